Background: an optimization exercise with open tools, aiming at small area, a short achievable clock period and few clock cycles per item. Do not read the settings as production practice.
Where RTL was checked, it was by simulation tests only, not by an equivalence proof against the original.
Order is by start time. A run may have started before the one above it ended, and the first run may already hold edits.
The series may have gaps, and a smaller design here may also do less where the tests do not look.
The RTL of runs 1 and 2 was laid out without a check of its function.
Power and IR drop assume default switching activity.

`flow/flow/run.sh`:
```
#!/bin/bash
set -o pipefail
export BUFFER_PORTS_ARGS="-buffer_cell sky130_fd_sc_hd__buf_1"
bash standard.sh > standard_flow.log 2>&1
```
`flow/standard.sh`:
```
#!/bin/bash
# synth_recipe.tcl (not shown) runs the flow's synth.tcl, then flattens the netlist and writes it again
# the make line also repeats each setting of config.mk as NAME=value (left out here)
make -C /OpenROAD-flow-scripts/flow DESIGN_CONFIG=/design/flow/config.mk WORK_HOME=/design/flow/orfs CLKGATE_MAP_FILE= SYNTH_SCRIPT=/design/flow/synth_recipe.tcl "${@:-finish}"
```
`flow/config.mk`:
```
export PLATFORM = sky130hd
export DESIGN_NAME = dt_coef_top
export DESIGN_NICKNAME = dt_coef_top
export VERILOG_FILES = /design/flow/design.v
export SDC_FILE = /design/flow/constraint.sdc
export NUM_CORES = 4
export LEC_CHECK = 0
export ABC_CLOCK_PERIOD_IN_PS = 2300
export CAP_MARGIN = 20
export CORE_MARGIN = 2
export CORE_UTILIZATION = 50
export SETUP_SLACK_MARGIN = 2.4
export SLEW_MARGIN = 20
export TNS_END_PERCENT = 10
```
`flow/constraint.sdc`:
```
create_clock -name core_clock -period 5.0 [get_ports {clk}]
set_input_delay 1.0000 -clock core_clock [delete_from_list [all_inputs] [get_ports {clk}]]
set_output_delay 1.0000 -clock core_clock [all_outputs]
set_load 0.01 [all_outputs]
```
`flow/design.v`:
```
`timescale 1ns/10ps
`default_nettype none
module dt_third (
    input  wire [62:0] x,
    output wire [13:0] s1,       
    input  wire [13:0] s1_q,
    output wire [13:0] s2,       
    input  wire [13:0] s2_q,
    output wire [51:0] frac,     
    output wire [10:0] e_p1,     
    output wire [10:0] e_0,
    output wire [10:0] e_m1,
    output wire [10:0] e_m2
);
    wire [52:0] m  = {1'b1, x[51:0]};
    wire [10:0] e  = x[62:52];
    function automatic [1:0] add3 (input [1:0] p, input [1:0] q);
        reg pz, qz;
        begin
            pz = ~p[1] & ~p[0];
            qz = ~q[1] & ~q[0];
            add3[1] = (pz & q[1]) | (qz & p[1]) | (p[0] & q[0]);
            add3[0] = (pz & q[0]) | (qz & p[0]) | (p[1] & q[1]);
        end
    endfunction
    wire [1:0] dig [0:26];
    genvar i;
    generate
        for (i = 0; i < 26; i = i + 1) begin : g_dig
            assign dig[i] = {m[2*i+1] & ~m[2*i], m[2*i] & ~m[2*i+1]};
        end
    endgenerate
    assign dig[26] = {1'b0, m[52]};
    generate
        for (i = 0; i < 6; i = i + 1) begin : g_grp
            assign s1[2*i+1:2*i] = add3(add3(dig[4*i], dig[4*i+1]), add3(dig[4*i+2], dig[4*i+3]));
        end
    endgenerate
    assign s1[13:12] = add3(add3(dig[24], dig[25]), dig[26]);
    wire [1:0] g0 = s1_q[1:0],  g1 = s1_q[3:2],   g2 = s1_q[5:4],  g3 = s1_q[7:6];
    wire [1:0] g4 = s1_q[9:8],  g5 = s1_q[11:10], g6 = s1_q[13:12];
    wire [1:0] a65   = add3(g6, g5);
    wire [1:0] a6543 = add3(a65, add3(g4, g3));
    wire [1:0] a21   = add3(g2, g1);
    assign s2[1:0]   = add3(a6543, a21);             
    assign s2[3:2]   = add3(a6543, g2);              
    assign s2[5:4]   = a6543;                        
    assign s2[7:6]   = add3(a65, g4);                
    assign s2[9:8]   = a65;                          
    assign s2[11:10] = g6;                           
    assign s2[13:12] = add3(add3(a6543, a21), g0);   
    wire [1:0] ab [0:5];
    assign ab[0] = s2_q[1:0];
    assign ab[1] = s2_q[3:2];
    assign ab[2] = s2_q[5:4];
    assign ab[3] = s2_q[7:6];
    assign ab[4] = s2_q[9:8];
    assign ab[5] = s2_q[11:10];
    wire [1:0] u [0:26];
    generate
        for (i = 0; i < 6; i = i + 1) begin : g_u
            wire [1:0] w32 = add3(dig[4*i+3], dig[4*i+2]);
            assign u[4*i+3] = ab[i];
            assign u[4*i+2] = add3(ab[i], dig[4*i+3]);
            assign u[4*i+1] = add3(ab[i], w32);
            assign u[4*i]   = add3(ab[i], add3(w32, dig[4*i+1]));
        end
    endgenerate
    assign u[26] = 2'd0;
    assign u[25] = dig[26];
    assign u[24] = add3(dig[26], dig[25]);
    wire [52:0] q;
    generate
        for (i = 0; i <= 26; i = i + 1) begin : g_q
            if (2*i+1 <= 52) begin : g_hi
                wire [1:0] uo = add3(u[i], {m[2*i+1], 1'b0});
                assign q[2*i+1] = (u[i] == 2'd2) | ((u[i] == 2'd1) & m[2*i+1]);
                assign q[2*i]   = (uo == 2'd1) | ((uo == 2'd2) & m[2*i]);
            end else begin : g_top
                assign q[2*i]   = (u[i] == 2'd1) | ((u[i] == 2'd2) & m[2*i]);
            end
        end
    endgenerate
    wire [1:0]  b   = s2_q[13:12];
    wire        t   = (m[52:51] == 2'b11);
    wire        z51 = (m[50:0] == 51'd0);
    wire        big = t & ~z51;
    assign frac = big ? {q[50:0], b == 2'd2} : {q[49:0], b};
    wire [10:0] e2 = t ? e - 11'd1 : e - 11'd2;
    assign e_p1 = e2 + 11'd1;
    assign e_0  = e2;
    assign e_m1 = e2 - 11'd1;
    assign e_m2 = e2 - 11'd2;
endmodule
`default_nettype wire
`timescale 1ns/10ps
`default_nettype none
module dt_times2 (
    input  wire [63:0] x,
    input  wire        ez,       
    input  wire        einf,     
    input  wire        eovf,     
    output wire [63:0] y
);
    wire [10:0] e = x[62:52];
    assign y[63]    = x[63];
    assign y[62:52] = ez ? {10'd0, x[51]} : (einf | eovf) ? 11'h7ff : e + 11'd1;
    assign y[51:1]  = ez ? x[50:0] : (eovf ? 51'd0 : x[51:1]);
    assign y[0]     = ~ez & ~eovf & x[0];
endmodule
module dt_three_half_pre (
    input  wire [62:0] p,
    output wire        k2,
    output wire        big,
    output wire        ez,
    output wire        inf
);
    wire [52:0] m = {p[62:52] != 11'd0, p[51:0]};
    assign k2  = (m >= 53'h15555555555556);
    assign big = (m >= 53'h15555555555555);
    assign ez  = (p[62:52] == 11'd0);
    assign inf = (p[62:52] == 11'h7ff) | (big & (p[62:52] == 11'h7fe));
endmodule
module dt_three_half (
    input  wire [62:0] p,
    input  wire        k2,
    input  wire        big,
    input  wire        ez,
    input  wire        inf,
    input  wire [63:0] q,        
    output wire [63:0] st_a,     
    output wire [63:0] st_b,     
    output wire [62:0] st_c      
);
    wire [10:0] e   = p[62:52];
    wire [52:0] m   = {~ez, p[51:0]};
    wire [18:0] sa;
    dt_ks_add #(.W(18)) add_a (.a({m[16:0], 1'b1}), .b(m[17:0]), .cin(k2), .s(sa));
    wire [15:0] fra  = big ? sa[17:2] : sa[16:1];
    wire        tie  = k2 ? (m[1:0] == 2'b10) : m[0];
    wire [15:0] fra2 = inf ? 16'd0 : {fra[15:1], fra[0] & ~tie};
    assign st_a = {sa[18], sa[17], 46'd0, fra2};
    wire [18:0] sb;
    dt_ks_add #(.W(18)) add_b (.a(m[34:17]), .b(m[35:18]), .cin(q[63]), .s(sb));
    wire [17:0] frb  = big ? sb[17:0] : {sb[16:0], q[62]};
    wire [17:0] frb2 = inf ? 18'd0 : frb;
    assign st_b = {sb[18], sb[17], 28'd0, frb2, q[15:0]};
    wire [18:0] sc;
    dt_ks_add #(.W(18)) add_c (.a(m[52:35]), .b({1'b0, m[52:36]}), .cin(q[63]), .s(sc));
    wire [17:0] frc  = big ? sc[17:0] : {sc[16:0], q[62]};
    wire [10:0] ex   = big ? e + 11'd1 : (ez ? {10'd0, sc[17]} : e);
    assign st_c = inf ? {11'h7ff, 52'd0} : {ex, frc, q[33:0]};
endmodule
`default_nettype wire
module dt_ks_add #(
    parameter W = 18
) (
    input  wire [W-1:0] a,
    input  wire [W-1:0] b,
    input  wire         cin,
    output wire [W:0]   s        
);
    localparam L = $clog2(W + 1);
    wire [W:0] g0 = {a & b, cin};
    wire [W:0] p0 = {a ^ b, 1'b0};
    wire [W:0] g [0:L];
    wire [W:0] p [0:L];
    assign g[0] = g0;
    assign p[0] = p0;
    genvar l, k;
    generate
        for (l = 0; l < L; l = l + 1) begin : g_lvl
            for (k = 0; k <= W; k = k + 1) begin : g_bit
                if (k >= (1 << l)) begin : g_op
                    assign g[l+1][k] = g[l][k] | (p[l][k] & g[l][k - (1 << l)]);
                    assign p[l+1][k] = p[l][k] & p[l][k - (1 << l)];
                end else begin : g_pass
                    assign g[l+1][k] = g[l][k];
                    assign p[l+1][k] = p[l][k];
                end
            end
        end
    endgenerate
    assign s = {g[L][W], p0[W:1] ^ g[L][W-1:0]};
endmodule
`timescale 1ns/10ps
`default_nettype none
module dt_coef_top (
    input  wire                   clk,
    input  wire                   rst_n,
    input  wire                   start,
    input  wire [64-1:0]   delta_t,
    output wire                   mul_req_valid,
    input  wire                   mul_req_ready,
    output wire [64-1:0]   mul_req_a,
    output wire [64-1:0]   mul_req_b,
    input  wire                   mul_resp_valid,
    output wire                   mul_resp_ready,
    input  wire [64-1:0]   mul_resp_y,
    output wire [64-1:0]   coef_delta_t2,
    output wire [64-1:0]   coef_dt2,
    output wire [64-1:0]   coef_half_dt2,
    output wire [64-1:0]   coef_three2_dt2,
    output wire [64-1:0]   coef_half_dt3,
    output wire [64-1:0]   coef_third_dt3,
    output wire [64-1:0]   coef_sixth_dt3,
    output wire [64-1:0]   coef_two3_dt3,
    output wire [64-1:0]   coef_quarter_dt4,
    output wire [64-1:0]   coef_sixth_dt4,
    output wire [64-1:0]   coef_twelfth_dt4,
    output wire [64-1:0]   coef_five12_dt4,
    output wire                   done,
    output wire                   valid
);
    reg  [63:0] ra;           
    reg  [63:0] rb;           
    reg  [63:0] xq;           
    reg  [62:0] dt2_q, half2_q, half3_q, third3_q, sixth3_q, two3_q;
    reg  [62:0] quart4_q, sixth4_q, twelf4_q;
    reg         k2_q;         
    reg         big_q;        
    reg  [1:0]  t3_st;        
    reg         fin_q;        
    reg         req_q;        
    reg         busy_q;       
    reg         drop_q;       
    reg         pend_q;       
    reg         fast_q;       
    reg  [3:0]  step;         
    reg  [15:0] sdec;         
    reg  [7:0]  bsel;         
    reg         done_q;
    reg         valid_q;
    wire        take     = req_q & mul_req_ready;
    wire        held     = req_q & ~mul_req_ready;      
    wire        resp     = mul_resp_valid & rdy_q;
    wire        good     = resp & ~drop_q;
    wire        fresh    = start & ~held;               
    wire        stash    = start & held;
    wire        recopy   = resp & drop_q & pend_q;      
    wire        last     = sdec[4'd11];
    wire        fin      = good & last;
    wire        ready    = (fin | fin_q) & t3_st[1];
    wire [63:0] y        = mul_resp_y;
    wire [10:0] ye       = y[62:52];
    wire [10:0] ye_m1    = ye - 11'd1;
    wire [10:0] ye_m2    = ye - 11'd2;
    wire [10:0] ye_p1    = ye + 11'd1;
    function automatic [3:0] nxt (input [3:0] s, input f);
        if (s == 4'd15)
            nxt = 4'd0;
        else if (!f)
            nxt = s + 4'd1;
        else begin
            case (s)
                4'd0:   nxt = 4'd2;
                4'd2:   nxt = 4'd7;
                default: nxt = 4'd11;
            endcase
        end
    endfunction
    function automatic [7:0] bop (input [3:0] s);
        case (s)
            4'd1,
            4'd3:  bop = 8'b0000_0010;
            4'd4: bop = 8'b0000_0100;
            4'd5,
            4'd9: bop = 8'b0000_1000;
            4'd6:   bop = 8'b0001_0000;
            4'd8: bop = 8'b0010_0000;
            4'd10: bop = 8'b0100_0000;
            4'd11: bop = 8'b1000_0000;
            default:   bop = 8'b0000_0001;       
        endcase
    endfunction
    wire [3:0]  nstep = nxt(step, fast_q);
    wire        s_adv = ~fresh & ~recopy & good & ~last;
    wire [3:0]  step_d = fresh ? 4'd0 : recopy ? 4'd15 : s_adv ? nstep : step;
    wire        fast_in = (delta_t[62:52] >= 11'd773) && (delta_t[62:52] <= 11'd1273);
    wire [7:0]  bsel_d = fresh  ? (fast_in ? 8'b0000_0001 : 8'b0000_0010) :
                         recopy ? 8'b0000_0001 :
                         s_adv  ? bop(nxt(nstep, fast_q)) : bsel;
    always @(posedge clk) begin
        step <= step_d;
        sdec <= 16'd1 << step_d;
        bsel <= bsel_d;
    end
    wire [63:0] bnext = ({64{bsel[0]}} & xq)
                      | ({64{bsel[1]}} & 64'h3fe0_0000_0000_0000)
                      | ({64{bsel[2]}} & 64'h3fd5_5555_5555_5555)
                      | ({64{bsel[3]}} & 64'h3fc5_5555_5555_5555)
                      | ({64{bsel[4]}} & 64'h3fe5_5555_5555_5555)
                      | ({64{bsel[5]}} & 64'h3fd0_0000_0000_0000)
                      | ({64{bsel[6]}} & 64'h3fb5_5555_5555_5555)
                      | ({64{bsel[7]}} & 64'h3fda_aaaa_aaaa_aaab);
    wire ra_from_y = sdec[4'd0] | sdec[4'd2] | sdec[4'd7] | sdec[4'd15] | last;
    wire [63:0] x2;
    wire [62:0] three2;
    wire        k2_d, big_d;
    reg         xz_q, xinf_q, xovf_q;
    always @(posedge clk) begin
        xz_q   <= (xq[62:52] == 11'd0);
        xinf_q <= (xq[62:52] == 11'h7ff);
        xovf_q <= (xq[62:52] == 11'h7fe);
    end
    dt_times2 x2_i (
        .x    (xq),
        .ez   (xz_q),
        .einf (xinf_q),
        .eovf (xovf_q),
        .y    (x2)
    );
    wire        ez_d, inf_d;
    reg         ez_q, inf_q;
    dt_three_half_pre t3p_i (
        .p   (dt2_q),
        .k2  (k2_d),
        .big (big_d),
        .ez  (ez_d),
        .inf (inf_d)
    );
    wire [63:0] t3_a, t3_b;
    dt_three_half t3_i (
        .p    (dt2_q),
        .k2   (k2_q),
        .big  (big_q),
        .ez   (ez_q),
        .inf  (inf_q),
        .q    (rb),
        .st_a (t3_a),
        .st_b (t3_b),
        .st_c (three2)
    );
    always @(posedge clk) begin
        k2_q  <= k2_d;
        big_q <= big_d;
        ez_q  <= ez_d;
        inf_q <= inf_d;
    end
    wire [13:0] th_s1, th_s2;
    reg  [13:0] th_s1_q, th_s2_q;
    wire [51:0] th_fr;
    wire [10:0] th_ep1, th_e0, th_em1, th_em2;
    reg         th3_1, th3_2, th3_3, th4_1, th4_2, th4_3;
    reg         rdy_q;        
    dt_third th_i (
        .x    (ra[62:0]),
        .s1   (th_s1),
        .s1_q (th_s1_q),
        .s2   (th_s2),
        .s2_q (th_s2_q),
        .frac (th_fr),
        .e_p1 (th_ep1),
        .e_0  (th_e0),
        .e_m1 (th_em1),
        .e_m2 (th_em2)
    );
    always @(posedge clk) begin
        th_s1_q <= th_s1;
        th_s2_q <= th_s2;
        th3_1   <= good & sdec[4'd2] & fast_q & ~start;
        th3_2   <= th3_1 & ~start;
        th3_3   <= th3_2 & ~start;
        th4_1   <= good & sdec[4'd7] & fast_q & ~start;
        th4_2   <= th4_1 & ~start;
        th4_3   <= th4_2 & ~start;
        rdy_q   <= ~((th3_1 | th4_1) & ~start);
    end
    wire [51:0] th_bus = fast_q ? th_fr : y[51:0];    
    always @(posedge clk or negedge rst_n) begin
        if (!rst_n) begin
            req_q   <= 1'b0;
            busy_q  <= 1'b0;
            drop_q  <= 1'b0;
            pend_q  <= 1'b0;
            done_q  <= 1'b0;
            valid_q <= 1'b0;
            fin_q   <= 1'b0;
            t3_st   <= 2'd0;
        end else begin
            if (take)
                busy_q <= 1'b1;
            else if (resp)
                busy_q <= 1'b0;
            if (fresh) begin
                drop_q <= (busy_q & ~resp) | take;
                req_q  <= ~((busy_q & ~resp) | take);
                pend_q <= 1'b0;
            end else begin
                if (stash)
                    pend_q <= 1'b1;
                else if (resp & drop_q)
                    pend_q <= 1'b0;
                if (take & pend_q)
                    drop_q <= 1'b1;
                else if (resp)
                    drop_q <= 1'b0;
                if (take)
                    req_q <= 1'b0;
                else if (resp & drop_q)
                    req_q <= 1'b1;
                else if (good)
                    req_q <= ~last;
            end
            if (start) begin
                done_q  <= 1'b0;
                valid_q <= 1'b0;
                fin_q   <= 1'b0;
            end else begin
                done_q  <= ready & ~valid_q;
                valid_q <= valid_q | ready;
                if (fin)
                    fin_q <= 1'b1;
            end
            if (fresh | recopy)
                t3_st <= 2'd0;
            else if (take & last)
                t3_st <= 2'd1;
            else if (t3_st != 2'd0 && t3_st != 2'd3)
                t3_st <= t3_st + 2'd1;
        end
    end
    always @(posedge clk) begin
        if (start)
            fast_q <= fast_in;
    end
    wire ra_cp = ~fresh & recopy;
    wire ra_y  = ~fresh & good & ra_from_y;
    wire ra_ld = fresh | ra_cp | ra_y;
    wire rb_cp = ~fresh & recopy;
    wire rb_nx = s_adv;
    wire rb_ta = ~fresh & ~recopy & take & last;
    wire rb_tb = ~fresh & ~recopy & (t3_st == 2'd1);
    wire rb_tc = ~fresh & ~recopy & (t3_st == 2'd2);
    wire rb_ld = fresh | rb_cp | rb_nx | rb_ta | rb_tb | rb_tc;
    always @(posedge clk) begin
        if (ra_ld)
            ra <= ({64{fresh}} & delta_t) | ({64{ra_cp}} & 64'h3ff0_0000_0000_0000) | ({64{ra_y}} & y);
        if (rb_ld)
            rb <= ({64{fresh}} & delta_t) | ({64{rb_cp}} & xq) | ({64{rb_nx}} & bnext)
                | ({64{rb_ta}} & t3_a) | ({64{rb_tb}} & t3_b) | ({64{rb_tc}} & {1'b0, three2});
        if (start)
            xq <= delta_t;
        else if (good & sdec[4'd7])
            xq <= x2;
        if (good & sdec[4'd0])
            dt2_q <= y[62:0];
        if (good & (sdec[4'd0] | sdec[4'd1]))
            half2_q <= {fast_q ? ye_m1 : ye, y[51:0]};
        if (good & (sdec[4'd2] & fast_q | sdec[4'd3]))
            half3_q <= {fast_q ? ye_m1 : ye, y[51:0]};
        if (th3_3 | good & sdec[4'd4])
            third3_q <= {fast_q ? th_e0 : ye, th_bus};
        if (th3_3 | good & sdec[4'd5])
            sixth3_q <= {fast_q ? th_em1 : ye, th_bus};
        if (th3_3 | good & sdec[4'd6])
            two3_q <= {fast_q ? th_ep1 : ye, th_bus};
        if (good & (sdec[4'd7] & fast_q | sdec[4'd8]))
            quart4_q <= {fast_q ? ye_m2 : ye, y[51:0]};
        if (th4_3 | good & sdec[4'd9])
            sixth4_q <= {fast_q ? th_em1 : ye, th_bus};
        if (th4_3 | good & sdec[4'd10])
            twelf4_q <= {fast_q ? th_em2 : ye, th_bus};
    end
    assign mul_req_valid    = req_q;
    assign mul_req_a        = ra;
    assign mul_req_b        = rb;
    assign mul_resp_ready   = rdy_q;
    assign coef_delta_t2    = xq;
    assign coef_dt2         = {1'b0, dt2_q};
    assign coef_half_dt2    = {1'b0, half2_q};
    assign coef_three2_dt2  = rb;
    assign coef_half_dt3    = {xq[63], half3_q};
    assign coef_third_dt3   = {xq[63], third3_q};
    assign coef_sixth_dt3   = {xq[63], sixth3_q};
    assign coef_two3_dt3    = {xq[63], two3_q};
    assign coef_quarter_dt4 = {1'b0, quart4_q};
    assign coef_sixth_dt4   = {1'b0, sixth4_q};
    assign coef_twelfth_dt4 = {1'b0, twelf4_q};
    assign coef_five12_dt4  = ra;
    assign done             = done_q;
    assign valid            = valid_q;
endmodule
`default_nettype wire
```
==> impl_metrics.xml, run 1 <==
<?xml version="1.0" encoding="UTF-8"?>
<metrics>
  <group name="outcome">
    <metric name="run_status" unit="">no timing/DRC/antenna violations</metric>
  </group>
  <group name="job">
    <metric name="max_cap_viol_count" unit="">0</metric>
  </group>
  <group name="global_routing">
    <metric name="grt-ovfl-total" unit="">0</metric>
    <metric name="grt_pass1_vias" unit="">32100</metric>
    <metric name="met2_usage" unit="%">59.1</metric>
    <metric name="grt_antenna_before_repair" unit="">13</metric>
    <metric name="grt-busiest-layer" unit="">met2</metric>
    <metric name="track_usage" unit="%">38.0</metric>
    <metric name="global_route.usage.met3" unit="%">8.90</metric>
    <metric name="use_met1" unit="%">52.2</metric>
    <metric name="grt_first_pass_wirelength" unit="mm">235</metric>
    <metric name="grt_max_degree" unit="">79</metric>
  </group>
  <group name="setup_path">
    <metric name="start_to_end_type_of_the_worst_setup_path" unit="">reg2reg</metric>
    <metric name="critPathRequiredTime" unit="ps">5390</metric>
    <metric name="crit_fanout" unit="">7</metric>
    <metric name="critPathArrivalTime" unit="ps">3540</metric>
    <metric name="start_kind" unit="">register</metric>
    <metric name="crit_path_end_kind" unit="">register</metric>
  </group>
  <group name="timing">
    <metric name="final_hold_vio_count" unit="">0</metric>
    <metric name="worst-slew-pin-transition" unit="ps">1130</metric>
    <metric name="final_min_period_over_clock_period" unit="%">63.0</metric>
    <metric name="fin_setup_tns" unit="ps">0</metric>
    <metric name="final-max-slew-violation-count" unit="">0</metric>
    <metric name="grt_setup_unrepaired" unit="">true</metric>
    <metric name="final-setup-viol-count" unit="">0</metric>
    <metric name="layout_min_cycle_time" unit="ps">3150</metric>
    <metric name="maxClockFrequency" unit="MHz">318</metric>
    <metric name="finClkSkew" unit="ps">37.6</metric>
    <metric name="max-slew-margin-rel" unit="%">24.6</metric>
  </group>
  <group name="cells_and_area">
    <metric name="fin_nets" unit="">5008</metric>
    <metric name="layout.cell_area.non_filler" unit="µm²">52500</metric>
    <metric name="layout-area-overhead-vs-synth" unit="%">25.3</metric>
    <metric name="ratio_of_cells_with_drive_above_1_in_the_final_layout" unit="%">16.3</metric>
    <metric name="most-common-layout-cells" unit="">buf_1 (1026), edfxtp_1 (768), nand2_1 (319)</metric>
    <metric name="n_fill_cell" unit="">6773</metric>
    <metric name="mostFrequentLayoutCell" unit="">buf_1</metric>
  </group>
  <group name="placed_design">
    <metric name="gp_congestion" unit="">0.990</metric>
    <metric name="detailed_place_hpwl" unit="mm">126</metric>
    <metric name="place_area" unit="µm²">46300</metric>
    <metric name="place.port_buffers" unit="">1027</metric>
  </group>
  <group name="pwr">
    <metric name="vdd_ir_drop_max" unit="µV">347</metric>
    <metric name="cellLeakagePower" unit="nW">19.3</metric>
    <metric name="totalPowerFinal" unit="W">0.0286</metric>
    <metric name="power.density_cell_area" unit="nW/µm²">544</metric>
  </group>
  <group name="synthesis">
    <metric name="flip_flop_and_latch_count_after_synthesis" unit="">836</metric>
    <metric name="synthArstFlopShare" unit="%">1.08</metric>
    <metric name="synthesis.area" unit="µm²">41900</metric>
    <metric name="number_of_flops_mapped_to_enable_cells_by_yosys" unit="">768</metric>
    <metric name="post_synth_inst_count" unit="">3555</metric>
    <metric name="ys_dominant_reg_cell" unit="">edfxtp_1</metric>
    <metric name="netlist-cell-type-count" unit="">95</metric>
    <metric name="synth.avg_cell_area" unit="µm²">11.8</metric>
    <metric name="synth_warnings" unit="">3</metric>
    <metric name="ys_seq_area_share" unit="%">58.3</metric>
  </group>
  <group name="routing">
    <metric name="drtIter0Drc" unit="">4958</metric>
    <metric name="detail-route-antenna-nets" unit="">0</metric>
    <metric name="drc" unit="">0</metric>
    <metric name="num_vias" unit="">35600</metric>
    <metric name="detailedRoute.firstPassIterationCount" unit="">8</metric>
    <metric name="post_drt_wl_per_cell" unit="µm">29.5</metric>
    <metric name="routed_wl" unit="mm">172</metric>
    <metric name="via_per_inst" unit="">6.12</metric>
  </group>
  <group name="clocking">
    <metric name="clk_path_buf_depth" unit="">3</metric>
    <metric name="cts.sink_count" unit="">836</metric>
    <metric name="cts_made_buffers" unit="">88</metric>
    <metric name="tritoncts" unit="">done</metric>
    <metric name="path_clk_slew" unit="ps">70</metric>
    <metric name="cts_root_buf" unit="">clkbuf_16</metric>
    <metric name="ctsHtreeMaxLevel" unit="">3</metric>
    <metric name="clock_latency" unit="ps">670</metric>
  </group>
  <group name="floorplanning">
    <metric name="die_height" unit="µm">294</metric>
    <metric name="pin_count" unit="">1033</metric>
    <metric name="die_width" unit="µm">294</metric>
    <metric name="core-area" unit="µm²">83300</metric>
    <metric name="die_area" unit="µm²">86200</metric>
    <metric name="core.rowCount" unit="">106</metric>
    <metric name="start_util" unit="%">50.3</metric>
  </group>
  <group name="worst_hold_path">
    <metric name="hold_class" unit="">in2async</metric>
  </group>
</metrics>
==> final timing paths <==
check                        from            to  slack, ps  cells after the start
max in group asynchronous   rst_n        pend_q       4320                      1
hold reg to reg             th4_2         th4_3        440                      1
hold / removal              rst_n         req_q        300                      1
min in group core_clock     th4_2         th4_3        440                      1
setup reg to reg           ra[12]  twelf4_q[11]       1850                     11
setup / recovery           ra[12]  twelf4_q[11]       1850                     11
==> power breakdown <==
part	switching (W)	leakage, nW	internal (W)
clock network	0.00295	1.42	0.00378
registers	0.00120	7.73	0.00915
logic	0.00713	10.1	0.00437
==> routing by layer <==
metal	share of wire, %	routed length (µm)
met4	4.0	6840
met1	39	67100
met2	46	78500
met3	11	19400
met5	0.024	41
==> cell type report <==
type                       count  area, µm²  share of cell area [%]
timing repair buffer        1301       6030                    11.5
antenna                        5       12.5                  0.0238
clock buffer                 104       2320                    4.42
clock inverter                57        617                    1.17
tap                         1080       1350                    2.57
inverter                     202        758                    1.44
multi-input combinational   2236      17000                    32.3
sequential                   836      24500                    46.6
==> sequential cells by signal (all words and copies together) (netlist names), 8 cells and up <==
signal and flops:
third3_q 63, sixth3_q 63, xq 64, half2_q 63, rb 64, two3_q 63
sdec 13, bsel 8, half3_q 63, twelf4_q 63, dt2_q 63, sixth4_q 63
th_s1_q 14, th_s2_q 14, quart4_q 63, ra 64
==> through the flow <==
stage,worst slack (ps),hold slack (ps),std cells,utilization [%]
after floorplan,1990,402,3559,-
after global placement,1180,418,5430,55.6
after detailed placement,1040,429,5430,55.6
after CTS,1940,285,5746,61.5
after global routing,1790,323,5818,63.1
final,1850,300,5821,63.1
==> worst max-delay path, stage by stage, from the launching register on <==
cell and delay (ps):
edfxtp_1 490, inv_2 130, ha_4 210, nand2b_4 150
and3_4 190, a311o_2 460, and2_4 170, a221oi_2 240
nor2_1 80, a221oi_2 300, mux2i_1 130, mux2_4 330
==> Yosys cell counts, drive strengths merged, types with 42 or more instances <==
cell type / count / area share (%)
edfxtp: 768 / 55
nand2: 337 / 3.0
ha: 208 / 6.2
inv: 202 / 1.8
nor2: 198 / 1.8
o21ai: 170 / 2.0
buf: 165 / 2.7
a21oi: 148 / 1.8
nand3: 124 / 1.5
clkbuf: 123 / 1.1
xnor2: 64 / 1.3
nand2b: 60 / 0.91
dfxtp: 59 / 2.8
a22o: 57 / 1.2
nor3: 55 / 0.66
a31oi: 54 / 0.81
o211ai: 54 / 0.97
a221o: 42 / 1.0
==> cells by family after synthesis <==
group | count (synthesis) | synth area share [%]
xor gates and xnor gates | 104 | 2.17
adders and majority gates | 210 | 6.30
muxes | 62 | 1.58
AOI/OAI and AO/OA | 861 | 14.6
DFF | 836 | 58.3
other | 1 | 0.00894
and+or+nand+nor | 991 | 11.3
buffers and inverters | 490 | 5.65
==> what timing repair did <==
action                     4_1_cts  5_1_grt
setup endpoints to repair      563      630
gates cloned                     3        0
setup buffers                  152       70
hold buffers                     0        0
pin swaps                       66       81
gates resized for setup        164      167
==> run 2: changes to the inputs <==
--- a/flow/design.v
+++ b/flow/design.v
@@ -110,16 +110,20 @@
 endmodule
 module dt_three_half_pre (
     input  wire [62:0] p,
+    output wire [3:0]  cmp,      
+    input  wire [3:0]  cmp_q,
     output wire        k2,
     output wire        big,
-    output wire        ez,
-    output wire        inf
+    output wire        ez
 );
     wire [52:0] m = {p[62:52] != 11'd0, p[51:0]};
-    assign k2  = (m >= 53'h15555555555556);
-    assign big = (m >= 53'h15555555555555);
+    assign cmp[0] = (m[52:26] >  27'h5555555);       
+    assign cmp[1] = (m[52:26] == 27'h5555555);       
+    assign cmp[2] = (m[25:0]  >= 26'h1555555);       
+    assign cmp[3] = (m[25:0]  >  26'h1555555);       
+    assign big = cmp_q[0] | (cmp_q[1] & cmp_q[2]);
+    assign k2  = cmp_q[0] | (cmp_q[1] & cmp_q[3]);
     assign ez  = (p[62:52] == 11'd0);
-    assign inf = (p[62:52] == 11'h7ff) | (big & (p[62:52] == 11'h7fe));
 endmodule
 module dt_three_half (
     input  wire [62:0] p,
@@ -310,14 +314,17 @@
         .eovf (xovf_q),
         .y    (x2)
     );
-    wire        ez_d, inf_d;
+    wire        ez_d;
     reg         ez_q, inf_q;
+    wire [3:0]  cmp_d;
+    reg  [3:0]  cmp_q;
     dt_three_half_pre t3p_i (
-        .p   (dt2_q),
-        .k2  (k2_d),
-        .big (big_d),
-        .ez  (ez_d),
-        .inf (inf_d)
+        .p     (dt2_q),
+        .cmp   (cmp_d),
+        .cmp_q (cmp_q),
+        .k2    (k2_d),
+        .big   (big_d),
+        .ez    (ez_d)
     );
     wire [63:0] t3_a, t3_b;
     dt_three_half t3_i (
@@ -332,10 +339,11 @@
         .st_c (three2)
     );
     always @(posedge clk) begin
+        cmp_q <= cmp_d;
         k2_q  <= k2_d;
         big_q <= big_d;
         ez_q  <= ez_d;
-        inf_q <= inf_d;
+        inf_q <= (dt2_q[62:52] == 11'h7ff) | (big_q & (dt2_q[62:52] == 11'h7fe));
     end
     wire [13:0] th_s1, th_s2;
     reg  [13:0] th_s1_q, th_s2_q;
--- a/flow/config.mk
+++ b/flow/config.mk
@@ -8,7 +8,7 @@
 export ABC_CLOCK_PERIOD_IN_PS = 2300
 export CAP_MARGIN = 20
 export CORE_MARGIN = 2
-export CORE_UTILIZATION = 50
+export CORE_UTILIZATION = 35
 export SETUP_SLACK_MARGIN = 2.4
 export SLEW_MARGIN = 20
 export TNS_END_PERCENT = 10
==> run 2 against run 1 <==
  * Sequential cell count up 4
  * Critical path type unchanged
  * Critical endpoint is now twelf4_q[2]
  * Final cell count up 8.0%
  * Register-to-register slack about the same
  * Combinational power up 5%
  * Worst hold slack worse by 14 ps
  * Still clean
==> impl_metrics.xml, run 2 <==
<?xml version="1.0" encoding="UTF-8"?>
<metrics>
  <group name="setup_path">
    <metric name="start_to_end_type_of_the_worst_setup_path" unit="">reg2reg</metric>
    <metric name="crit_path_end_kind" unit="">register</metric>
    <metric name="critPathRequiredTime" unit="ps">5430</metric>
    <metric name="start_kind" unit="">register</metric>
    <metric name="critPathArrivalTime" unit="ps">3580</metric>
    <metric name="crit_fanout" unit="">5</metric>
  </group>
  <group name="cells_and_area">
    <metric name="most-common-layout-cells" unit="">buf_1 (1026), edfxtp_1 (768), nand2_1 (354)</metric>
    <metric name="mostFrequentLayoutCell" unit="">buf_1</metric>
    <metric name="layout_top_registers" unit="">ra: 64 flops, rb: 64 flops, xq: 64 flops</metric>
    <metric name="ratio_of_cells_with_drive_above_1_in_the_final_layout" unit="%">18.0</metric>
    <metric name="post-route-util" unit="%">45.6</metric>
    <metric name="layout-area-overhead-vs-synth" unit="%">29.3</metric>
    <metric name="n_fill_cell" unit="">10800</metric>
    <metric name="fin_nets" unit="">5010</metric>
    <metric name="final-instance-count-excl-fill" unit="">6288</metric>
    <metric name="layout.cell_area.non_filler" unit="µm²">53900</metric>
  </group>
  <group name="timing">
    <metric name="worst-slew-pin-transition" unit="ps">1140</metric>
    <metric name="layout_min_cycle_time" unit="ps">3150</metric>
    <metric name="finClkSkew" unit="ps">26.6</metric>
    <metric name="final-max-slew-violation-count" unit="">0</metric>
    <metric name="max-slew-margin-rel" unit="%">23.7</metric>
    <metric name="grt_setup_unrepaired" unit="">true</metric>
    <metric name="final_hold_vio_count" unit="">0</metric>
    <metric name="fin_setup_tns" unit="ps">0</metric>
    <metric name="final_min_period_over_clock_period" unit="%">63.0</metric>
    <metric name="maxClockFrequency" unit="MHz">318</metric>
    <metric name="final-setup-viol-count" unit="">0</metric>
  </group>
  <group name="synthesis">
    <metric name="fraction_of_synthesized_cell_area_taken_by_the_top_area_cell_type" unit="%">55.3</metric>
    <metric name="post_synth_inst_count" unit="">3529</metric>
    <metric name="synthesis.area" unit="µm²">41700</metric>
    <metric name="netlist-cell-type-count" unit="">91</metric>
    <metric name="synth_top_cells_by_area" unit="">edfxtp_1 (55%), ha_1 (5.9%), nand2_1 (3.4%)</metric>
    <metric name="synth.most_common_cell" unit="">edfxtp_1</metric>
    <metric name="flip_flop_and_latch_count_after_synthesis" unit="">840</metric>
    <metric name="ys_dominant_reg_cell" unit="">edfxtp_1</metric>
    <metric name="synth_warnings" unit="">3</metric>
    <metric name="synth.avg_cell_area" unit="µm²">11.8</metric>
    <metric name="number_of_flops_mapped_to_enable_cells_by_yosys" unit="">768</metric>
    <metric name="top_cell_type_by_total_area_after_synthesis" unit="">edfxtp_1</metric>
    <metric name="top_cells_by_count_synth" unit="">edfxtp_1 (768), nand2_1 (373), ha_1 (196)</metric>
    <metric name="ys_seq_area_share" unit="%">58.9</metric>
    <metric name="synthArstFlopShare" unit="%">1.07</metric>
  </group>
  <group name="floorplanning">
    <metric name="core-area" unit="µm²">118000</metric>
    <metric name="core.rowCount" unit="">126</metric>
    <metric name="pin_count" unit="">1033</metric>
    <metric name="die_area" unit="µm²">122000</metric>
    <metric name="start_util" unit="%">35.3</metric>
    <metric name="die_height" unit="µm">349</metric>
    <metric name="die_width" unit="µm">349</metric>
  </group>
  <group name="placed_design">
    <metric name="detailed_place_hpwl" unit="mm">137</metric>
    <metric name="place_area" unit="µm²">46800</metric>
    <metric name="place_inst" unit="">5860</metric>
    <metric name="gp_congestion" unit="">0.937</metric>
    <metric name="place.port_buffers" unit="">1027</metric>
  </group>
  <group name="worst_hold_path">
    <metric name="hold_class" unit="">in2async</metric>
  </group>
  <group name="clocking">
    <metric name="clk_path_buf_depth" unit="">3</metric>
    <metric name="postCtsHoldBufs" unit="">0</metric>
    <metric name="cts_made_buffers" unit="">93</metric>
    <metric name="cts.sink_count" unit="">840</metric>
    <metric name="clock_latency" unit="ps">700</metric>
    <metric name="ctsHtreeMaxLevel" unit="">3</metric>
    <metric name="cts_root_buf" unit="">clkbuf_16</metric>
    <metric name="tritoncts" unit="">done</metric>
    <metric name="path_clk_slew" unit="ps">60</metric>
  </group>
  <group name="global_routing">
    <metric name="grt_max_degree" unit="">150</metric>
    <metric name="grt_pass1_vias" unit="">32000</metric>
    <metric name="grt-ovfl-total" unit="">0</metric>
    <metric name="grt_antenna_before_repair" unit="">19</metric>
    <metric name="grt_first_pass_wirelength" unit="mm">248</metric>
    <metric name="track_usage" unit="%">28.7</metric>
  </group>
  <group name="routing">
    <metric name="via_per_inst" unit="">5.65</metric>
    <metric name="detailedRoute.firstPassIterationCount" unit="">7</metric>
    <metric name="drtIter0Drc" unit="">4257</metric>
    <metric name="num_vias" unit="">35500</metric>
    <metric name="post_drt_wl_per_cell" unit="µm">29.7</metric>
    <metric name="detail-route-antenna-nets" unit="">0</metric>
    <metric name="drc" unit="">0</metric>
    <metric name="routed_wl" unit="mm">187</metric>
  </group>
  <group name="pwr">
    <metric name="power.density_cell_area" unit="nW/µm²">554</metric>
    <metric name="vdd_ir_drop_max" unit="µV">279</metric>
    <metric name="cellLeakagePower" unit="nW">19.6</metric>
  </group>
  <group name="job">
    <metric name="max_cap_viol_count" unit="">0</metric>
  </group>
  <group name="outcome">
    <metric name="run_status" unit="">no timing/DRC/antenna violations</metric>
  </group>
</metrics>
==> run 2: final timing paths <==
kind,from,endpoint,slack (ps),cells after the start
max,ra[4],twelf4_q[2],1850,12
min,rst_n,valid_q,290,1
max reg2reg,ra[4],twelf4_q[2],1850,12
min reg2reg,cmp_q[0],big_q,430,1
max in group asynchronous,rst_n,t3_st[1],4310,1
min in group core_clock,cmp_q[0],big_q,430,1
==> run 2: timing repair <==
action	4_1_cts	5_1_grt
setup buffers	154	99
endpoints found under the setup margin	593	757
pin swaps	60	117
gates cloned	5	1
resized for setup	176	243
==> run 2: area by class of cell <==
type	count	area, µm²	area share, %
diodes	2	5.00	0.00929
clock buffers	111	2470	4.58
clock inverters	55	592	1.10
inverters	192	728	1.35
multi-input cells	2224	17200	31.9
flip-flops and latches	840	24600	45.6
well taps	1536	1920	3.57
repair buffers	1328	6380	11.9
==> run 2: routing by layer <==
metal,up-vias,track usage (%),part of all wire [%]
li1,15400,-,-
met1,17800,40.2,42
met2,2050,45.5,46
met3,244,6.12,9.3
met4,10,6.70,2.3
met5,-,0,0.037
==> run 2: cell families (layout without fill, tap and decap cells) <==
family,Yosys count,after routing,synth area share (%)
xor gates and xnor gates,108,108,2.29
and+or+nand+nor,1015,1016,11.5
muxes,79,79,2.01
adders and majority gates,198,198,5.98
other,1,7,0.00900
DFF,840,840,58.9
AOI/OAI and AO/OA,815,818,13.8
buffers and inverters,473,1686,5.53
==> run 2: critical path: stages (launching register included) <==
cell and delay [ps]:
edfxtp_1 510, inv_2 160, ha_4 220, nand2b_4 150, and3_4 200, a311oi_4 330
buf_4 180, nor3_2 40, a311oi_2 290, a31oi_1 70, a221o_1 340, nand2b_4 170
a22o_4 240
==> run 2: metrics by stage <==
step	setup slack [ps]	hold WS, ps	total power [W]
6_report	1850	286	0.0299
5_1_grt	1830	301	0.0310
4_1_cts	1970	248	0.0286
3_5_place_dp	755	421	0.0205
3_3_place_gp	778	420	0.0204
2_1_floorplan	2080	403	0.0169
==> run 2: report_power, final <==
group / switching (W) / internal [W]
logic: 0.00747 / 0.00468
clock network: 0.00304 / 0.00402
registers: 0.00144 / 0.00920
total: 0.0120 / 0.0179
==> run 3: changes to the inputs <==
--- a/flow/design.v
+++ b/flow/design.v
@@ -164,7 +164,7 @@
     input  wire         cin,
     output wire [W:0]   s        
 );
-    localparam L = $clog2(W + 1);
+    localparam L = 5;            
     wire [W:0] g0 = {a & b, cin};
     wire [W:0] p0 = {a ^ b, 1'b0};
     wire [W:0] g [0:L];
==> run 3 against run 2 <==
  * Sequential power about the same
  * Global-route usage unchanged
  * Routed wire length is the same
  * Core utilization is the same
  * Final cell count is the same
  * Synthesized cell count stayed put
  * Sequential cell count is the same
  * Design area unchanged
  * Via count is the same
  * Register-to-register slack hardly changed
  * Critical endpoint unchanged
  * Clock power about the same
  * Sequential share of layout area unchanged
  * Highest routed layer unchanged
==> impl_metrics.xml, run 3 <==
<?xml version="1.0" encoding="UTF-8"?>
<metrics>
  <group name="setup_path">
    <metric name="crit_fanout" unit="">5</metric>
    <metric name="critPathArrivalTime" unit="ps">3580</metric>
    <metric name="start_kind" unit="">register</metric>
    <metric name="startpoint" unit="">ra[4]</metric>
    <metric name="crit_path_end_kind" unit="">register</metric>
    <metric name="start_to_end_type_of_the_worst_setup_path" unit="">reg2reg</metric>
    <metric name="critPathRequiredTime" unit="ps">5430</metric>
    <metric name="worst_r2r_startpoint" unit="">ra[4]</metric>
  </group>
  <group name="synthesis">
    <metric name="number_of_flops_mapped_to_enable_cells_by_yosys" unit="">768</metric>
    <metric name="synthArstFlopShare" unit="%">1.07</metric>
    <metric name="top_cell_type_by_total_area_after_synthesis" unit="">edfxtp_1</metric>
    <metric name="synthesis.area" unit="µm²">41700</metric>
    <metric name="synth_warnings" unit="">3</metric>
    <metric name="synth.most_common_cell" unit="">edfxtp_1</metric>
    <metric name="post_synth_inst_count" unit="">3529</metric>
    <metric name="flip_flop_and_latch_count_after_synthesis" unit="">840</metric>
    <metric name="synth_top_cells_by_area" unit="">edfxtp_1 (55%), ha_1 (5.9%), nand2_1 (3.4%)</metric>
    <metric name="fraction_of_synthesized_cell_area_taken_by_the_top_area_cell_type" unit="%">55.3</metric>
    <metric name="top_cells_by_count_synth" unit="">edfxtp_1 (768), nand2_1 (373), ha_1 (196)</metric>
    <metric name="ys_dominant_reg_cell" unit="">edfxtp_1</metric>
    <metric name="synth.avg_cell_area" unit="µm²">11.8</metric>
    <metric name="ys_seq_area_share" unit="%">58.9</metric>
    <metric name="netlist-cell-type-count" unit="">91</metric>
  </group>
  <group name="routing">
    <metric name="drc" unit="">0</metric>
    <metric name="detailedRoute.firstPassIterationCount" unit="">7</metric>
    <metric name="num_vias" unit="">35500</metric>
    <metric name="post_drt_wl_per_cell" unit="µm">29.7</metric>
    <metric name="routed_wl" unit="mm">187</metric>
    <metric name="via_per_inst" unit="">5.65</metric>
    <metric name="drtIter0Drc" unit="">4257</metric>
    <metric name="detail-route-antenna-nets" unit="">0</metric>
  </group>
  <group name="job">
    <metric name="max_cap_viol_count" unit="">0</metric>
  </group>
  <group name="outcome">
    <metric name="run_status" unit="">no timing/DRC/antenna violations</metric>
  </group>
  <group name="timing">
    <metric name="layout_min_cycle_time" unit="ps">3150</metric>
    <metric name="worst_hold_slack" unit="ps">286</metric>
    <metric name="final-max-slew-violation-count" unit="">0</metric>
    <metric name="finClkSkew" unit="ps">26.6</metric>
    <metric name="maxClockFrequency" unit="MHz">318</metric>
    <metric name="final-setup-viol-count" unit="">0</metric>
    <metric name="final_hold_vio_count" unit="">0</metric>
    <metric name="worst-slew-pin-transition" unit="ps">1140</metric>
    <metric name="fin_setup_tns" unit="ps">0</metric>
    <metric name="final_min_period_over_clock_period" unit="%">63.0</metric>
    <metric name="grt_setup_unrepaired" unit="">true</metric>
    <metric name="max-slew-margin-rel" unit="%">23.7</metric>
  </group>
  <group name="clocking">
    <metric name="tritoncts" unit="">done</metric>
    <metric name="clock_latency" unit="ps">700</metric>
    <metric name="path_clk_slew" unit="ps">60</metric>
    <metric name="cts_root_buf" unit="">clkbuf_16</metric>
    <metric name="cts.sink_count" unit="">840</metric>
    <metric name="cts_made_buffers" unit="">93</metric>
    <metric name="clk_path_buf_depth" unit="">3</metric>
    <metric name="postCtsHoldBufs" unit="">0</metric>
    <metric name="ctsHtreeMaxLevel" unit="">3</metric>
  </group>
  <group name="global_routing">
    <metric name="grt_antenna_before_repair" unit="">19</metric>
    <metric name="grt_max_degree" unit="">150</metric>
    <metric name="grt-ovfl-total" unit="">0</metric>
    <metric name="track_usage" unit="%">28.7</metric>
    <metric name="grt_first_pass_wirelength" unit="mm">248</metric>
    <metric name="grt_pass1_vias" unit="">32000</metric>
  </group>
  <group name="floorplanning">
    <metric name="die_width" unit="µm">349</metric>
    <metric name="start_util" unit="%">35.3</metric>
    <metric name="core-area" unit="µm²">118000</metric>
    <metric name="die_height" unit="µm">349</metric>
    <metric name="die_area" unit="µm²">122000</metric>
    <metric name="pin_count" unit="">1033</metric>
    <metric name="core.rowCount" unit="">126</metric>
  </group>
  <group name="cells_and_area">
    <metric name="layout_top_registers" unit="">ra: 64 flops, rb: 64 flops, xq: 64 flops</metric>
    <metric name="layout-area-overhead-vs-synth" unit="%">29.3</metric>
    <metric name="ratio_of_cells_with_drive_above_1_in_the_final_layout" unit="%">18.0</metric>
    <metric name="fin_nets" unit="">5010</metric>
    <metric name="mostFrequentLayoutCell" unit="">buf_1</metric>
    <metric name="most-common-layout-cells" unit="">buf_1 (1026), edfxtp_1 (768), nand2_1 (354)</metric>
    <metric name="n_fill_cell" unit="">10800</metric>
  </group>
  <group name="placed_design">
    <metric name="gp_congestion" unit="">0.937</metric>
    <metric name="detailed_place_hpwl" unit="mm">137</metric>
    <metric name="place.port_buffers" unit="">1027</metric>
  </group>
  <group name="pwr">
    <metric name="power_switching" unit="W">0.0120</metric>
    <metric name="power.density_cell_area" unit="nW/µm²">554</metric>
    <metric name="vdd_ir_drop_max" unit="µV">279</metric>
    <metric name="cellLeakagePower" unit="nW">19.6</metric>
    <metric name="internal_power" unit="W">0.0179</metric>
    <metric name="power_frac_comb" unit="%">40.7</metric>
    <metric name="pwr-share-seq" unit="%">35.7</metric>
    <metric name="clkPwrFrac" unit="%">23.6</metric>
    <metric name="p_sw_share" unit="%">40.1</metric>
  </group>
  <group name="worst_hold_path">
    <metric name="hold_class" unit="">in2async</metric>
  </group>
</metrics>
-- run 3: cell counts in the layout (fill, tap and decap cells not counted) --
Identical to the previous run, type by type.
-- run 3: through the flow --
step	area, µm²	power, W	instances	util [%]	setup slack [ps]
2_1_floorplan	42200	0.0169	3533	-	2080
3_3_place_gp	46800	0.0204	5859	39.6	778
3_5_place_dp	46800	0.0205	5860	39.6	755
4_1_cts	51900	0.0286	6185	43.9	1970
5_1_grt	53900	0.0310	6286	45.6	1830
6_report	53900	0.0299	6288	45.6	1850
-- run 3: cell type report --
cell class                 count  area [µm²]  share of cell area [%]
tap                         1536        1920                    3.57
timing repair buffer        1328        6380                    11.9
clock inverter                55         592                    1.10
clock buffer                 111        2470                    4.58
antenna                        2        5.00                 0.00929
multi-input combinational   2224       17200                    31.9
sequential                   840       24600                    45.6
inverter                     192         728                    1.35
-- run 3: cells by family after synthesis --
group / count (synthesis) / synth area share (%)
other cells: 1 / 0.00900
compound gates: 815 / 13.8
mux: 79 / 2.01
simple gates: 1015 / 11.5
flops: 840 / 58.9
buf+inv: 473 / 5.53
xor+xnor: 108 / 2.29
fa+ha+maj: 198 / 5.98
-- run 3: what timing repair did --
action / in CTS / in global routing
setup endpoints to repair: 593 / 757
gates resized for setup: 176 / 243
gates cloned: 5 / 1
pin swaps: 60 / 117
setup buffers: 154 / 99
-- run 3: final timing paths --
path	end	cells past startpoint	slack, ps
worst max-delay path	twelf4_q[2]	12	1850
worst min-delay path	valid_q	1	290
worst max register to register	twelf4_q[2]	12	1850
worst min register to register	big_q	1	430
max in group asynchronous	t3_st[1]	1	4310
min in group core_clock	big_q	1	430
-- run 3: critical path: stages, from the launching register on --
cell and delay (ps):
edfxtp_1 510, inv_2 160, ha_4 220, nand2b_4 150, and3_4 200, a311oi_4 330, buf_4 180, nor3_2 40
a311oi_2 290, a31oi_1 70, a221o_1 340, nand2b_4 170, a22o_4 240
-- run 3: power by group through the flow --
stage / registers, W / logic (W) / clock network (W)
floorplan: 0.0102 / 0.00668 / 0
global placement: 0.0109 / 0.00953 / 0
detailed placement: 0.0109 / 0.00960 / 0
CTS: 0.0106 / 0.0109 / 0.00712
global route: 0.0107 / 0.0130 / 0.00738
finish: 0.0106 / 0.0121 / 0.00706
-- run 3: metal layers --
metal	up-vias	global-route usage, %	part of all wire (%)	wire length [µm]
met1	17800	40.2	42	78700
li1	15400	-	-	-
met4	10	6.70	2.3	4330
met2	2050	45.5	46	86100
met5	-	0	0.037	69
met3	244	6.12	9.3	17400
Testbench counts for the RTL of run 3, summed over its fixed seeds: cycles 4,040, sequences 192.
==> run 4: changes to the inputs <==
--- a/flow/design.v
+++ b/flow/design.v
@@ -4,8 +4,8 @@
     input  wire [62:0] x,
     output wire [13:0] s1,       
     input  wire [13:0] s1_q,
-    output wire [13:0] s2,       
-    input  wire [13:0] s2_q,
+    output wire [14:0] s2,       
+    input  wire [14:0] s2_q,
     output wire [51:0] frac,     
     output wire [10:0] e_p1,     
     output wire [10:0] e_0,
@@ -49,6 +49,7 @@
     assign s2[9:8]   = a65;                          
     assign s2[11:10] = g6;                           
     assign s2[13:12] = add3(add3(a6543, a21), g0);   
+    assign s2[14]    = big;                          
     wire [1:0] ab [0:5];
     assign ab[0] = s2_q[1:0];
     assign ab[1] = s2_q[3:2];
@@ -60,10 +61,11 @@
     generate
         for (i = 0; i < 6; i = i + 1) begin : g_u
             wire [1:0] w32 = add3(dig[4*i+3], dig[4*i+2]);
+            wire [1:0] a3  = add3(ab[i], dig[4*i+3]);
             assign u[4*i+3] = ab[i];
-            assign u[4*i+2] = add3(ab[i], dig[4*i+3]);
+            assign u[4*i+2] = a3;
             assign u[4*i+1] = add3(ab[i], w32);
-            assign u[4*i]   = add3(ab[i], add3(w32, dig[4*i+1]));
+            assign u[4*i]   = add3(a3, add3(dig[4*i+2], dig[4*i+1]));
         end
     endgenerate
     assign u[26] = 2'd0;
@@ -81,11 +83,12 @@
             end
         end
     endgenerate
-    wire [1:0]  b   = s2_q[13:12];
     wire        t   = (m[52:51] == 2'b11);
     wire        z51 = (m[50:0] == 51'd0);
     wire        big = t & ~z51;
-    assign frac = big ? {q[50:0], b == 2'd2} : {q[49:0], b};
+    wire [1:0]  b   = s2_q[13:12];
+    wire        bq  = s2_q[14];
+    assign frac = bq ? {q[50:0], b == 2'd2} : {q[49:0], b};
     wire [10:0] e2 = t ? e - 11'd1 : e - 11'd2;
     assign e_p1 = e2 + 11'd1;
     assign e_0  = e2;
@@ -134,26 +137,32 @@
     input  wire [63:0] q,        
     output wire [63:0] st_a,     
     output wire [63:0] st_b,     
-    output wire [62:0] st_c      
+    output wire [63:0] st_c,     
+    output wire [62:0] st_d      
 );
     wire [10:0] e   = p[62:52];
     wire [52:0] m   = {~ez, p[51:0]};
-    wire [18:0] sa;
-    dt_ks_add #(.W(18)) add_a (.a({m[16:0], 1'b1}), .b(m[17:0]), .cin(k2), .s(sa));
-    wire [15:0] fra  = big ? sa[17:2] : sa[16:1];
+    wire [14:0] sa;
+    dt_ks_add #(.W(14)) add_a (.a({m[12:0], 1'b1}), .b(m[13:0]), .cin(k2), .s(sa));
+    wire [11:0] fra  = big ? sa[13:2] : sa[12:1];
     wire        tie  = k2 ? (m[1:0] == 2'b10) : m[0];
-    wire [15:0] fra2 = inf ? 16'd0 : {fra[15:1], fra[0] & ~tie};
-    assign st_a = {sa[18], sa[17], 46'd0, fra2};
-    wire [18:0] sb;
-    dt_ks_add #(.W(18)) add_b (.a(m[34:17]), .b(m[35:18]), .cin(q[63]), .s(sb));
-    wire [17:0] frb  = big ? sb[17:0] : {sb[16:0], q[62]};
-    wire [17:0] frb2 = inf ? 18'd0 : frb;
-    assign st_b = {sb[18], sb[17], 28'd0, frb2, q[15:0]};
-    wire [18:0] sc;
-    dt_ks_add #(.W(18)) add_c (.a(m[52:35]), .b({1'b0, m[52:36]}), .cin(q[63]), .s(sc));
-    wire [17:0] frc  = big ? sc[17:0] : {sc[16:0], q[62]};
-    wire [10:0] ex   = big ? e + 11'd1 : (ez ? {10'd0, sc[17]} : e);
-    assign st_c = inf ? {11'h7ff, 52'd0} : {ex, frc, q[33:0]};
+    wire [11:0] fra2 = inf ? 12'd0 : {fra[11:1], fra[0] & ~tie};
+    assign st_a = {sa[14], sa[13], 50'd0, fra2};
+    wire [14:0] sb;
+    dt_ks_add #(.W(14)) add_b (.a(m[26:13]), .b(m[27:14]), .cin(q[63]), .s(sb));
+    wire [13:0] frb  = big ? sb[13:0] : {sb[12:0], q[62]};
+    wire [13:0] frb2 = inf ? 14'd0 : frb;
+    assign st_b = {sb[14], sb[13], 36'd0, frb2, q[11:0]};
+    wire [14:0] sc;
+    dt_ks_add #(.W(14)) add_c (.a(m[40:27]), .b(m[41:28]), .cin(q[63]), .s(sc));
+    wire [13:0] frc  = big ? sc[13:0] : {sc[12:0], q[62]};
+    wire [13:0] frc2 = inf ? 14'd0 : frc;
+    assign st_c = {sc[14], sc[13], 22'd0, frc2, q[25:0]};
+    wire [12:0] sd;
+    dt_ks_add #(.W(12)) add_d (.a(m[52:41]), .b({1'b0, m[52:42]}), .cin(q[63]), .s(sd));
+    wire [11:0] frd  = big ? sd[11:0] : {sd[10:0], q[62]};
+    wire [10:0] ex   = big ? e + 11'd1 : (ez ? {10'd0, sd[11]} : e);
+    assign st_d = inf ? {11'h7ff, 52'd0} : {ex, frd, q[39:0]};
 endmodule
 `default_nettype wire
 module dt_ks_add #(
@@ -223,7 +232,7 @@
     reg  [62:0] quart4_q, sixth4_q, twelf4_q;
     reg         k2_q;         
     reg         big_q;        
-    reg  [1:0]  t3_st;        
+    reg  [2:0]  t3_st;        
     reg         fin_q;        
     reg         req_q;        
     reg         busy_q;       
@@ -244,7 +253,7 @@
     wire        recopy   = resp & drop_q & pend_q;      
     wire        last     = sdec[4'd11];
     wire        fin      = good & last;
-    wire        ready    = (fin | fin_q) & t3_st[1];
+    wire        ready    = (fin | fin_q) & (t3_st[2] | (t3_st == 3'd3));
     wire [63:0] y        = mul_resp_y;
     wire [10:0] ye       = y[62:52];
     wire [10:0] ye_m1    = ye - 11'd1;
@@ -326,7 +335,7 @@
         .big   (big_d),
         .ez    (ez_d)
     );
-    wire [63:0] t3_a, t3_b;
+    wire [63:0] t3_a, t3_b, t3_c;
     dt_three_half t3_i (
         .p    (dt2_q),
         .k2   (k2_q),
@@ -336,7 +345,8 @@
         .q    (rb),
         .st_a (t3_a),
         .st_b (t3_b),
-        .st_c (three2)
+        .st_c (t3_c),
+        .st_d (three2)
     );
     always @(posedge clk) begin
         cmp_q <= cmp_d;
@@ -345,8 +355,10 @@
         ez_q  <= ez_d;
         inf_q <= (dt2_q[62:52] == 11'h7ff) | (big_q & (dt2_q[62:52] == 11'h7fe));
     end
-    wire [13:0] th_s1, th_s2;
-    reg  [13:0] th_s1_q, th_s2_q;
+    wire [13:0] th_s1;
+    wire [14:0] th_s2;
+    reg  [13:0] th_s1_q;
+    reg  [14:0] th_s2_q;
     wire [51:0] th_fr;
     wire [10:0] th_ep1, th_e0, th_em1, th_em2;
     reg         th3_1, th3_2, th3_3, th4_1, th4_2, th4_3;
@@ -384,7 +396,7 @@
             done_q  <= 1'b0;
             valid_q <= 1'b0;
             fin_q   <= 1'b0;
-            t3_st   <= 2'd0;
+            t3_st   <= 3'd0;
         end else begin
             if (take)
                 busy_q <= 1'b1;
@@ -421,11 +433,11 @@
                     fin_q <= 1'b1;
             end
             if (fresh | recopy)
-                t3_st <= 2'd0;
+                t3_st <= 3'd0;
             else if (take & last)
-                t3_st <= 2'd1;
-            else if (t3_st != 2'd0 && t3_st != 2'd3)
-                t3_st <= t3_st + 2'd1;
+                t3_st <= 3'd1;
+            else if (t3_st != 3'd0 && t3_st != 3'd4)
+                t3_st <= t3_st + 3'd1;
         end
     end
     always @(posedge clk) begin
@@ -438,15 +450,17 @@
     wire rb_cp = ~fresh & recopy;
     wire rb_nx = s_adv;
     wire rb_ta = ~fresh & ~recopy & take & last;
-    wire rb_tb = ~fresh & ~recopy & (t3_st == 2'd1);
-    wire rb_tc = ~fresh & ~recopy & (t3_st == 2'd2);
-    wire rb_ld = fresh | rb_cp | rb_nx | rb_ta | rb_tb | rb_tc;
+    wire rb_tb = ~fresh & ~recopy & (t3_st == 3'd1);
+    wire rb_tc = ~fresh & ~recopy & (t3_st == 3'd2);
+    wire rb_td = ~fresh & ~recopy & (t3_st == 3'd3);
+    wire rb_ld = fresh | rb_cp | rb_nx | rb_ta | rb_tb | rb_tc | rb_td;
     always @(posedge clk) begin
         if (ra_ld)
             ra <= ({64{fresh}} & delta_t) | ({64{ra_cp}} & 64'h3ff0_0000_0000_0000) | ({64{ra_y}} & y);
         if (rb_ld)
             rb <= ({64{fresh}} & delta_t) | ({64{rb_cp}} & xq) | ({64{rb_nx}} & bnext)
-                | ({64{rb_ta}} & t3_a) | ({64{rb_tb}} & t3_b) | ({64{rb_tc}} & {1'b0, three2});
+                | ({64{rb_ta}} & t3_a) | ({64{rb_tb}} & t3_b) | ({64{rb_tc}} & t3_c)
+                | ({64{rb_td}} & {1'b0, three2});
         if (start)
             xq <= delta_t;
         else if (good & sdec[4'd7])
==> run 4 against run 3 <==
  * Synthesized cell count grew 0.71%
  * Routed wire length decreased by 2.9%
  * Non-clock buffer count decreased by 31
  * Final cell count up 1.2%
  * Clock-buffer cell count increased by 4
  * Area after synthesis increased by 0.59%
  * Global-route usage decreased by 0.89 points
  * Fmax increased by 2.3%
  * Via count decreased by 1.7%
  * First-iteration DRC count fell by 15%
==> impl_metrics.xml, run 4 <==
<?xml version="1.0" encoding="UTF-8"?>
<metrics>
  <group name="cells_and_area">
    <metric name="mostFrequentLayoutCell" unit="">buf_1</metric>
    <metric name="ratio_of_cells_with_drive_above_1_in_the_final_layout" unit="%">17.1</metric>
    <metric name="n_fill_cell" unit="">11000</metric>
    <metric name="fin_nets" unit="">5033</metric>
    <metric name="most-common-layout-cells" unit="">buf_1 (1025), edfxtp_1 (768), nand2_1 (333)</metric>
    <metric name="layout_top_registers" unit="">ra: 64 flops, rb: 64 flops, xq: 64 flops</metric>
    <metric name="layout-area-overhead-vs-synth" unit="%">28.4</metric>
    <metric name="area.sequential" unit="µm²">24600</metric>
    <metric name="multi_input_comb_area" unit="µm²">17100</metric>
    <metric name="post-route-util" unit="%">45.5</metric>
    <metric name="layout.cell_area.non_filler" unit="µm²">53800</metric>
  </group>
  <group name="clocking">
    <metric name="tritoncts" unit="">done</metric>
    <metric name="cts_made_buffers" unit="">93</metric>
    <metric name="cts.sink_count" unit="">842</metric>
    <metric name="clock_latency" unit="ps">710</metric>
    <metric name="clk_path_buf_depth" unit="">3</metric>
    <metric name="ctsHtreeMaxLevel" unit="">3</metric>
    <metric name="cts_root_buf" unit="">clkbuf_16</metric>
    <metric name="path_clk_slew" unit="ps">70</metric>
  </group>
  <group name="synthesis">
    <metric name="synth.most_common_cell" unit="">edfxtp_1</metric>
    <metric name="synth_warnings" unit="">4</metric>
    <metric name="top_cells_by_count_synth" unit="">edfxtp_1 (768), nand2_1 (352), nor2_1 (257)</metric>
    <metric name="synth.avg_cell_area" unit="µm²">11.8</metric>
    <metric name="synthArstFlopShare" unit="%">1.19</metric>
    <metric name="flip_flop_and_latch_count_after_synthesis" unit="">842</metric>
    <metric name="number_of_flops_mapped_to_enable_cells_by_yosys" unit="">768</metric>
    <metric name="post_synth_inst_count" unit="">3554</metric>
    <metric name="fraction_of_synthesized_cell_area_taken_by_the_top_area_cell_type" unit="%">55.0</metric>
    <metric name="synth_top_cells_by_area" unit="">edfxtp_1 (55%), ha_1 (6.5%), nand2_1 (3.2%)</metric>
    <metric name="top_cell_type_by_total_area_after_synthesis" unit="">edfxtp_1</metric>
    <metric name="ys_seq_area_share" unit="%">58.7</metric>
    <metric name="netlist-cell-type-count" unit="">88</metric>
    <metric name="ys_dominant_reg_cell" unit="">edfxtp_1</metric>
    <metric name="synthesis.area" unit="µm²">41900</metric>
  </group>
  <group name="setup_path">
    <metric name="crit_path_top_delay_cell" unit="">edfxtp_1</metric>
    <metric name="max_stage_delay" unit="ps">530</metric>
    <metric name="crit_fanout" unit="">5</metric>
    <metric name="critPathRequiredTime" unit="ps">5410</metric>
    <metric name="crit_path_end_kind" unit="">register</metric>
    <metric name="critPathBufInv" unit="">0</metric>
    <metric name="start_to_end_type_of_the_worst_setup_path" unit="">reg2reg</metric>
    <metric name="critPathArrivalTime" unit="ps">3490</metric>
    <metric name="timing.critical_path.cells" unit="">fa_2 -&gt; nand2b_1 -&gt; a21oi_2 -&gt; o21ba_4 -&gt; o2111ai_4 -&gt; nand2_2 -&gt; o41ai_4 -&gt; mux2_4 -&gt; a221oi_2 -&gt; o221ai_1</metric>
    <metric name="path_delay_family" unit="">compound AO/OA/AOI/OAI gates</metric>
    <metric name="start_kind" unit="">register</metric>
  </group>
  <group name="timing">
    <metric name="fin_setup_tns" unit="ps">0</metric>
    <metric name="max-slew-margin-rel" unit="%">28.9</metric>
    <metric name="grt_setup_unrepaired" unit="">true</metric>
    <metric name="final-setup-viol-count" unit="">0</metric>
    <metric name="final_hold_vio_count" unit="">0</metric>
    <metric name="worst-slew-pin-transition" unit="ps">1060</metric>
    <metric name="final_min_period_over_clock_period" unit="%">61.6</metric>
    <metric name="layout_min_cycle_time" unit="ps">3080</metric>
    <metric name="final-max-slew-violation-count" unit="">0</metric>
    <metric name="maxClockFrequency" unit="MHz">325</metric>
    <metric name="finClkSkew" unit="ps">37.6</metric>
  </group>
  <group name="global_routing">
    <metric name="track_usage" unit="%">27.8</metric>
    <metric name="grt-ovfl-total" unit="">0</metric>
    <metric name="grt_pass1_vias" unit="">32100</metric>
    <metric name="grt_max_degree" unit="">65</metric>
    <metric name="grt_first_pass_wirelength" unit="mm">242</metric>
    <metric name="grt_antenna_before_repair" unit="">23</metric>
  </group>
  <group name="routing">
    <metric name="routed_wl" unit="mm">181</metric>
    <metric name="drtIter0Drc" unit="">3639</metric>
    <metric name="num_vias" unit="">34900</metric>
    <metric name="detailedRoute.firstPassIterationCount" unit="">7</metric>
    <metric name="via_per_inst" unit="">5.48</metric>
    <metric name="post_drt_wl_per_cell" unit="µm">28.5</metric>
    <metric name="drc" unit="">0</metric>
    <metric name="detail-route-antenna-nets" unit="">0</metric>
  </group>
  <group name="placed_design">
    <metric name="place_area" unit="µm²">46900</metric>
    <metric name="detailed_place_hpwl" unit="mm">132</metric>
    <metric name="gp_congestion" unit="">0.913</metric>
    <metric name="place.port_buffers" unit="">1027</metric>
  </group>
  <group name="floorplanning">
    <metric name="die_area" unit="µm²">123000</metric>
    <metric name="pin_count" unit="">1033</metric>
    <metric name="die_width" unit="µm">350</metric>
    <metric name="core.rowCount" unit="">126</metric>
    <metric name="core-area" unit="µm²">118000</metric>
    <metric name="die_height" unit="µm">350</metric>
    <metric name="start_util" unit="%">35.4</metric>
  </group>
  <group name="outcome">
    <metric name="run_status" unit="">no timing/DRC/antenna violations</metric>
  </group>
  <group name="pwr">
    <metric name="power.density_cell_area" unit="nW/µm²">544</metric>
    <metric name="cellLeakagePower" unit="nW">19.7</metric>
    <metric name="vdd_ir_drop_max" unit="µV">281</metric>
  </group>
  <group name="job">
    <metric name="max_cap_viol_count" unit="">0</metric>
  </group>
  <group name="worst_hold_path">
    <metric name="hold_class" unit="">in2async</metric>
  </group>
</metrics>
run 4: worst paths after layout:
kind                                start      end  slack (ps)  depth (start not counted)
worst min-delay path                rst_n  valid_q         340                          1
worst min register to register      th4_2    th4_3         440                          1
worst max-delay path            dt2_q[28]   rb[62]        1920                         10
worst max register to register  dt2_q[28]   rb[62]        1920                         10
min in group core_clock             th4_2    th4_3         440                          1
max in group asynchronous           rst_n    req_q        4170                          1
run 4: layer usage:
metal  GRT usage [%]  vias up  part of all wire (%)
met4            9.71       12                   3.4
met2            45.6     1864                    47
met5               0        -                 0.044
met1            36.3    17300                    40
li1                -    15400                     -
met3            5.97      279                   8.7
run 4: worst reg2reg max path, cell delays in order, from the launching register on:
cell and delay [ps]:
edfxtp_1 530, fa_2 410, nand2b_1 100, a21oi_2 70, o21ba_4 240, o2111ai_4 220
nand2_2 100, o41ai_4 380, mux2_4 340, a221oi_2 260, o221ai_1 160
run 4: cells by family (layout without fill, tap and decap cells):
| family | Yosys count | in the layout | share of synthesized area (%) |
|---|---|---|---|
| simple gates | 1038 | 1039 | 11.5 |
| flops | 842 | 842 | 58.7 |
| compound gates | 814 | 817 | 13.8 |
| buf+inv | 462 | 1654 | 5.38 |
| fa+ha+maj | 222 | 222 | 6.68 |
| xor+xnor | 109 | 109 | 2.28 |
| mux | 66 | 66 | 1.68 |
| other cells | 1 | 12 | 0.00895 |
run 4: layout make-up:
cell class	count	share of cell area [%]
antenna	7	0.0325
clock buffer	115	4.67
clock inverter	56	1.29
timing repair buffer	1297	11.4
inverter	186	1.37
tap	1600	3.72
multi-input combinational	2258	31.8
sequential	842	45.7
run 4: per-stage QoR:
| step | instances | worst slack [ps] | hold slack, ps | power (W) |
|---|---|---|---|---|
| finish | 6361 | 1920 | 342 | 0.0293 |
| global route | 6359 | 1850 | 350 | 0.0305 |
| CTS | 6277 | 2040 | 326 | 0.0283 |
| detailed placement | 5951 | 926 | 425 | 0.0197 |
| global placement | 5951 | 802 | 420 | 0.0197 |
| floorplan | 3558 | 2120 | 398 | 0.0163 |
run 4: timing repair:
| action | 4_1_cts | 5_1_grt |
|---|---|---|
| endpoints found under the setup margin | 532 | 665 |
| endpoints found under the hold margin | 0 | 0 |
| resized for setup | 225 | 207 |
| hold buffers | 0 | 0 |
| cloned | 2 | 4 |
| pin swaps | 87 | 73 |
| setup buffers | 153 | 73 |
run 4: report_power, final:
group	internal [W]	leakage, nW	total (W)	switching, W
Combinational	0.00433	10.3	0.0115	0.00718
Clock	0.00431	1.55	0.00734	0.00303
Sequential	0.00913	7.85	0.0104	0.00128
Testbench counts for the RTL of run 4, summed over its fixed seeds: cycles 4,040, sequences 192.
==> run 5: changes to the inputs <==
--- a/flow/design.v
+++ b/flow/design.v
@@ -4,8 +4,8 @@
     input  wire [62:0] x,
     output wire [13:0] s1,       
     input  wire [13:0] s1_q,
-    output wire [14:0] s2,       
-    input  wire [14:0] s2_q,
+    output wire [15:0] s2,       
+    input  wire [15:0] s2_q,
     output wire [51:0] frac,     
     output wire [10:0] e_p1,     
     output wire [10:0] e_0,
@@ -50,6 +50,7 @@
     assign s2[11:10] = g6;                           
     assign s2[13:12] = add3(add3(a6543, a21), g0);   
     assign s2[14]    = big;                          
+    assign s2[15]    = t;                            
     wire [1:0] ab [0:5];
     assign ab[0] = s2_q[1:0];
     assign ab[1] = s2_q[3:2];
@@ -89,11 +90,15 @@
     wire [1:0]  b   = s2_q[13:12];
     wire        bq  = s2_q[14];
     assign frac = bq ? {q[50:0], b == 2'd2} : {q[49:0], b};
-    wire [10:0] e2 = t ? e - 11'd1 : e - 11'd2;
-    assign e_p1 = e2 + 11'd1;
-    assign e_0  = e2;
-    assign e_m1 = e2 - 11'd1;
-    assign e_m2 = e2 - 11'd2;
+    wire        tq = s2_q[15];
+    wire [10:0] d1 = e - 11'd1;
+    wire [10:0] d2 = e - 11'd2;
+    wire [10:0] d3 = e - 11'd3;
+    wire [10:0] d4 = e - 11'd4;
+    assign e_p1 = tq ? e  : d1;
+    assign e_0  = tq ? d1 : d2;
+    assign e_m1 = tq ? d2 : d3;
+    assign e_m2 = tq ? d3 : d4;
 endmodule
 `default_nettype wire
 `timescale 1ns/10ps
@@ -356,9 +361,9 @@
         inf_q <= (dt2_q[62:52] == 11'h7ff) | (big_q & (dt2_q[62:52] == 11'h7fe));
     end
     wire [13:0] th_s1;
-    wire [14:0] th_s2;
+    wire [15:0] th_s2;
     reg  [13:0] th_s1_q;
-    reg  [14:0] th_s2_q;
+    reg  [15:0] th_s2_q;
     wire [51:0] th_fr;
     wire [10:0] th_ep1, th_e0, th_em1, th_em2;
     reg         th3_1, th3_2, th3_3, th4_1, th4_2, th4_3;
--- a/flow/config.mk
+++ b/flow/config.mk
@@ -9,6 +9,7 @@
 export CAP_MARGIN = 20
 export CORE_MARGIN = 2
 export CORE_UTILIZATION = 35
+export PLACE_DENSITY = 0.8
 export SETUP_SLACK_MARGIN = 2.4
 export SLEW_MARGIN = 20
 export TNS_END_PERCENT = 10
==> run 5 against run 4 <==
  * Still clean
  * Setup slack gained 32 ps
  * Synthesized cell count grew 0.28%
  * First-iteration DRC count grew 37%
  * Die area is essentially flat
  * Sequential power is essentially flat
  * Area after synthesis is essentially flat
  * Sequential cell count grew 1
  * Core utilization shrank 1.1 points
  * Clock power shrank 7.2%
  * Fmax grew 1.0%
  * Register-to-register slack gained 30 ps
  * Critical path depth grew 3
==> impl_metrics.xml, run 5 <==
<?xml version="1.0" encoding="UTF-8"?>
<metrics>
  <group name="pwr">
    <metric name="totalPowerFinal" unit="W">0.0283</metric>
    <metric name="power.density_cell_area" unit="nW/µm²">534</metric>
    <metric name="vdd_ir_drop_max" unit="µV">351</metric>
    <metric name="cellLeakagePower" unit="nW">19.3</metric>
  </group>
  <group name="floorplanning">
    <metric name="die_width" unit="µm">350</metric>
    <metric name="die_area" unit="µm²">123000</metric>
    <metric name="core-area" unit="µm²">119000</metric>
    <metric name="pin_count" unit="">1033</metric>
    <metric name="die_height" unit="µm">350</metric>
    <metric name="start_util" unit="%">35.2</metric>
    <metric name="core.rowCount" unit="">127</metric>
  </group>
  <group name="cells_and_area">
    <metric name="area.sequential" unit="µm²">24600</metric>
    <metric name="mostFrequentLayoutCell" unit="">buf_1</metric>
    <metric name="layout_top_registers" unit="">ra: 64 flops, rb: 64 flops, xq: 64 flops</metric>
    <metric name="layout.cell_area.non_filler" unit="µm²">53000</metric>
    <metric name="most-common-layout-cells" unit="">buf_1 (1025), edfxtp_1 (768), nand2_1 (353)</metric>
    <metric name="multi_input_comb_area" unit="µm²">16700</metric>
    <metric name="layout-area-overhead-vs-synth" unit="%">26.3</metric>
    <metric name="n_fill_cell" unit="">10600</metric>
    <metric name="fin_nets" unit="">5007</metric>
    <metric name="ratio_of_cells_with_drive_above_1_in_the_final_layout" unit="%">15.2</metric>
  </group>
  <group name="timing">
    <metric name="grt_setup_unrepaired" unit="">true</metric>
    <metric name="worst-slew-pin-transition" unit="ps">1180</metric>
    <metric name="final-setup-viol-count" unit="">0</metric>
    <metric name="worst_hold_slack" unit="ps">282</metric>
    <metric name="max-slew-margin-rel" unit="%">20.7</metric>
    <metric name="final-max-slew-violation-count" unit="">0</metric>
    <metric name="final_min_period_over_clock_period" unit="%">60.9</metric>
    <metric name="layout_setup_ws" unit="ps">1950</metric>
    <metric name="layout_min_cycle_time" unit="ps">3050</metric>
    <metric name="finClkSkew" unit="ps">27.7</metric>
    <metric name="final_hold_vio_count" unit="">0</metric>
    <metric name="maxClockFrequency" unit="MHz">328</metric>
    <metric name="fin_setup_tns" unit="ps">0</metric>
  </group>
  <group name="synthesis">
    <metric name="synth-compound-area-share" unit="%">14.1</metric>
    <metric name="synth_comb_area_leader" unit="">compound AO/OA/AOI/OAI gates</metric>
    <metric name="synth.most_common_cell" unit="">edfxtp_1</metric>
    <metric name="top_cells_by_count_synth" unit="">edfxtp_1 (768), nand2_1 (366), nor2_1 (236)</metric>
    <metric name="synthesis.area" unit="µm²">42000</metric>
    <metric name="post_synth_and_or_nand_nor_area_fraction" unit="%">11.3</metric>
    <metric name="top_cell_type_by_total_area_after_synthesis" unit="">edfxtp_1</metric>
    <metric name="synth.avg_cell_area" unit="µm²">11.8</metric>
    <metric name="number_of_flops_mapped_to_enable_cells_by_yosys" unit="">768</metric>
    <metric name="post_synth_mux_area_share" unit="%">1.63</metric>
    <metric name="post_synth_fa_ha_maj_area_fraction" unit="%">6.59</metric>
    <metric name="synth_warnings" unit="">4</metric>
    <metric name="synthArstFlopShare" unit="%">1.19</metric>
    <metric name="synthXorXnorAreaFrac" unit="%">2.32</metric>
    <metric name="netlist-cell-type-count" unit="">92</metric>
    <metric name="fraction_of_synthesized_cell_area_taken_by_the_top_area_cell_type" unit="%">55.0</metric>
    <metric name="flip_flop_and_latch_count_after_synthesis" unit="">843</metric>
    <metric name="synth_top_cells_by_area" unit="">edfxtp_1 (55%), ha_1 (6.4%), nand2_1 (3.3%)</metric>
    <metric name="ys_seq_area_share" unit="%">58.7</metric>
    <metric name="ys_dominant_reg_cell" unit="">edfxtp_1</metric>
    <metric name="post_synth_inst_count" unit="">3564</metric>
  </group>
  <group name="routing">
    <metric name="num_vias" unit="">36200</metric>
    <metric name="drtIter0Drc" unit="">4978</metric>
    <metric name="via_per_inst" unit="">5.70</metric>
    <metric name="routed_wl" unit="mm">182</metric>
    <metric name="post_drt_wl_per_cell" unit="µm">28.7</metric>
    <metric name="detail-route-antenna-nets" unit="">0</metric>
    <metric name="drc" unit="">0</metric>
    <metric name="detailedRoute.firstPassIterationCount" unit="">8</metric>
  </group>
  <group name="global_routing">
    <metric name="grt_max_degree" unit="">144</metric>
    <metric name="grt_first_pass_wirelength" unit="mm">242</metric>
    <metric name="grt-ovfl-total" unit="">0</metric>
    <metric name="track_usage" unit="%">27.9</metric>
    <metric name="grt_pass1_vias" unit="">32300</metric>
    <metric name="grt_antenna_before_repair" unit="">26</metric>
  </group>
  <group name="clocking">
    <metric name="cts_root_buf" unit="">clkbuf_16</metric>
    <metric name="clock_latency" unit="ps">720</metric>
    <metric name="cts.sink_count" unit="">843</metric>
    <metric name="cts_made_buffers" unit="">91</metric>
    <metric name="postCtsHoldBufs" unit="">0</metric>
    <metric name="clk_path_buf_depth" unit="">3</metric>
    <metric name="path_clk_slew" unit="ps">60</metric>
    <metric name="ctsHtreeMaxLevel" unit="">3</metric>
    <metric name="tritoncts" unit="">done</metric>
  </group>
  <group name="setup_path">
    <metric name="max_stage_delay" unit="ps">450</metric>
    <metric name="crit_path_top_delay_cell" unit="">o41a_1</metric>
    <metric name="critPathArrivalTime" unit="ps">3500</metric>
    <metric name="timing.critical_path.cells" unit="">buf_4 -&gt; inv_2 -&gt; fa_2 -&gt; o21bai_4 -&gt; a21oi_2 -&gt; o211ai_1 -&gt; a21oi_2 -&gt; o41a_1 -&gt; buf_4 -&gt; xor2_2 -&gt; o21ai_2 -&gt; a21oi_2 -&gt; a211o_1</metric>
    <metric name="ff2ff_path_depth" unit="">13</metric>
    <metric name="start_to_end_type_of_the_worst_setup_path" unit="">reg2reg</metric>
    <metric name="critPathRequiredTime" unit="ps">5450</metric>
    <metric name="rrSetupSlack" unit="ps">1950</metric>
    <metric name="crit_path_end_kind" unit="">register</metric>
    <metric name="worst_r2r_startpoint" unit="">rb[63]</metric>
    <metric name="start_kind" unit="">register</metric>
    <metric name="crit_fanout" unit="">2</metric>
    <metric name="crit_top_cell" unit="">a21oi_2</metric>
    <metric name="worst_r2r_endpoint" unit="">rb[24]</metric>
  </group>
  <group name="placed_design">
    <metric name="place_area" unit="µm²">46900</metric>
    <metric name="post_place_setup_slack" unit="ps">847</metric>
    <metric name="place.port_buffers" unit="">1027</metric>
    <metric name="detailed_place_hpwl" unit="mm">133</metric>
    <metric name="gp_congestion" unit="">0.973</metric>
  </group>
  <group name="outcome">
    <metric name="run_status" unit="">no timing/DRC/antenna violations</metric>
  </group>
  <group name="job">
    <metric name="max_cap_viol_count" unit="">0</metric>
  </group>
  <group name="worst_hold_path">
    <metric name="hold_class" unit="">in2async</metric>
  </group>
</metrics>
## run 5: cell count changes after synthesis, moves of 8 or more
cell	delta
xor2_1	+17
a221oi_1	-12
clkbuf_1	+12
a21oi_1	+31
xnor2_1	-15
nor2_1	-21
o221ai_1	-9
nand2_1	+14
nand4_1	-8
a221o_1	+16
a21o_1	-17
## run 5: how the worst max path moves through the flow
stage             end  cells past startpoint      startpoint
2_1_floorplan  rb[25]                     11          rb[63]
3_3_place_gp   rb[10]                      7  mul_resp_valid
3_5_place_dp   rb[25]                      8  mul_resp_valid
4_1_cts        rb[39]                     11       dt2_q[28]
5_1_grt        rb[62]                     12       dt2_q[14]
6_report       rb[24]                     13          rb[63]
## run 5: layout make-up
cell class	count	area share (%)
sequential	843	46.5
multi-input combinational	2263	31.5
timing repair buffer	1276	11.3
clock buffer	113	4.53
tap	1612	3.81
inverter	180	1.33
clock inverter	53	1.01
antenna	17	0.0803
## run 5: critical path, delay by kind of cell (launching register included)
| family | cells | cell delay (ps) |
|---|---|---|
| adder cells (fa/ha/maj) | 1 | 380 |
| AO/OA/AOI/OAI | 8 | 1560 |
| flip-flops | 1 | 380 |
| XOR/XNOR | 1 | 150 |
| buffers and inverters | 3 | 330 |
## run 5: power by group
| group | total [W] | internal (W) | switching (W) |
|---|---|---|---|
| clock network | 0.00681 | 0.00381 | 0.00300 |
| registers | 0.0105 | 0.00913 | 0.00134 |
| logic | 0.0110 | 0.00407 | 0.00694 |
| total | 0.0283 | 0.0170 | 0.0113 |
## run 5: logic make-up (layout without fill, tap and decap cells)
kind of cell	after synthesis	after routing
multiplexers	65	65
flip-flops	843	843
other	1	22
XOR/XNOR	111	111
AO/OA/AOI/OAI	843	844
adder cells (fa/ha/maj)	219	219
buffers and inverters	464	1622
AND/OR/NAND/NOR	1018	1019
## run 5: timing repair
item,4_1_cts,5_1_grt
setup buffers,129,73
resized for setup,174,188
gates cloned,1,1
pin swaps,63,65
setup endpoints to repair,498,555
## run 5: metal layers
| layer | GRT usage [%] | wire length, µm | vias to the layer above |
|---|---|---|---|
| li1 | - | - | 15400 |
| met1 | 37.0 | 71600 | 17600 |
| met2 | 41.3 | 79300 | 2784 |
| met3 | 9.49 | 23300 | 458 |
| met4 | 11.9 | 8160 | 10 |
| met5 | 0 | 67 | - |
## run 5: through the flow
| stage | std cells | utilization, % |
|---|---|---|
| after detailed placement | 5970 | 39.3 |
| after global placement | 5970 | 39.3 |
| after global routing | 6346 | 44.4 |
| after CTS | 6266 | 43.2 |
| after floorplan | 3568 | - |
| final | 6357 | 44.4 |
Testbench counts for the RTL of run 5, summed over its fixed seeds: cycles 4,040, sequences 192.
==> run 6: changes to the inputs <==
--- a/flow/config.mk
+++ b/flow/config.mk
@@ -9,6 +9,8 @@
 export CAP_MARGIN = 20
 export CORE_MARGIN = 2
 export CORE_UTILIZATION = 35
+export CTS_CLUSTER_DIAMETER = 50
+export CTS_CLUSTER_SIZE = 18
 export PLACE_DENSITY = 0.8
 export SETUP_SLACK_MARGIN = 2.4
 export SLEW_MARGIN = 20
==> run 6 against run 5 <==
  * Worst hold slack got worse by 43 ps
  * Setup slack worse by 190 ps
  * Critical endpoint is now sixth3_q[38]
  * Highest routed layer unchanged
  * Register-to-register slack worse by 190 ps
  * Die area unchanged
  * Via count down 0.69%
==> impl_metrics.xml, run 6 <==
<?xml version="1.0" encoding="UTF-8"?>
<metrics>
  <group name="outcome">
    <metric name="run_status" unit="">no timing/DRC/antenna violations</metric>
  </group>
  <group name="clocking">
    <metric name="tritoncts" unit="">done</metric>
    <metric name="ctsHtreeMaxLevel" unit="">3</metric>
    <metric name="cts.sink_count" unit="">843</metric>
    <metric name="postCtsHoldBufs" unit="">0</metric>
    <metric name="clock_latency" unit="ps">750</metric>
    <metric name="cts_root_buf" unit="">clkbuf_16</metric>
    <metric name="cts_made_buffers" unit="">96</metric>
    <metric name="path_clk_slew" unit="ps">70</metric>
    <metric name="clk_path_buf_depth" unit="">3</metric>
  </group>
  <group name="cells_and_area">
    <metric name="most-common-layout-cells" unit="">buf_1 (1025), edfxtp_1 (768), nand2_1 (352)</metric>
    <metric name="post-route-util" unit="%">44.9</metric>
    <metric name="fin_nets" unit="">5018</metric>
    <metric name="layout_top_registers" unit="">ra: 64 flops, rb: 64 flops, xq: 64 flops</metric>
    <metric name="mostFrequentLayoutCell" unit="">buf_1</metric>
    <metric name="ratio_of_cells_with_drive_above_1_in_the_final_layout" unit="%">15.9</metric>
    <metric name="layout-area-overhead-vs-synth" unit="%">27.8</metric>
  </group>
  <group name="timing">
    <metric name="max-slew-margin-rel" unit="%">24.3</metric>
    <metric name="finClkSkew" unit="ps">72.5</metric>
    <metric name="final_min_period_over_clock_period" unit="%">64.8</metric>
    <metric name="worst-slew-pin-transition" unit="ps">1140</metric>
    <metric name="maxClockFrequency" unit="MHz">309</metric>
    <metric name="grt_setup_unrepaired" unit="">true</metric>
    <metric name="final-max-slew-violation-count" unit="">0</metric>
    <metric name="final-setup-viol-count" unit="">0</metric>
    <metric name="layout_min_cycle_time" unit="ps">3240</metric>
    <metric name="fin_setup_tns" unit="ps">0</metric>
    <metric name="final_hold_vio_count" unit="">0</metric>
  </group>
  <group name="setup_path">
    <metric name="critPathRequiredTime" unit="ps">5480</metric>
    <metric name="critPathArrivalTime" unit="ps">3720</metric>
    <metric name="start_kind" unit="">register</metric>
    <metric name="crit_fanout" unit="">6</metric>
    <metric name="start_to_end_type_of_the_worst_setup_path" unit="">reg2reg</metric>
    <metric name="crit_path_end_kind" unit="">register</metric>
  </group>
  <group name="floorplanning">
    <metric name="start_util" unit="%">35.2</metric>
    <metric name="core.rowCount" unit="">127</metric>
    <metric name="die_area" unit="µm²">123000</metric>
    <metric name="die_width" unit="µm">350</metric>
    <metric name="core-area" unit="µm²">119000</metric>
    <metric name="die_height" unit="µm">350</metric>
    <metric name="pin_count" unit="">1033</metric>
  </group>
  <group name="synthesis">
    <metric name="number_of_flops_mapped_to_enable_cells_by_yosys" unit="">768</metric>
    <metric name="top_cells_by_count_synth" unit="">edfxtp_1 (768), nand2_1 (366), nor2_1 (236)</metric>
    <metric name="ys_dominant_reg_cell" unit="">edfxtp_1</metric>
    <metric name="post_synth_inst_count" unit="">3564</metric>
    <metric name="synthArstFlopShare" unit="%">1.19</metric>
    <metric name="synthesis.area" unit="µm²">42000</metric>
    <metric name="fraction_of_synthesized_cell_area_taken_by_the_top_area_cell_type" unit="%">55.0</metric>
    <metric name="synth.most_common_cell" unit="">edfxtp_1</metric>
    <metric name="top_cell_type_by_total_area_after_synthesis" unit="">edfxtp_1</metric>
    <metric name="netlist-cell-type-count" unit="">92</metric>
    <metric name="flip_flop_and_latch_count_after_synthesis" unit="">843</metric>
    <metric name="synth_top_cells_by_area" unit="">edfxtp_1 (55%), ha_1 (6.4%), nand2_1 (3.3%)</metric>
    <metric name="synth.avg_cell_area" unit="µm²">11.8</metric>
    <metric name="synth_warnings" unit="">4</metric>
    <metric name="ys_seq_area_share" unit="%">58.7</metric>
  </group>
  <group name="routing">
    <metric name="routed_wl" unit="mm">182</metric>
    <metric name="drtIter0Drc" unit="">4757</metric>
    <metric name="detailedRoute.firstPassIterationCount" unit="">7</metric>
    <metric name="drc" unit="">0</metric>
    <metric name="post_drt_wl_per_cell" unit="µm">28.5</metric>
    <metric name="via_per_inst" unit="">5.64</metric>
    <metric name="detail-route-antenna-nets" unit="">0</metric>
    <metric name="num_vias" unit="">36000</metric>
  </group>
  <group name="placed_design">
    <metric name="place.port_buffers" unit="">1027</metric>
    <metric name="detailed_place_hpwl" unit="mm">133</metric>
    <metric name="gp_congestion" unit="">0.973</metric>
  </group>
  <group name="pwr">
    <metric name="power.density_cell_area" unit="nW/µm²">546</metric>
    <metric name="vdd_ir_drop_max" unit="µV">307</metric>
    <metric name="cellLeakagePower" unit="nW">19.6</metric>
  </group>
  <group name="global_routing">
    <metric name="met2_usage" unit="%">41.5</metric>
    <metric name="grt_antenna_before_repair" unit="">22</metric>
    <metric name="grt_pass1_vias" unit="">32300</metric>
    <metric name="use_met1" unit="%">36.7</metric>
    <metric name="grt-ovfl-total" unit="">0</metric>
    <metric name="global_route.usage.met3" unit="%">9.77</metric>
    <metric name="grt_max_degree" unit="">144</metric>
    <metric name="track_usage" unit="%">27.8</metric>
    <metric name="grt_first_pass_wirelength" unit="mm">242</metric>
    <metric name="grt-busiest-layer" unit="">met2</metric>
  </group>
  <group name="worst_hold_path">
    <metric name="hold_class" unit="">in2async</metric>
  </group>
  <group name="job">
    <metric name="max_cap_viol_count" unit="">0</metric>
  </group>
</metrics>
-- run 6: cell counts after synthesis --
Identical to the previous run, type by type.
-- run 6: cell families (layout without fill, tap and decap cells) --
logic type | count (synthesis) | after routing | synth area share [%]
AND/OR/NAND/NOR | 1018 | 1019 | 11.3
multiplexers | 65 | 65 | 1.63
XOR/XNOR | 111 | 111 | 2.32
other | 1 | 21 | 0.00894
buffers and inverters | 464 | 1639 | 5.40
adder cells (fa/ha/maj) | 219 | 219 | 6.59
flip-flops | 843 | 843 | 58.7
AO/OA/AOI/OAI | 843 | 844 | 14.1
-- run 6: final timing paths --
kind	start	endpoint	slack, ps	depth (start not counted)
worst max-delay path	ra[39]	sixth3_q[38]	1760	9
worst min-delay path	rst_n	t3_st[0]	240	1
worst max register to register	ra[39]	sixth3_q[38]	1760	9
worst min register to register	cmp_q[2]	big_q	430	1
max in group asynchronous	rst_n	fin_q	4280	1
min in group core_clock	cmp_q[2]	big_q	430	1
-- run 6: through the flow --
step / hold WS (ps) / setup WS [ps] / area (µm²) / cells / total power (W)
after floorplan: 403 / 2150 / 42200 / 3568 / 0.0163
after global placement: 410 / 947 / 46900 / 5970 / 0.0192
after detailed placement: 412 / 847 / 46900 / 5970 / 0.0194
after CTS: 193 / 2010 / 52200 / 6279 / 0.0281
after global routing: 254 / 1800 / 53600 / 6362 / 0.0303
final: 239 / 1760 / 53600 / 6373 / 0.0292
-- run 6: cell type report --
cell class / count / area, µm²
flip-flops and latches: 843 / 24600
repair buffers: 1282 / 6000
multi-input cells: 2263 / 16600
diodes: 16 / 40.0
clock buffers: 99 / 2410
fillers: 10500 / 65700
clock inverters: 78 / 1220
inverters: 180 / 709
well taps: 1612 / 2020
-- run 6: where the power goes --
group	internal, W	total (W)	switching [W]	leakage (nW)
clock network	0.00432	0.00787	0.00354	1.74
registers	0.00911	0.0105	0.00134	7.86
logic	0.00403	0.0109	0.00690	10.0
total	0.0175	0.0292	0.0118	19.6
-- run 6: metal layers --
layer  part of all wire, %  up-vias
met4                   4.3        8
met1                    39    17500
met3                    13      394
met2                    44     2616
met5                 0.030        -
li1                      -    15400
-- run 6: what timing repair did --
item                                    CTS  global route
resized for setup                       149           197
endpoints found under the setup margin  515           578
hold endpoints to repair                  0             0
gates cloned                              1             1
pin swaps                                49            77
setup buffers                           131            77
-- run 6: worst max-delay path, cell delays in order, from the launching register on --
cell and delay [ps]:
edfxtp_1 520, buf_4 220, ha_1 250, a221oi_2 600, nor2_1 150, nor2_1 150, a21oi_1 60, a31oi_1 310
mux2i_1 270, mux2_2 430
==> run 7: changes to the inputs <==
--- a/flow/config.mk
+++ b/flow/config.mk
@@ -9,9 +9,7 @@
 export CAP_MARGIN = 20
 export CORE_MARGIN = 2
 export CORE_UTILIZATION = 35
-export CTS_CLUSTER_DIAMETER = 50
-export CTS_CLUSTER_SIZE = 18
-export PLACE_DENSITY = 0.8
+export PLACE_DENSITY = 0.9
 export SETUP_SLACK_MARGIN = 2.4
 export SLEW_MARGIN = 20
 export TNS_END_PERCENT = 10
==> run 7 against run 6 <==
  * Combinational power is 8% higher
  * Register-to-register slack better by 120 ps
  * Worst hold slack better by 57 ps
  * Synthesized cell count stayed put
  * Sequential share of layout area is 0.11 points lower
  * Largest cell class unchanged
  * Clock-buffer cell count is 11 higher
  * Still clean
  * Core utilization is 0.14 points higher
  * Global-route usage is 0.45 points higher
==> impl_metrics.xml, run 7 <==
<?xml version="1.0" encoding="UTF-8"?>
<metrics>
  <group name="outcome">
    <metric name="run_status" unit="">no timing/DRC/antenna violations</metric>
  </group>
  <group name="cells_and_area">
    <metric name="layout.cell_area.non_filler" unit="µm²">53800</metric>
    <metric name="layout-area-overhead-vs-synth" unit="%">28.1</metric>
    <metric name="layout_top_registers" unit="">ra: 64 flops, rb: 64 flops, xq: 64 flops</metric>
    <metric name="multi_input_comb_area" unit="µm²">17000</metric>
    <metric name="area.sequential" unit="µm²">24600</metric>
    <metric name="most-common-layout-cells" unit="">buf_1 (1026), edfxtp_1 (768), nand2_1 (350)</metric>
    <metric name="fin_nets" unit="">5061</metric>
    <metric name="ratio_of_cells_with_drive_above_1_in_the_final_layout" unit="%">17.2</metric>
    <metric name="final-instance-count-excl-fill" unit="">6412</metric>
    <metric name="mostFrequentLayoutCell" unit="">buf_1</metric>
    <metric name="n_fill_cell" unit="">10500</metric>
  </group>
  <group name="floorplanning">
    <metric name="core-area" unit="µm²">119000</metric>
    <metric name="die_width" unit="µm">350</metric>
    <metric name="start_util" unit="%">35.2</metric>
    <metric name="die_height" unit="µm">350</metric>
    <metric name="pin_count" unit="">1033</metric>
    <metric name="die_area" unit="µm²">123000</metric>
    <metric name="core.rowCount" unit="">127</metric>
  </group>
  <group name="clocking">
    <metric name="cts_root_buf" unit="">clkbuf_16</metric>
    <metric name="path_clk_slew" unit="ps">60</metric>
    <metric name="postCtsHoldBufs" unit="">0</metric>
    <metric name="cts_made_buffers" unit="">90</metric>
    <metric name="ctsHtreeMaxLevel" unit="">3</metric>
    <metric name="clock_latency" unit="ps">720</metric>
    <metric name="cts.sink_count" unit="">843</metric>
    <metric name="tritoncts" unit="">done</metric>
    <metric name="clk_path_buf_depth" unit="">3</metric>
  </group>
  <group name="timing">
    <metric name="finClkSkew" unit="ps">40.1</metric>
    <metric name="final-setup-viol-count" unit="">0</metric>
    <metric name="layout_min_cycle_time" unit="ps">3120</metric>
    <metric name="grt_setup_unrepaired" unit="">true</metric>
    <metric name="max-slew-margin-rel" unit="%">21.8</metric>
    <metric name="worst-slew-pin-transition" unit="ps">1160</metric>
    <metric name="final_min_period_over_clock_period" unit="%">62.4</metric>
    <metric name="layout_setup_ws" unit="ps">1880</metric>
    <metric name="fin_setup_tns" unit="ps">0</metric>
    <metric name="final-max-slew-violation-count" unit="">0</metric>
    <metric name="final_hold_vio_count" unit="">0</metric>
    <metric name="maxClockFrequency" unit="MHz">321</metric>
  </group>
  <group name="pwr">
    <metric name="power.density_cell_area" unit="nW/µm²">540</metric>
    <metric name="cellLeakagePower" unit="nW">19.6</metric>
    <metric name="vdd_ir_drop_max" unit="µV">318</metric>
    <metric name="totalPowerFinal" unit="W">0.0291</metric>
  </group>
  <group name="global_routing">
    <metric name="grt_max_degree" unit="">79</metric>
    <metric name="grt-ovfl-total" unit="">0</metric>
    <metric name="grt_pass1_vias" unit="">33100</metric>
    <metric name="track_usage" unit="%">28.2</metric>
    <metric name="grt_antenna_before_repair" unit="">30</metric>
    <metric name="grt_first_pass_wirelength" unit="mm">244</metric>
  </group>
  <group name="synthesis">
    <metric name="fraction_of_synthesized_cell_area_taken_by_the_top_area_cell_type" unit="%">55.0</metric>
    <metric name="number_of_flops_mapped_to_enable_cells_by_yosys" unit="">768</metric>
    <metric name="top_cell_type_by_total_area_after_synthesis" unit="">edfxtp_1</metric>
    <metric name="post_synth_inst_count" unit="">3564</metric>
    <metric name="flip_flop_and_latch_count_after_synthesis" unit="">843</metric>
    <metric name="ys_dominant_reg_cell" unit="">edfxtp_1</metric>
    <metric name="synthArstFlopShare" unit="%">1.19</metric>
    <metric name="synthesis.area" unit="µm²">42000</metric>
    <metric name="synth.avg_cell_area" unit="µm²">11.8</metric>
    <metric name="synth_top_cells_by_area" unit="">edfxtp_1 (55%), ha_1 (6.4%), nand2_1 (3.3%)</metric>
    <metric name="synth.most_common_cell" unit="">edfxtp_1</metric>
    <metric name="top_cells_by_count_synth" unit="">edfxtp_1 (768), nand2_1 (366), nor2_1 (236)</metric>
    <metric name="netlist-cell-type-count" unit="">92</metric>
    <metric name="ys_seq_area_share" unit="%">58.7</metric>
    <metric name="synth_warnings" unit="">4</metric>
  </group>
  <group name="routing">
    <metric name="routed_wl" unit="mm">187</metric>
    <metric name="via_per_inst" unit="">5.77</metric>
    <metric name="post_drt_wl_per_cell" unit="µm">29.1</metric>
    <metric name="drtIter0Drc" unit="">4862</metric>
    <metric name="detail-route-antenna-nets" unit="">0</metric>
    <metric name="num_vias" unit="">37000</metric>
    <metric name="drc" unit="">0</metric>
    <metric name="detailedRoute.firstPassIterationCount" unit="">13</metric>
  </group>
  <group name="setup_path">
    <metric name="crit_fanout" unit="">5</metric>
    <metric name="start_kind" unit="">register</metric>
    <metric name="critPathRequiredTime" unit="ps">5430</metric>
    <metric name="crit_path_end_kind" unit="">register</metric>
    <metric name="critPathArrivalTime" unit="ps">3550</metric>
    <metric name="start_to_end_type_of_the_worst_setup_path" unit="">reg2reg</metric>
  </group>
  <group name="job">
    <metric name="max_cap_viol_count" unit="">0</metric>
  </group>
  <group name="placed_design">
    <metric name="gp_congestion" unit="">0.991</metric>
    <metric name="detailed_place_hpwl" unit="mm">135</metric>
    <metric name="place_area" unit="µm²">46900</metric>
    <metric name="place.port_buffers" unit="">1027</metric>
    <metric name="post_place_setup_slack" unit="ps">933</metric>
    <metric name="place_inst" unit="">5970</metric>
  </group>
  <group name="worst_hold_path">
    <metric name="hold_class" unit="">in2async</metric>
  </group>
</metrics>
-- run 7: cell counts after synthesis --
No cell type changed its count.
-- run 7: final timing paths --
check,endpoint,slack [ps],start,depth (start not counted)
setup / recovery,third3_q[6],1880,ra[6],10
hold / removal,done_q,300,rst_n,1
setup reg to reg,third3_q[6],1880,ra[6],10
hold reg to reg,th_s2_q[10],420,th_s1_q[12],0
max in group asynchronous,drop_q,4260,rst_n,1
min in group core_clock,th_s2_q[10],420,th_s1_q[12],0
-- run 7: report_power, final --
part	switching (W)	leakage (nW)	internal, W	total, W
Clock	0.00300	1.39	0.00371	0.00671
Combinational	0.00731	10.3	0.00448	0.0118
Sequential	0.00142	7.86	0.00913	0.0106
Total	0.0117	19.6	0.0173	0.0291
-- run 7: kinds of logic after synthesis --
family / after synthesis / synth area share (%)
AOI/OAI and AO/OA: 843 / 14.1
xor gates and xnor gates: 111 / 2.32
other: 1 / 0.00894
DFF: 843 / 58.7
buffers and inverters: 464 / 5.40
muxes: 65 / 1.63
and+or+nand+nor: 1018 / 11.3
adders and majority gates: 219 / 6.59
-- run 7: layout make-up --
| cell class | instances | area share [%] |
|---|---|---|
| Antenna cell | 16 | 0.0745 |
| Sequential cell | 843 | 45.8 |
| Clock inverter | 57 | 0.924 |
| Multi-Input combinational cell | 2266 | 31.6 |
| Tap cell | 1612 | 3.75 |
| Timing Repair Buffer | 1328 | 12.0 |
| Clock buffer | 110 | 4.45 |
| Inverter | 180 | 1.34 |
-- run 7: metrics by stage --
stage | hold slack, ps | utilization, %
after global routing | 307 | 45.0
after floorplan | 403 | -
after global placement | 411 | 39.3
after detailed placement | 419 | 39.3
final | 296 | 45.0
after CTS | 243 | 43.5
-- run 7: timing repair --
| action | in CTS | in global routing |
|---|---|---|
| pin swaps | 74 | 97 |
| setup endpoints to repair | 572 | 716 |
| cloned | 1 | 4 |
| setup buffers | 150 | 104 |
| gates resized for setup | 223 | 239 |
-- run 7: worst max-delay path: stages, from the launching register on --
cell and delay [ps]:
edfxtp_1 420, inv_2 110, buf_12 140, ha_4 190, a221oi_1 810, nor2_1 200, nor2_1 170, a21oi_1 90
a31oi_1 240, mux2i_1 140, mux2_2 340
-- run 7: metal layers --
metal	vias up	track usage, %	share of wire (%)
met4	18	11.8	4.7
met2	3112	42.9	44
met1	17800	35.5	37
met5	-	0	0.081
li1	15500	-	-
met3	602	11.5	14

==> re-timing with driven ports <==
The flow's constraints put no driver on any port. The routed layouts listed below were extracted and timed again, unchanged, in two steps.
Step 1: set_driving_cell puts a clkbuf_16 on clk and a buf_2 on each other input, an assumption about the parent block.
Step 2, shift: input delay + t, output delay - t, t = (earliest + latest rising clock arrival at the registers) / 2. This alone moves slack from input paths to output paths.
Three values: ideal ports, drivers, drivers and shift; two values: the first two.
run | t, ns | slack for setup (ns) | worst setup path at the end
run 1 | 0.732 | 1.851 / 1.851 / 1.387 | input to register
run 2 | 0.765 | 1.851 / 1.851 / 1.378 | input to register
run 3 | 0.765 | 1.851 / 1.851 / 1.378 | input to register
run 4 | 0.766 | 1.921 / 1.921 / 1.484 | input to register
run 5 | 0.782 | 1.953 / 1.953 / 1.242 | input to register
run 6 | 0.790 | 1.761 / 1.761 / 1.196 | input to register
run 7 | 0.776 | 1.880 / 1.880 / 1.391 | input to register
After both steps every run listed still meets setup and hold. The setup slack of run 5, which loses most, moves by 0.000 ns with the drivers and by -0.711 ns with both steps.
